This design comes from an exercise in tuning for small area, a short achievable clock period and few clock cycles per item on the open sky130 flow, not from production work.
Where RTL was checked, it was by simulation tests only, not by an equivalence proof against the original.
Order is by start time. A run may have started before the one above it ended, and the first run may already hold edits.
Not every run is shown, and edits may drop behaviour that the tests do not exercise.
Function not checked in runs 2 and 3: the RTL went through the layout flow alone.
Power and IR drop assume default switching activity.

==> flow/config.mk <==
export PLATFORM = sky130hd
export DESIGN_NAME = result_requant_wb
export DESIGN_NICKNAME = result_requant_wb
export VERILOG_FILES = /design/flow/design.v
export SDC_FILE = /design/flow/constraint.sdc
export NUM_CORES = 4
export LEC_CHECK = 0
export CAP_MARGIN = 20
export CORE_MARGIN = 2
export CORE_UTILIZATION = 40
export SLEW_MARGIN = 20
==> flow/constraint.sdc <==
create_clock -name core_clock -period 8.0 [get_ports {clk}]
set_input_delay 1.6000 -clock core_clock [delete_from_list [all_inputs] [get_ports {clk}]]
set_output_delay 1.6000 -clock core_clock [all_outputs]
set_load 0.01 [all_outputs]
==> flow/design.v <==
module result_requant_wb #(
  parameter int ADDRESSSIZE    = 10,
  parameter int MATRIX_SIZE    = 32,
  parameter int PARTIAL_SUM_BW = 24,
  parameter int DATA_BW        = 8
) (
  input  logic                                clk,
  input  logic                                rstn,
  input  logic                                start,
  input  logic [ADDRESSSIZE-1:0]              src_addr,
  input  logic [ADDRESSSIZE-1:0]              dst_addr,
  input  logic [ADDRESSSIZE:0]                num_rows,
  input  logic [3:0]                          shift,
  input  logic                                relu_en,
  output logic                                busy,
  output logic                                done,
  output logic                                res_rd_en,
  output logic [ADDRESSSIZE-1:0]              res_rd_addr,
  input  logic [PARTIAL_SUM_BW*MATRIX_SIZE-1:0] res_rd_data,
  output logic                                ub_wr_en,
  output logic [ADDRESSSIZE-1:0]              ub_wr_addr,
  output logic [DATA_BW*MATRIX_SIZE-1:0]      ub_wr_data,
  input  logic                                ub_wr_ready
);
  localparam int PSB = PARTIAL_SUM_BW;
  localparam int NM  = PSB - DATA_BW;    
  logic                   r_valid;       
  logic                   r_zero;        
  logic                   r_last;        
  logic [ADDRESSSIZE:0]   r_left;        
  logic [ADDRESSSIZE-1:0] r_rd_addr;     
  logic [ADDRESSSIZE-1:0] r_wr_addr;
  logic [3:0]             r_shift;
  logic                   r_relu_en;
  logic [NM-1:0]          r_mask;        
  logic w_acc;       
  logic w_done;
  logic w_accept;    
  logic w_nz;
  assign w_acc    = r_valid & ub_wr_ready;
  assign w_done   = r_zero | (w_acc & r_last);
  assign busy     = r_valid & ~(ub_wr_ready & r_last);
  assign done     = w_done;
  assign w_accept = start & ~busy;
  assign w_nz     = |num_rows;
  assign res_rd_en   = (w_accept & w_nz) | (w_acc & ~r_last);
  assign res_rd_addr = (r_valid & ~r_last) ? r_rd_addr + 1'b1 : src_addr;
  assign ub_wr_en    = r_valid;
  assign ub_wr_addr  = r_wr_addr;
  always_ff @(posedge clk or negedge rstn) begin
    if (!rstn) begin
      r_valid   <= 1'b0;
      r_zero    <= 1'b0;
      r_last    <= 1'b0;
      r_left    <= '0;
      r_rd_addr <= '0;
      r_wr_addr <= '0;
      r_shift   <= '0;
      r_relu_en <= 1'b0;
      r_mask    <= '0;
    end else begin
      if (w_accept) begin
        r_valid   <= w_nz;
        r_zero    <= ~w_nz;
        r_last    <= (num_rows == 1);
        r_left    <= num_rows;
        r_rd_addr <= src_addr;
        r_wr_addr <= dst_addr;
        r_shift   <= shift;
        r_relu_en <= relu_en;
        for (int i = 0; i < NM; i++) r_mask[i] <= (i >= shift);
      end else begin
        r_zero <= 1'b0;
        if (w_acc) begin
          if (r_last) begin
            r_valid <= 1'b0;
          end else begin
            r_left    <= r_left - 1'b1;
            r_last    <= (r_left == 2);
            r_rd_addr <= r_rd_addr + 1'b1;
            r_wr_addr <= r_wr_addr + 1'b1;
          end
        end
      end
    end
  end
  genvar gi;
  generate
    for (gi = 0; gi < MATRIX_SIZE; gi++) begin : g_lane
      logic [PSB-1:0]     w_x;
      logic signed [PSB:0] w_u;
      logic [NM-1:0]      w_e;
      logic               w_ovf;
      logic               w_inc;
      logic [DATA_BW-1:0] w_t;
      logic [DATA_BW-1:0] w_q;
      assign w_x   = res_rd_data[PSB*gi +: PSB];
      assign w_u   = $signed({w_x, 1'b0}) >>> r_shift;
      assign w_e   = w_x[PSB-2:DATA_BW-1] ^ {NM{w_x[PSB-1]}};
      assign w_ovf = |(w_e & r_mask);
      assign w_t   = w_u[DATA_BW:1];
      assign w_inc = w_u[0] & ~(w_t == {1'b0, {(DATA_BW-1){1'b1}}});
      assign w_q = (r_relu_en && w_x[PSB-1]) ? '0 :
                   w_ovf ? {w_x[PSB-1], {(DATA_BW-1){~w_x[PSB-1]}}} :
                           w_t + w_inc;
      assign ub_wr_data[DATA_BW*gi +: DATA_BW] = w_q;
    end
  endgenerate
endmodule
==> flow/run.sh <==
#!/bin/bash
# synth_recipe.tcl (not shown) runs the flow's synth.tcl, then flattens the netlist and writes it again
# the make line also repeats each setting of config.mk as NAME=value (left out here)
make -C /OpenROAD-flow-scripts/flow DESIGN_CONFIG=/design/flow/config.mk WORK_HOME=/design/flow/orfs CLKGATE_MAP_FILE= SYNTH_SCRIPT=/design/flow/synth_recipe.tcl finish
==> results of run 1 <==
## cells in the mapped netlist (all sizes together) (15+ instances only)
cell type	n	area, um2
nand2b	15	93.8
a21boi	40	300
buf	228	1990
a31oi	68	425
o21a	16	120
o21ai	215	1090
o22ai	51	338
or4	27	206
nand2	252	953
mux4	641	14900
a21oi	215	1080
a21o	41	309
a211oi	31	245
nand4	79	500
a22o	22	193
xnor2	99	867
or2	24	150
o22a	38	335
inv	73	274
xor2	558	4890
and3	26	163
nor2	187	704
o211ai	25	203
mux2i	155	1580
dfrtp	55	1380
a22oi	279	2090
nor3	52	260
o31ai	22	165
mux2	155	1750
nand3	73	365
a221oi	22	193
and2	16	101
nor4	20	150
clkbuf	179	833
ha	68	851
## path summary, 6_finish.rpt
path	startpoint	to	slack [ns]	depth (start not counted)
min in group asynchronous	rstn	r_wr_addr[4]	1.43	2
worst max register to register	r_last	r_rd_addr[6]	5.19	6
worst min register to register	r_rd_addr[1]	r_rd_addr[1]	0.51	2
max in group asynchronous	rstn	r_shift[2]	5.92	2
worst max-delay path	res_rd_data[320]	ub_wr_data[110]	0.50	12
worst min-delay path	r_rd_addr[1]	r_rd_addr[1]	0.51	2
## critical path, stage by stage
cell and delay [ns]:
clkdlybuf4s50_1 0.50, mux4_4 0.65, mux4_2 0.52, and3_1 0.23, and4_1 0.18, a211oi_1 0.30
ha_1 0.22, and2_1 0.14, nand3_1 0.15, or4_1 0.54, a31oi_1 0.24, clkdlybuf4s50_1 0.62
## logic make-up (layout without fill, tap and decap cells)
kind of cell             count (synthesis)  after routing  synth area share
AO/OA/AOI/OAI                         1188           1188             0.194
other                                    0             64                 0
multiplexers                           951            951             0.436
buffers and inverters                  481           1277            0.0740
XOR/XNOR                               657            657             0.137
flip-flops                              55             55            0.0329
adder cells (fa/ha/maj)                 68             68            0.0203
AND/OR/NAND/NOR                        863            863             0.105
## cell type report
class,count,area [um2],area share
flip-flops and latches,55,1410,0.0266
clock buffers,5,125,0.00235
multi-input cells,3727,37500,0.705
diodes,64,160,0.00301
clock inverters,3,33.8,0.000636
well taps,1380,1730,0.0325
inverters,74,290,0.00546
repair buffers,1195,11900,0.224
## layout by cell type, fill, tap and decap left out, types with 71 or more instances in the layout
cell,count
mux4_1,129
nand4_1,78
clkdlybuf4s50_1,1086
mux2i_1,152
a22oi_1,279
buf_4,89
inv_1,71
nand2_1,247
nor2_1,184
mux2_2,155
xnor2_1,99
a21oi_1,214
mux4_2,507
xor2_1,558
nand3_1,73
o21ai_0,190
## layer usage
metal	global-route usage	vias up
met1	0.481	22329
met4	0.261	70
met2	0.622	3342
li1	-	18947
met5	0	-
met3	0.112	758
## power groups by stage
stage	logic (W)	clock network [W]	registers [W]
4_1_cts	0.0162	0.000256	0.000962
2_1_floorplan	0.0125	0	0.000500
3_3_place_gp	0.0161	0	0.000956
5_1_grt	0.0176	0.000268	0.000989
6_report	0.0165	0.000250	0.000989
3_5_place_dp	0.0161	0	0.000965
## registers in the layout (all words and copies together), names as in the netlist
name       flops
r_mask        16
r_left        11
r_rd_addr     10
r_wr_addr     10
r_shift        4
r_last         1
r_relu_en      1
r_valid        1
r_zero         1
## stage by stage
step | util | hold slack (ns)
finish | 0.513 | 0.508
global route | 0.512 | 0.578
CTS | 0.511 | 0.510
detailed placement | 0.510 | 0.490
global placement | 0.510 | 0.483
floorplan | - | 0.464
==> impl_metrics.tcl, run 1 <==
set metrics [dict create \
    dr_total_vias 45446 \
    met3WireLength_mm 26.1 \
    end_kind "output port" \
    io-pin-count 1088 \
    grt_max_degree 150 \
    rsz0062_at_grt "false" \
    antenna_found_initial 96 \
    slew_viol_final 0 \
    cts_buffer_depth 2 \
    drtIter0Drc 5094 \
    stdcell_count 6503 \
    max_clock_freq_ghz 0.133 \
    synth-async-reset-ratio 1.00 \
    core_area_mm2 0.104 \
    cap_violations 0 \
    start_util 0.404 \
    avgSynthCellArea_um2 9.83 \
    cts_made_buffers 5 \
    synth_nets 5139 \
    fin_ws_ns 0.498 \
    cts-htree-levels 2 \
    status "complete, no violations" \
    die-area_mm2 0.107 \
    viasPerCell 6.99 \
    cts_setup_buffers 0 \
    total_power_w 0.0177 \
    wl_per_cell_um 34.5 \
    post-route-period-util 0.938 \
    final_antenna_net_count 0 \
    setup_viol 0 \
    switchingPower_w 0.00984 \
    syn_area_mm2 0.0419 \
    postLayoutCellArea_mm2 0.0531 \
    firstDrtPassIters 7 \
    seqPwrFrac 0.056 \
    relSlewSlack 0.178 \
    clkSinkCount 55 \
    cts_tree "done" \
    gr-total-overflow 0 \
    p_comb_frac 0.930 \
    pre_cts_ws_ns 0.571 \
    grt_usage 0.398 \
    post-route-drc-count 0 \
    hold_viol 0 \
    ys_types 102 \
    crit_type "in -> out" \
    post_dp_cell_area_mm2 0.0528 \
    fin_crit_ns 7.50 \
    hold_path.class "reg -> reg" \
    fin_worst_skew_ns 0.0145 \
    nets 5934 \
    drive_above_1_share 0.176 \
    area_growth_pct 26.9 \
    grt_pass1_vias 43320 \
    fill_cells 9629 \
    gp_congestion 1.01 \
    met1_length_mm 79.9 \
    ys_seq_area_frac 0.0329 \
    rows 118 \
    switching_share 0.555 \
    tightest_slew_ns 1.23 \
    post_cts_resize_count 0 \
    synth_edf_count 0 \
    grt_pass1_wl_mm 315 \
    ys_seq_elements 55 \
    clkLatencyLatePin_ns 0.32 \
    cts_root_buffer "clkbuf_16" \
    top_layer "met5" \
    leakage_nw 19.0 \
    die_h_um 328 \
    met2_length_mm 100 \
    dp_cells 6431 \
    clk_pin_slew_ns 0.09 \
    required_ns 6.40 \
    vdd_drop_max_mv 0.317 \
    power.internal_w 0.00788 \
    fin_setup_tns_ns 0 \
    dp_hpwl_mm 171 \
    routed_wl_mm 225 \
    ys.flop_type "dfrtp_1" \
    cts_hold_buf 0 \
    crit_arrival_ns 5.90 \
    synthCells 4263 \
    yosys_warnings 1 \
    power_density_mw_per_mm2 334 \
    cp_max_fo 5 \
    die_w_um 328 \
    port_buffers 1087 \
    start_kind "input port" \
    power_frac_clock 0.014 \
]
Testbench counts, summed over its fixed seeds: cycles 6,864, rows 6,022.
==> inputs of run 2 (changes only) <==
--- a/flow/design.v
+++ b/flow/design.v
@@ -24,65 +24,92 @@
 );
   localparam int PSB = PARTIAL_SUM_BW;
   localparam int NM  = PSB - DATA_BW;    
-  logic                   r_valid;       
-  logic                   r_zero;        
-  logic                   r_last;        
-  logic [ADDRESSSIZE:0]   r_left;        
-  logic [ADDRESSSIZE-1:0] r_rd_addr;     
-  logic [ADDRESSSIZE-1:0] r_wr_addr;
-  logic [3:0]             r_shift;
-  logic                   r_relu_en;
-  logic [NM-1:0]          r_mask;        
-  logic w_acc;       
+  logic                           r_job;       
+  logic                           r_zero;      
+  logic                           r_rd_more;   
+  logic [ADDRESSSIZE:0]           r_rd_left;   
+  logic [ADDRESSSIZE-1:0]         r_rd_addr;   
+  logic                           r_s_valid;   
+  logic                           r_s_last;    
+  logic                           r_o_valid;   
+  logic                           r_o_last;    
+  logic [ADDRESSSIZE-1:0]         r_o_addr;
+  logic [DATA_BW*MATRIX_SIZE-1:0] r_o_data;
+  logic [3:0]                     r_shift;
+  logic                           r_relu_en;
+  logic [NM-1:0]                  r_mask;      
+  logic [DATA_BW*MATRIX_SIZE-1:0] w_quant;
+  logic w_free;      
+  logic w_move;      
+  logic w_rd;        
   logic w_done;
   logic w_accept;    
   logic w_nz;
-  assign w_acc    = r_valid & ub_wr_ready;
-  assign w_done   = r_zero | (w_acc & r_last);
-  assign busy     = r_valid & ~(ub_wr_ready & r_last);
+  assign w_free   = ~r_o_valid | ub_wr_ready;
+  assign w_move   = r_s_valid & w_free;
+  assign w_rd     = r_rd_more & (~r_s_valid | w_free);
+  assign w_done   = r_zero | (r_o_valid & ub_wr_ready & r_o_last);
+  assign busy     = r_job & ~(ub_wr_ready & r_o_valid & r_o_last);
   assign done     = w_done;
   assign w_accept = start & ~busy;
   assign w_nz     = |num_rows;
-  assign res_rd_en   = (w_accept & w_nz) | (w_acc & ~r_last);
-  assign res_rd_addr = (r_valid & ~r_last) ? r_rd_addr + 1'b1 : src_addr;
-  assign ub_wr_en    = r_valid;
-  assign ub_wr_addr  = r_wr_addr;
+  assign res_rd_en   = (w_accept & w_nz) | w_rd;
+  assign res_rd_addr = r_rd_more ? r_rd_addr : src_addr;
+  assign ub_wr_en    = r_o_valid;
+  assign ub_wr_addr  = r_o_addr;
+  assign ub_wr_data  = r_o_data;
   always_ff @(posedge clk or negedge rstn) begin
     if (!rstn) begin
-      r_valid   <= 1'b0;
+      r_job     <= 1'b0;
       r_zero    <= 1'b0;
-      r_last    <= 1'b0;
-      r_left    <= '0;
+      r_rd_more <= 1'b0;
+      r_rd_left <= '0;
       r_rd_addr <= '0;
-      r_wr_addr <= '0;
+      r_s_valid <= 1'b0;
+      r_s_last  <= 1'b0;
+      r_o_valid <= 1'b0;
+      r_o_last  <= 1'b0;
+      r_o_addr  <= '0;
       r_shift   <= '0;
       r_relu_en <= 1'b0;
       r_mask    <= '0;
     end else begin
+      if (w_move) begin
+        r_o_valid <= 1'b1;
+        r_o_last  <= r_s_last;
+        r_o_addr  <= r_o_addr + 1'b1;
+      end else if (ub_wr_ready) begin
+        r_o_valid <= 1'b0;
+      end
       if (w_accept) begin
-        r_valid   <= w_nz;
+        r_job     <= w_nz;
         r_zero    <= ~w_nz;
-        r_last    <= (num_rows == 1);
-        r_left    <= num_rows;
-        r_rd_addr <= src_addr;
-        r_wr_addr <= dst_addr;
+        r_rd_more <= (num_rows > 1);
+        r_rd_left <= num_rows - 1'b1;
+        r_rd_addr <= src_addr + 1'b1;
+        r_s_valid <= w_nz;
+        r_s_last  <= (num_rows == 1);
+        r_o_addr  <= dst_addr - 1'b1;
         r_shift   <= shift;
         r_relu_en <= relu_en;
         for (int i = 0; i < NM; i++) r_mask[i] <= (i >= shift);
       end else begin
         r_zero <= 1'b0;
-        if (w_acc) begin
-          if (r_last) begin
-            r_valid <= 1'b0;
-          end else begin
-            r_left    <= r_left - 1'b1;
-            r_last    <= (r_left == 2);
-            r_rd_addr <= r_rd_addr + 1'b1;
-            r_wr_addr <= r_wr_addr + 1'b1;
-          end
+        if (w_done) r_job <= 1'b0;
+        if (w_rd) begin
+          r_rd_more <= (r_rd_left != 1);
+          r_rd_left <= r_rd_left - 1'b1;
+          r_rd_addr <= r_rd_addr + 1'b1;
+          r_s_valid <= 1'b1;
+          r_s_last  <= (r_rd_left == 1);
+        end else if (w_move) begin
+          r_s_valid <= 1'b0;
         end
       end
     end
+  end
+  always_ff @(posedge clk) begin
+    if (w_move) r_o_data <= w_quant;
   end
   genvar gi;
   generate
@@ -103,7 +130,7 @@
       assign w_q = (r_relu_en && w_x[PSB-1]) ? '0 :
                    w_ovf ? {w_x[PSB-1], {(DATA_BW-1){~w_x[PSB-1]}}} :
                            w_t + w_inc;
-      assign ub_wr_data[DATA_BW*gi +: DATA_BW] = w_q;
+      assign w_quant[DATA_BW*gi +: DATA_BW] = w_q;
     end
   endgenerate
 endmodule
--- a/flow/config.mk
+++ b/flow/config.mk
@@ -8,4 +8,5 @@
 export CAP_MARGIN = 20
 export CORE_MARGIN = 2
 export CORE_UTILIZATION = 40
+export SETUP_SLACK_MARGIN = 4
 export SLEW_MARGIN = 20
==> run 2 against run 1 <==
  * Still clean
  * Global-route usage decreased by 2.8 points
  * Cell area rose by 20%
  * Total power increased by 31%
  * Clock skew rose by 0.024 ns
  * Final cell count rose by 7.6%
  * Count of clock-buffer cells in the layout rose by 46
  * Die area increased by 13%
  * Non-clock buffer count grew 92
  * Routed wire length grew 5.5%
  * Sequential cell count rose by 260
  * Core utilization is 2.9 points higher
  * Register-to-register slack worse by 1.1 ns
==> impl_metrics.tcl, run 2 <==
set metrics [dict create \
    max_clock_freq_ghz 0.236 \
    vdd_drop_max_mv 0.260 \
    ys.flop_type "edfxtp_1" \
    drtIter0Drc 5858 \
    die-area_mm2 0.122 \
    dp_hpwl_mm 169 \
    regMostFlops "r_o_data" \
    seqPwrFrac 0.138 \
    post-route-period-util 0.529 \
    cp_top_family "buffers and inverters" \
    synthCells 4329 \
    cts_tree "done" \
    synth_nets 5208 \
    synth_largest_area_cell "mux4_2" \
    ys_types 63 \
    grt_pass1_wl_mm 329 \
    tightest_slew_ns 1.21 \
    cts_made_buffers 44 \
    port_buffers 1087 \
    min-delay-start "r_s_last" \
    slew_viol_final 0 \
    p_comb_frac 0.766 \
    syn_area_mm2 0.0475 \
    cts_buffer_depth 3 \
    post-route-drc-count 0 \
    core_area_mm2 0.118 \
    hold_path.class "reg -> reg" \
    layout_commonest_cell "mux4_2" \
    start_kind "input port" \
    cp_max_fo 3 \
    grt_usage 0.370 \
    crit_arrival_ns 4.77 \
    rows 126 \
    largest_register_ffs 256 \
    ys_top_cells_by_count "mux4_2, xor2_1, a22oi_1, nand2_1, edfxtp_1" \
    yosys_warnings 1 \
    pre_cts_ws_ns 2.77 \
    avgSynthCellArea_um2 11.0 \
    final_antenna_net_count 0 \
    cts_root_buffer "clkbuf_16" \
    clk_pin_slew_ns 0.06 \
    r2r-start "r_shift[1]" \
    hold_viol 0 \
    reg_top3 "r_o_data x256, r_mask x16, r_rd_left x11" \
    required_ns 8.53 \
    fin_setup_tns_ns 0 \
    cap_violations 0 \
    synth_edf_count 256 \
    rsz0062_at_grt "true" \
    ys_seq_area_frac 0.193 \
    synthMostInstantiatedCell "mux4_2" \
    layout_common_cells "mux4_2, xor2_1, clkdlybuf4s50_1, dlymetal6s2s_1, a22oi_1" \
    clkLatencyLatePin_ns 0.64 \
    synth-async-reset-ratio 0.187 \
    switchingPower_w 0.0111 \
    start_util 0.403 \
    end_kind "flop" \
    gr-total-overflow 0 \
    io-pin-count 1088 \
    viasPerCell 6.89 \
    switching_share 0.479 \
    fin_crit_ns 4.23 \
    max_stage_delay_ns 0.19 \
    firstDrtPassIters 6 \
    power_density_mw_per_mm2 364 \
    dr_total_vias 48221 \
    cts_hold_buf 0 \
    antenna_found_initial 222 \
    relSlewSlack 0.187 \
    area_growth_pct 34.5 \
    gp_congestion 1.01 \
    ys_seq_elements 315 \
    drive_above_1_share 0.249 \
    cp-startpoint "ub_wr_ready" \
    die_h_um 349 \
    power.internal_w 0.0121 \
    synth_top_area_share 0.337 \
    synth.area.top_cells "mux4_2, edfxtp_1, xor2_1" \
    fill_cells 10359 \
    setup_viol 0 \
    fin_worst_skew_ns 0.0390 \
    power_frac_clock 0.095 \
    fin_util 0.542 \
    crit_type "in -> reg" \
    leakage_nw 25.6 \
    die_w_um 349 \
    cts-htree-levels 2 \
    fin_ws_ns 3.77 \
    path_common_cell "buf_4" \
    nets 6135 \
    grt_max_degree 138 \
    status "complete, no violations" \
    worst-path-buf-inv 23 \
    routed_wl_mm 237 \
    clkSinkCount 315 \
    cpMaxStageDelayCell "a21boi_4" \
    wl_per_cell_um 33.9 \
    reg2reg_setup_slack_ns 4.12 \
    grt_pass1_vias 44517 \
]
## run 2: kinds of logic after synthesis
logic type / count (synthesis) / share of synthesized area
mux: 835 / 0.365
buf+inv: 495 / 0.0466
xor+xnor: 651 / 0.120
simple gates: 826 / 0.0889
flops: 315 / 0.193
fa+ha+maj: 71 / 0.0187
compound gates: 1136 / 0.168
## run 2: worst reg2reg max path: cells and delay by family (launching register included)
family | cells | cell delay, ns
buf+inv | 3 | 0.68
mux | 1 | 0.63
xor+xnor | 1 | 0.17
fa+ha+maj | 2 | 0.38
compound gates | 3 | 0.53
flops | 1 | 0.58
simple gates | 4 | 0.69
## run 2: per-stage QoR
step / hold WS [ns] / power [W] / cell area [um2] / std cells
floorplan: 0.480 / 0.0146 / 47700 / 4329
finish: 0.524 / 0.0233 / 63900 / 6996
detailed placement: 0.504 / 0.0194 / 59300 / 6607
CTS: 0.528 / 0.0222 / 61500 / 6754
global placement: 0.500 / 0.0194 / 59300 / 6607
global route: 0.550 / 0.0246 / 63800 / 6934
## run 2: final cells by class
| cell class | instances | area [um2] | area share |
|---|---|---|---|
| timing repair buffer | 1287 | 13700 | 0.214 |
| sequential | 315 | 9200 | 0.144 |
| inverter | 86 | 323 | 0.00505 |
| multi-input combinational | 3522 | 36800 | 0.576 |
| clock buffer | 51 | 1170 | 0.0183 |
| tap | 1536 | 1920 | 0.0301 |
| clock inverter | 28 | 398 | 0.00622 |
| antenna | 171 | 428 | 0.00669 |
## run 2: metal layers
metal  GRT usage  up-vias  wire (um)
li1            -    19710          -
met1       0.468    23857      84400
met2       0.552     3703     105000
met3       0.116      879      30400
met4       0.231       72      17100
met5           0        -        486
## run 2: power by group through the flow
stage          registers, W  clock network (W)  logic [W]
2_1_floorplan       0.00292                  0     0.0117
3_3_place_gp        0.00328                  0     0.0161
3_5_place_dp        0.00328                  0     0.0162
4_1_cts             0.00319            0.00226     0.0168
5_1_grt             0.00323            0.00231     0.0190
6_report            0.00322            0.00222     0.0179
## run 2: worst paths after layout
path | endpoint | depth (start not counted)
worst min-delay path | r_o_last | 1
worst max register to register | r_o_data[54] | 14
min in group asynchronous | r_o_addr[9] | 2
worst min register to register | r_o_last | 1
worst max-delay path | r_job | 27
max in group asynchronous | r_shift[1] | 2
## run 2: what timing repair did
| item | in CTS | in global routing |
|---|---|---|
| gates cloned | 7 | 5 |
| setup buffers | 61 | 66 |
| endpoints found under the setup margin | 255 | 208 |
| endpoints found under the hold margin | 0 | 0 |
| pin swaps | 13 | 97 |
| gates resized for setup | 340 | 637 |
==> inputs of run 3 (changes only) <==
==> flow/design.v (replaced) <==
module result_requant_wb #(
  parameter int ADDRESSSIZE    = 10,
  parameter int MATRIX_SIZE    = 32,
  parameter int PARTIAL_SUM_BW = 24,
  parameter int DATA_BW        = 8
) (
  input  logic                                clk,
  input  logic                                rstn,
  input  logic                                start,
  input  logic [ADDRESSSIZE-1:0]              src_addr,
  input  logic [ADDRESSSIZE-1:0]              dst_addr,
  input  logic [ADDRESSSIZE:0]                num_rows,
  input  logic [3:0]                          shift,
  input  logic                                relu_en,
  output logic                                busy,
  output logic                                done,
  output logic                                res_rd_en,
  output logic [ADDRESSSIZE-1:0]              res_rd_addr,
  input  logic [PARTIAL_SUM_BW*MATRIX_SIZE-1:0] res_rd_data,
  output logic                                ub_wr_en,
  output logic [ADDRESSSIZE-1:0]              ub_wr_addr,
  output logic [DATA_BW*MATRIX_SIZE-1:0]      ub_wr_data,
  input  logic                                ub_wr_ready
);
  localparam int PSB = PARTIAL_SUM_BW;
  localparam int NM  = PSB - DATA_BW;    
  logic                   r_valid;       
  logic                   r_zero;        
  logic                   r_last;        
  logic [ADDRESSSIZE:0]   r_left;        
  logic [ADDRESSSIZE-1:0] r_rd_addr;     
  logic [ADDRESSSIZE-1:0] r_wr_addr;
  logic [3:0]             r_shift;
  logic                   r_relu_en;
  logic [NM-1:0]          r_mask;
  logic [3:0]             r_sa, r_sb;     
  logic w_acc;       
  logic w_done;
  logic w_accept;    
  logic w_nz;
  assign w_acc    = r_valid & ub_wr_ready;
  assign w_done   = r_zero | (w_acc & r_last);
  assign busy     = r_valid & ~(ub_wr_ready & r_last);
  assign done     = w_done;
  assign w_accept = start & ~busy;
  assign w_nz     = |num_rows;
  assign res_rd_en   = (w_accept & w_nz) | (w_acc & ~r_last);
  assign res_rd_addr = (r_valid & ~r_last) ? r_rd_addr + 1'b1 : src_addr;
  assign ub_wr_en    = r_valid;
  assign ub_wr_addr  = r_wr_addr;
  always_ff @(posedge clk or negedge rstn) begin
    if (!rstn) begin
      r_valid   <= 1'b0;
      r_zero    <= 1'b0;
      r_last    <= 1'b0;
      r_left    <= '0;
      r_rd_addr <= '0;
      r_wr_addr <= '0;
      r_shift   <= '0;
      r_relu_en <= 1'b0;
      r_mask    <= '0;
      r_sa      <= '0;
      r_sb      <= '0;
    end else begin
      if (w_accept) begin
        r_valid   <= w_nz;
        r_zero    <= ~w_nz;
        r_last    <= (num_rows == 1);
        r_left    <= num_rows;
        r_rd_addr <= src_addr;
        r_wr_addr <= dst_addr;
        r_shift   <= shift;
        r_relu_en <= relu_en;
        for (int i = 0; i < NM; i++) r_mask[i] <= (i >= shift);
        for (int i = 0; i < 4; i++) r_sa[i] <= (shift[3:2] == i);
        for (int i = 0; i < 4; i++) r_sb[i] <= (shift[1:0] == i);
      end else begin
        r_zero <= 1'b0;
        if (w_acc) begin
          if (r_last) begin
            r_valid <= 1'b0;
          end else begin
            r_left    <= r_left - 1'b1;
            r_last    <= (r_left == 2);
            r_rd_addr <= r_rd_addr + 1'b1;
            r_wr_addr <= r_wr_addr + 1'b1;
          end
        end
      end
    end
  end
  genvar gi;
  generate
    for (gi = 0; gi < MATRIX_SIZE; gi++) begin : g_lane
      logic [PSB-1:0]     w_x;
      logic signed [PSB:0] w_u;
      logic [NM-1:0]      w_e;
      logic               w_ovf;
      logic               w_inc;
      logic [DATA_BW-1:0] w_t;
      logic [DATA_BW-1:0] w_q;
      assign w_x   = res_rd_data[PSB*gi +: PSB];
      logic [12:0] w_v; logic [8:0] w_uu;
      for (genvar k = 0; k < 13; k++) begin : g_s1
        logic [3:0] w_c;
        for (genvar j = 0; j < 4; j++) begin : g_c
          assign w_c[j] = (k + 4*j + 1 <= PSB) ? ((k + 4*j == 0) ? 1'b0 : w_x[(k+4*j-1 < PSB) ? k+4*j-1 : PSB-1]) : w_x[PSB-1];
        end
        assign w_v[k] = |(w_c & r_sa);
      end
      for (genvar k = 0; k < 9; k++) begin : g_s2
        assign w_uu[k] = |(w_v[k +: 4] & r_sb);
      end
      assign w_u = 25'(w_uu);
      assign w_e   = w_x[PSB-2:DATA_BW-1] ^ {NM{w_x[PSB-1]}};
      assign w_ovf = w_x[PSB-1] ? ~&(w_x[PSB-2:DATA_BW-1] | ~r_mask) : |(w_x[PSB-2:DATA_BW-1] & r_mask);
      assign w_t   = w_u[DATA_BW:1];
      assign w_inc = w_u[0] & ~(w_t == {1'b0, {(DATA_BW-1){1'b1}}});
      assign w_q = (r_relu_en && w_x[PSB-1]) ? '0 :
                   w_ovf ? {w_x[PSB-1], {(DATA_BW-1){~w_x[PSB-1]}}} :
                           w_t + w_inc;
      assign ub_wr_data[DATA_BW*gi +: DATA_BW] = w_q;
    end
  endgenerate
endmodule
==> flow/flow/run.sh (new file) <==
#!/bin/bash
# Standard layout, with plain buf_1 cells as the port buffers (the resizer
# may still upsize them). Each tool's output goes to its own log file here.
set -euo pipefail
bash standard.sh BUFFER_PORTS_ARGS="-buffer_cell sky130_fd_sc_hd__buf_1" finish > make_finish.log 2>&1
==> flow/standard.sh (new file) <==
#!/bin/bash
# synth_recipe.tcl (not shown) runs the flow's synth.tcl, then flattens the netlist and writes it again
# the make line also repeats each setting of config.mk as NAME=value (left out here)
make -C /OpenROAD-flow-scripts/flow DESIGN_CONFIG=/design/flow/config.mk WORK_HOME=/design/flow/orfs CLKGATE_MAP_FILE= SYNTH_SCRIPT=/design/flow/synth_recipe.tcl "${@:-finish}"
--- a/flow/config.mk
+++ b/flow/config.mk
@@ -8,5 +8,5 @@
 export CAP_MARGIN = 20
 export CORE_MARGIN = 2
 export CORE_UTILIZATION = 40
-export SETUP_SLACK_MARGIN = 4
+export SETUP_SLACK_MARGIN = 2
 export SLEW_MARGIN = 20
removed: flow/run.sh
==> run 3 against run 2 <==
  * The flow now stops in 3_2_place_iop
  * Synthesized area fell by 33%
  * Synthesized cell count rose by 8.1%
==> impl_metrics.tcl, run 3 <==
set metrics [dict create \
    status "aborted with a tool error" \
    stop_stage "3_2_place_iop" \
    first-error "[ERROR PPL-0024] Number of IO pins (1088) exceeds maximum number of available positions (1034). Increase the die perimeter from 1146.70um to 1479.68um." \
    ys_top_cells_by_count "o21ai_0, a22o_1, nand2_1, a22oi_1, a21oi_1" \
    synth_nets 5557 \
    ys.flop_type "dfrtp_1" \
    synth_largest_area_cell "a22o_1" \
    synth_top_area_share 0.130 \
    synth_edf_count 0 \
    die_w_um 287 \
    synthCells 4681 \
    syn_area_mm2 0.0320 \
    ys_seq_elements 58 \
    yosys_warnings 1 \
    synth-async-reset-ratio 1.00 \
    rows 103 \
    synthMostInstantiatedCell "o21ai_0" \
    die_h_um 287 \
    start_util 0.405 \
    avgSynthCellArea_um2 6.83 \
    synth.area.top_cells "a22o_1, a22oi_1, o21ai_0" \
    ys_seq_area_frac 0.0454 \
    ys_types 98 \
]
==> run 3: cells by family after synthesis <==
family	after synthesis	synth area share
flops	58	0.0454
compound gates	2624	0.601
simple gates	1295	0.211
xor+xnor	134	0.0367
fa+ha+maj	68	0.0266
mux	6	0.00200
buf+inv	496	0.0773
==> inputs of run 4 (changes only) <==
==> flow/design.v (replaced) <==
module result_requant_wb #(
  parameter int ADDRESSSIZE    = 10,
  parameter int MATRIX_SIZE    = 32,
  parameter int PARTIAL_SUM_BW = 24,
  parameter int DATA_BW        = 8
) (
  input  logic                                clk,
  input  logic                                rstn,
  input  logic                                start,
  input  logic [ADDRESSSIZE-1:0]              src_addr,
  input  logic [ADDRESSSIZE-1:0]              dst_addr,
  input  logic [ADDRESSSIZE:0]                num_rows,
  input  logic [3:0]                          shift,
  input  logic                                relu_en,
  output logic                                busy,
  output logic                                done,
  output logic                                res_rd_en,
  output logic [ADDRESSSIZE-1:0]              res_rd_addr,
  input  logic [PARTIAL_SUM_BW*MATRIX_SIZE-1:0] res_rd_data,
  output logic                                ub_wr_en,
  output logic [ADDRESSSIZE-1:0]              ub_wr_addr,
  output logic [DATA_BW*MATRIX_SIZE-1:0]      ub_wr_data,
  input  logic                                ub_wr_ready
);
  localparam int PSB = PARTIAL_SUM_BW;
  logic                           r_job;       
  logic                           r_zero;      
  logic                           r_rd_more;   
  logic [ADDRESSSIZE:0]           r_rd_left;   
  logic [ADDRESSSIZE-1:0]         r_rd_addr;   
  logic                           r_s_valid;   
  logic                           r_s_last;    
  logic                           r_o_valid;   
  logic                           r_o_last;    
  logic [ADDRESSSIZE-1:0]         r_o_addr;
  logic [DATA_BW*MATRIX_SIZE-1:0] r_o_data;
  logic                           r_relu_en;
  logic [3:0]                     r_sa;        
  logic [3:0]                     r_sb;        
  logic [2:0]                     r_lm;        
  logic [DATA_BW*MATRIX_SIZE-1:0] w_quant;
  logic w_free;      
  logic w_move;      
  logic w_rd;        
  logic w_done;
  logic w_accept;    
  logic w_nz;
  assign w_free   = ~r_o_valid | ub_wr_ready;
  assign w_move   = r_s_valid & w_free;
  assign w_rd     = r_rd_more & (~r_s_valid | w_free);
  assign w_done   = r_zero | (r_o_valid & ub_wr_ready & r_o_last);
  assign busy     = r_job & ~(ub_wr_ready & r_o_valid & r_o_last);
  assign done     = w_done;
  assign w_accept = start & ~busy;
  assign w_nz     = |num_rows;
  assign res_rd_en   = w_accept | w_rd;
  assign res_rd_addr = r_rd_more ? r_rd_addr : src_addr;
  assign ub_wr_en    = r_o_valid;
  assign ub_wr_addr  = r_o_addr;
  assign ub_wr_data  = r_o_data;
  always_ff @(posedge clk or negedge rstn) begin
    if (!rstn) begin
      r_job     <= 1'b0;
      r_zero    <= 1'b0;
      r_rd_more <= 1'b0;
      r_rd_left <= '0;
      r_rd_addr <= '0;
      r_s_valid <= 1'b0;
      r_s_last  <= 1'b0;
      r_o_valid <= 1'b0;
      r_o_last  <= 1'b0;
      r_o_addr  <= '0;
      r_relu_en <= 1'b0;
      r_sa      <= '0;
      r_sb      <= '0;
      r_lm      <= '0;
    end else begin
      if (w_move) begin
        r_o_valid <= 1'b1;
        r_o_last  <= r_s_last;
        r_o_addr  <= r_o_addr + 1'b1;
      end else if (ub_wr_ready) begin
        r_o_valid <= 1'b0;
      end
      if (w_accept) begin
        r_job     <= w_nz;
        r_zero    <= ~w_nz;
        r_rd_more <= (num_rows > 1);
        r_rd_left <= num_rows - 1'b1;
        r_rd_addr <= src_addr + 1'b1;
        r_s_valid <= w_nz;
        r_s_last  <= (num_rows == 1);
        r_o_addr  <= dst_addr - 1'b1;
        r_relu_en <= relu_en;
        for (int i = 0; i < 4; i++) r_sa[i] <= (shift[3:2] == i);
        for (int i = 0; i < 4; i++) r_sb[i] <= (shift[1:0] == i);
        for (int i = 0; i < 3; i++) r_lm[i] <= (shift[1:0] <= i);
      end else begin
        r_zero <= 1'b0;
        if (w_done) r_job <= 1'b0;
        if (w_rd) begin
          r_rd_more <= (r_rd_left != 1);
          r_rd_left <= r_rd_left - 1'b1;
          r_rd_addr <= r_rd_addr + 1'b1;
          r_s_valid <= 1'b1;
          r_s_last  <= (r_rd_left == 1);
        end else if (w_move) begin
          r_s_valid <= 1'b0;
        end
      end
    end
  end
  always_ff @(posedge clk) begin
    if (w_move) r_o_data <= w_quant;
  end
  genvar gi, gk, gj;
  generate
    for (gi = 0; gi < MATRIX_SIZE; gi++) begin : g_lane
      logic [PSB-1:0]     w_x;
      logic               w_neg;
      logic [12:0]        w_v;
      logic [DATA_BW:0]   w_u;
      logic [4:0]         w_lm;
      logic               w_lo_p, w_lo_n, w_hi_p, w_hi_n;
      logic               w_ovf;
      logic [DATA_BW-1:0] w_y;
      logic [DATA_BW-1:0] w_q;
      assign w_x   = res_rd_data[PSB*gi +: PSB];
      assign w_neg = w_x[PSB-1];
      for (gk = 0; gk < 13; gk++) begin : g_s1
        logic [3:0] w_c;    
        for (gj = 0; gj < 4; gj++) begin : g_c
          if (gk + 4*gj == 0)         assign w_c[gj] = 1'b0;
          else if (gk + 4*gj <= PSB)  assign w_c[gj] = w_x[gk + 4*gj - 1];
          else                        assign w_c[gj] = w_neg;
        end
        assign w_v[gk] = |(w_c & r_sa);
      end
      for (gk = 0; gk <= DATA_BW; gk++) begin : g_s2
        assign w_u[gk] = |(w_v[gk +: 4] & r_sb);
      end
      assign w_lm   = {2'b11, r_lm};
      assign w_lo_p = |(w_v[12:8] & w_lm);
      assign w_lo_n = ~&(w_v[12:8] | ~w_lm);
      assign w_hi_p = (r_sa[0] & |w_x[22:12]) | (r_sa[1] & |w_x[22:16]) |
                      (r_sa[2] & |w_x[22:20]);
      assign w_hi_n = (r_sa[0] & ~&w_x[22:12]) | (r_sa[1] & ~&w_x[22:16]) |
                      (r_sa[2] & ~&w_x[22:20]);
      assign w_ovf  = w_neg ? (w_lo_n | w_hi_n) : (w_lo_p | w_hi_p);
      assign w_y = w_u[DATA_BW:1] + w_u[0];
      assign w_q = (r_relu_en && w_neg) ? '0 :
                   (w_ovf | (~w_neg & w_y[DATA_BW-1])) ? {w_neg, {(DATA_BW-1){~w_neg}}} :
                                                        w_y;
      assign w_quant[DATA_BW*gi +: DATA_BW] = w_q;
    end
  endgenerate
endmodule
==> flow/flow/run.sh (replaced) <==
#!/bin/bash
# Standard layout, with plain buf_1 cells as the port buffers (the resizer
# may still upsize them). Each tool's output goes to its own log file here.
set -euo pipefail
bash standard.sh \
  BUFFER_PORTS_ARGS="-buffer_cell sky130_fd_sc_hd__buf_1" \
  finish > make_finish.log 2>&1
--- a/flow/config.mk
+++ b/flow/config.mk
@@ -7,6 +7,6 @@
 export LEC_CHECK = 0
 export CAP_MARGIN = 20
 export CORE_MARGIN = 2
-export CORE_UTILIZATION = 40
-export SETUP_SLACK_MARGIN = 2
+export CORE_UTILIZATION = 27
+export SETUP_SLACK_MARGIN = 4.5
 export SLEW_MARGIN = 20
==> run 4 against run 3 <==
  * Now clean on timing, DRC and antenna
  * Synthesized cell count up 4.1%
  * Synthesized area up 22%
==> impl_metrics.tcl, run 4 <==
set metrics [dict create \
    clk_pin_slew_ns 0.05 \
    firstDrtPassIters 10 \
    die_h_um 384 \
    start_kind "input port" \
    viasPerCell 6.66 \
    yosys_warnings 1 \
    crit_arrival_ns 2.39 \
    end_kind "output port" \
    io-pin-count 1088 \
    core_area_mm2 0.143 \
    clkLatencyLatePin_ns 0.63 \
    synthMostInstantiatedCell "nand2_1" \
    synth.area.top_cells "edfxtp_1, a22oi_1, a22o_1" \
    hold_viol 0 \
    port_buffers 1087 \
    power_density_mw_per_mm2 474 \
    ys_seq_elements 305 \
    drtIter0Drc 7810 \
    synth_nets 5753 \
    fin_util 0.331 \
    r2r-start "r_sa[1]" \
    dp_hpwl_mm 165 \
    relSlewSlack 0.334 \
    cts_root_buffer "clkbuf_16" \
    slew_viol_final 0 \
    avgSynthCellArea_um2 8.00 \
    fill_cells 15459 \
    area_growth_pct 21.9 \
    die-area_mm2 0.148 \
    drive_above_1_share 0.0800 \
    fin_worst_skew_ns 0.0385 \
    fin_crit_ns 3.99 \
    fin_setup_tns_ns 0 \
    post-route-period-util 0.499 \
    worstReg2RegEnd "r_o_data[180]" \
    cts_hold_buf 0 \
    syn_area_mm2 0.0390 \
    worst-path-buf-inv 3 \
    synthCells 4874 \
    grt_usage 0.295 \
    seqCellArea_mm2 0.00895 \
    nets 6611 \
    setup_viol 0 \
    vdd_drop_max_mv 0.312 \
    required_ns 6.40 \
    cp_max_fo 3 \
    grt_pass1_wl_mm 325 \
    cp_top_family "simple AND/OR/NAND/NOR gates" \
    clkSinkCount 305 \
    cts_buffer_depth 3 \
    post-route-drc-count 0 \
    rsz0062_at_grt "true" \
    reg_top3 "r_o_data x256, r_rd_left x11" \
    whs_ns 0.506 \
    regMostFlops "r_o_data" \
    leakage_nw 15.8 \
    status "complete, no violations" \
    layout_commonest_cell "buf_1" \
    antenna_found_initial 103 \
    largest_register_ffs 256 \
    multi_input_area_mm2 0.0281 \
    max_clock_freq_ghz 0.250 \
    ys_seq_area_frac 0.229 \
    max_stage_delay_ns 0.20 \
    die_w_um 384 \
    cap_violations 0 \
    cpMaxStageDelayCell "nand3b_1" \
    synth_largest_area_cell "edfxtp_1" \
    path_cells "buf_8, nand3b_1, and2_4, nor2_4, inv_2, buf_6" \
    min-delay-start "r_s_last" \
    cts_tree "done" \
    grt_pass1_vias 46118 \
    cts-htree-levels 2 \
    wl_per_cell_um 30.5 \
    holdPathStages 2 \
    synth_top_area_share 0.197 \
    routed_wl_mm 237 \
    reg2reg_setup_slack_ns 4.52 \
    grt_max_degree 129 \
    dr_total_vias 51601 \
    tightest_slew_ns 0.999 \
    ys_types 94 \
    hold_path.class "reg -> reg" \
    ys.flop_type "edfxtp_1" \
    ff2ff_path_depth 10 \
    gp_congestion 1.09 \
    synth_edf_count 256 \
    cts_made_buffers 44 \
    ys_top_cells_by_count "nand2_1, o21ai_0, a22oi_1, a22o_1, edfxtp_1" \
    synth-async-reset-ratio 0.161 \
    whs_endpoint "r_s_last" \
    cp-startpoint "ub_wr_ready" \
    rows 139 \
    crit_type "in -> out" \
    gr-total-overflow 0 \
    final_antenna_net_count 0 \
    layout_common_cells "buf_1, nand2_1, o21ai_0, a22oi_1, a22o_1" \
    start_util 0.272 \
]
[run 4: report_power, final]
part | internal, W | switching (W)
registers | 0.00249 | 0.000543
logic | 0.00592 | 0.0114
clock network | 0.00126 | 0.000891
total | 0.00967 | 0.0129
[run 4: what timing repair did]
item                       CTS  global route
gates cloned                10             5
pin swaps                    2            18
setup buffers               36            24
gates resized for setup     60           121
setup endpoints to repair  268           235
[run 4: logic make-up after synthesis]
group                      count (synthesis)  synth area share
adders and majority gates                 71            0.0228
buffers and inverters                    492            0.0651
xor gates and xnor gates                 205            0.0460
AOI/OAI and AO/OA                       2443             0.451
DFF                                      305             0.229
and+or+nand+nor                         1343             0.183
muxes                                     15           0.00427
[run 4: metal layers]
metal  wire length [um]  share of wire  up-vias  GRT usage
met5                438         0.0019        -    0.00390
met4              17300          0.073       66      0.190
met3              35000           0.15      979      0.124
met2              96600           0.41     4311      0.421
met1              87200           0.37    24381      0.362
li1                   -              -    21864          -
[run 4: worst max-delay path by stage]
stage,end,slack [ns],cells past startpoint
2_1_floorplan,res_rd_en,4.13,5
3_3_place_gp,res_rd_en,3.32,7
5_1_grt,res_rd_en,3.99,6
4_1_cts,res_rd_en,3.98,6
3_5_place_dp,res_rd_en,3.31,7
6_report,res_rd_en,4.01,6
[run 4: stage by stage]
step | total power [W] | worst slack (ns) | instance area [um2] | instances
finish | 0.0226 | 4.01 | 47600 | 7750
global route | 0.0238 | 3.99 | 47500 | 7713
CTS | 0.0216 | 3.98 | 46700 | 7640
detailed placement | 0.0184 | 3.31 | 44100 | 7514
global placement | 0.0183 | 3.32 | 44100 | 7514
floorplan | 0.0141 | 4.13 | 39300 | 4874
[run 4: area by class of cell]
type	instances	area share
timing repair buffer	1212	0.127
clock inverter	34	0.00852
multi-input combinational	4077	0.590
antenna	81	0.00426
clock buffer	46	0.0238
sequential	305	0.188
tap	1903	0.0501
inverter	92	0.00768
[run 4: tightest hold or removal path, delay by kind of cell (launching register included)]
| family | cells | cell delay, ns |
|---|---|---|
| flops | 1 | 0.34 |
| simple gates | 2 | 0.13 |
Testbench counts for the RTL of run 4, summed over its fixed seeds: cycles 7,049, rows 6,022.
==> inputs of run 5 (changes only) <==
--- a/flow/design.v
+++ b/flow/design.v
@@ -45,40 +45,37 @@
   logic w_done;
   logic w_accept;    
   logic w_nz;
+  logic r_alive;     
+  logic w_ol;        
+  logic w_rd0;       
+  assign w_ol  = r_o_valid & r_o_last;
+  assign w_rd0 = r_rd_more & ~(r_s_valid & r_o_valid);
   assign w_free   = ~r_o_valid | ub_wr_ready;
   assign w_move   = r_s_valid & w_free;
-  assign w_rd     = r_rd_more & (~r_s_valid | w_free);
-  assign w_done   = r_zero | (r_o_valid & ub_wr_ready & r_o_last);
-  assign busy     = r_job & ~(ub_wr_ready & r_o_valid & r_o_last);
+  assign w_rd     = ub_wr_ready ? r_rd_more : w_rd0;
+  assign w_done   = ub_wr_ready ? (r_zero | w_ol) : r_zero;
+  assign busy     = ub_wr_ready ? (r_job & ~w_ol) : r_job;
   assign done     = w_done;
   assign w_accept = start & ~busy;
   assign w_nz     = |num_rows;
-  assign res_rd_en   = w_accept | w_rd;
+  assign res_rd_en   = ub_wr_ready ? ((r_alive & (~r_job | w_ol)) | r_rd_more) :
+                                     ((r_alive & ~r_job) | w_rd0);
   assign res_rd_addr = r_rd_more ? r_rd_addr : src_addr;
   assign ub_wr_en    = r_o_valid;
   assign ub_wr_addr  = r_o_addr;
   assign ub_wr_data  = r_o_data;
   always_ff @(posedge clk or negedge rstn) begin
     if (!rstn) begin
+      r_alive   <= 1'b0;
       r_job     <= 1'b0;
       r_zero    <= 1'b0;
       r_rd_more <= 1'b0;
-      r_rd_left <= '0;
-      r_rd_addr <= '0;
       r_s_valid <= 1'b0;
-      r_s_last  <= 1'b0;
       r_o_valid <= 1'b0;
-      r_o_last  <= 1'b0;
-      r_o_addr  <= '0;
-      r_relu_en <= 1'b0;
-      r_sa      <= '0;
-      r_sb      <= '0;
-      r_lm      <= '0;
     end else begin
+      r_alive <= 1'b1;
       if (w_move) begin
         r_o_valid <= 1'b1;
-        r_o_last  <= r_s_last;
-        r_o_addr  <= r_o_addr + 1'b1;
       end else if (ub_wr_ready) begin
         r_o_valid <= 1'b0;
       end
@@ -86,28 +83,37 @@
         r_job     <= w_nz;
         r_zero    <= ~w_nz;
         r_rd_more <= (num_rows > 1);
-        r_rd_left <= num_rows - 1'b1;
-        r_rd_addr <= src_addr + 1'b1;
         r_s_valid <= w_nz;
-        r_s_last  <= (num_rows == 1);
-        r_o_addr  <= dst_addr - 1'b1;
-        r_relu_en <= relu_en;
-        for (int i = 0; i < 4; i++) r_sa[i] <= (shift[3:2] == i);
-        for (int i = 0; i < 4; i++) r_sb[i] <= (shift[1:0] == i);
-        for (int i = 0; i < 3; i++) r_lm[i] <= (shift[1:0] <= i);
       end else begin
         r_zero <= 1'b0;
         if (w_done) r_job <= 1'b0;
         if (w_rd) begin
           r_rd_more <= (r_rd_left != 1);
-          r_rd_left <= r_rd_left - 1'b1;
-          r_rd_addr <= r_rd_addr + 1'b1;
           r_s_valid <= 1'b1;
-          r_s_last  <= (r_rd_left == 1);
         end else if (w_move) begin
           r_s_valid <= 1'b0;
         end
       end
+    end
+  end
+  always_ff @(posedge clk) begin
+    if (w_move) begin
+      r_o_last <= r_s_last;
+      r_o_addr <= r_o_addr + 1'b1;
+    end
+    if (w_accept) begin
+      r_rd_left <= num_rows - 1'b1;
+      r_rd_addr <= src_addr + 1'b1;
+      r_s_last  <= (num_rows == 1);
+      r_o_addr  <= dst_addr - 1'b1;
+      r_relu_en <= relu_en;
+      for (int i = 0; i < 4; i++) r_sa[i] <= (shift[3:2] == i);
+      for (int i = 0; i < 4; i++) r_sb[i] <= (shift[1:0] == i);
+      for (int i = 0; i < 3; i++) r_lm[i] <= (shift[1:0] <= i);
+    end else if (w_rd) begin
+      r_rd_left <= r_rd_left - 1'b1;
+      r_rd_addr <= r_rd_addr + 1'b1;
+      r_s_last  <= (r_rd_left == 1);
     end
   end
   always_ff @(posedge clk) begin
@@ -148,9 +154,9 @@
                       (r_sa[2] & ~&w_x[22:20]);
       assign w_ovf  = w_neg ? (w_lo_n | w_hi_n) : (w_lo_p | w_hi_p);
       assign w_y = w_u[DATA_BW:1] + w_u[0];
-      assign w_q = (r_relu_en && w_neg) ? '0 :
-                   (w_ovf | (~w_neg & w_y[DATA_BW-1])) ? {w_neg, {(DATA_BW-1){~w_neg}}} :
-                                                        w_y;
+      logic w_rz;
+      assign w_rz = r_relu_en & w_neg;
+      assign w_q = (w_rz | w_ovf | (~w_neg & w_y[DATA_BW-1])) ? {w_neg & ~w_rz, {(DATA_BW-1){~w_neg}}} : w_y;
       assign w_quant[DATA_BW*gi +: DATA_BW] = w_q;
     end
   endgenerate
--- a/flow/config.mk
+++ b/flow/config.mk
@@ -8,5 +8,5 @@
 export CAP_MARGIN = 20
 export CORE_MARGIN = 2
 export CORE_UTILIZATION = 27
-export SETUP_SLACK_MARGIN = 4.5
+export SETUP_SLACK_MARGIN = 4.6
 export SLEW_MARGIN = 20
==> run 5 against run 4 <==
  * Cell area up 0.51%
  * Setup slack better by 0.22 ns
  * Final cell count shrank 2.2%
  * Register-to-register slack gained 0.08 ns
  * Critical endpoint unchanged
  * Still clean
  * Sequential cell count up 1
  * Count of clock-buffer cells in the layout down 1
  * Largest power group unchanged
==> impl_metrics.tcl, run 5 <==
set metrics [dict create \
    synthMostInstantiatedCell "a22oi_1" \
    cts_hold_buf 0 \
    io-pin-count 1088 \
    viasPerCell 6.49 \
    layout_common_cells "buf_1, a22oi_1, nand2_1, a21oi_1, edfxtp_1" \
    gr-total-overflow 0 \
    grtUsageMet1 0.332 \
    status "complete, no violations" \
    synth_largest_area_cell "edfxtp_1" \
    tightest_slew_ns 1.01 \
    drive_above_1_share 0.122 \
    end_kind "output port" \
    cap_violations 0 \
    routed_wl_mm 222 \
    syn_area_mm2 0.0381 \
    start_util 0.272 \
    grt_usage 0.269 \
    synth_nets 5584 \
    top_usage_layer "met2" \
    power_density_mw_per_mm2 264 \
    synthCells 4705 \
    postLayoutCellArea_mm2 0.0478 \
    yosys_warnings 1 \
    fin_setup_tns_ns 0 \
    grt_pass1_wl_mm 297 \
    vdd_drop_max_mv 0.347 \
    max_clock_freq_ghz 0.265 \
    fin_crit_ns 3.77 \
    post-route-period-util 0.472 \
    synth.area.top_cells "edfxtp_1, a22oi_1, a21oi_1" \
    crit_arrival_ns 2.17 \
    clkSinkCount 306 \
    cts-htree-levels 2 \
    avgSynthCellArea_um2 8.10 \
    ys_top_cells_by_count "a22oi_1, nand2_1, a21oi_1, o21ai_0, edfxtp_1" \
    ys_seq_area_frac 0.240 \
    reg_top3 "r_o_data x256, r_rd_left x11" \
    nets 6505 \
    start_kind "input port" \
    cts_made_buffers 43 \
    synth_top_area_share 0.236 \
    core_area_mm2 0.140 \
    cts_buffer_depth 3 \
    ys_types 101 \
    crit_type "in -> out" \
    clk_pin_slew_ns 0.06 \
    met2_usage 0.402 \
    layout_commonest_cell "buf_1" \
    largest_register_ffs 256 \
    cp_max_fo 2 \
    grt_pass1_vias 44052 \
    clkLatencyLatePin_ns 0.61 \
    slew_viol_final 0 \
    post_dp_cell_area_mm2 0.0437 \
    area_growth_pct 25.4 \
    required_ns 6.40 \
    relSlewSlack 0.329 \
    dp_hpwl_mm 150 \
    synth_edf_count 300 \
    fin_worst_skew_ns 0.0215 \
    port_buffers 1087 \
    die_h_um 380 \
    use_met3 0.0970 \
    die_w_um 380 \
    setup_viol 0 \
    regMostFlops "r_o_data" \
    ys.flop_type "edfxtp_1" \
    hold_viol 0 \
    cts_root_buffer "clkbuf_16" \
    wl_per_cell_um 29.3 \
    final_antenna_net_count 0 \
    post-route-drc-count 0 \
    gp_congestion 0.987 \
    drtIter0Drc 7236 \
    rsz0062_at_grt "true" \
    ys_seq_elements 306 \
    cts_tree "done" \
    dr_total_vias 49224 \
    antenna_found_initial 73 \
    die-area_mm2 0.144 \
    grt_max_degree 143 \
    hold_path.class "reg -> reg" \
    rows 137 \
    leakage_nw 16.1 \
    firstDrtPassIters 13 \
    synth-async-reset-ratio 0.0196 \
]
-- run 5: cell count changes after synthesis, sizes merged, moves of 70 or more --
cell,change
nand2,+89
a22o,-226
o21a,-90
a22oi,+272
o22ai,-175
o21ai,-107
a21oi,+257
nand4,-70
-- run 5: what timing repair did --
item	in CTS	in global routing
setup buffers	20	53
endpoints found under the setup margin	258	250
resized for setup	89	216
gates cloned	11	29
pin swaps	5	50
-- run 5: cell type report --
type | count | area, um2
Fill cell | 14954 | 92100
Antenna cell | 43 | 108
Clock inverter | 34 | 304
Multi-Input combinational cell | 3977 | 27900
Inverter | 54 | 240
Clock buffer | 45 | 1100
Sequential cell | 306 | 9160
Timing Repair Buffer | 1244 | 6640
Tap cell | 1876 | 2350
-- run 5: critical path: stages --
cell and delay [ns]:
buf_6 0.10, nand2b_4 0.14, o21ai_4 0.14, nand2_1 0.07, buf_2 0.13
-- run 5: power by group --
part | total [W] | internal (W) | leakage (nW) | switching [W]
clock | 0.00198 | 0.00114 | 0.688 | 0.000841
sequential | 0.00273 | 0.00240 | 2.99 | 0.000335
combinational | 0.00790 | 0.00283 | 12.4 | 0.00507
total | 0.0126 | 0.00637 | 16.1 | 0.00625
-- run 5: path summary, 6_finish.rpt --
path                             start             to  slack, ns  cells past startpoint
hold reg to reg               r_s_last       r_o_last       0.43                      0
setup reg to reg               r_sa[3]  r_o_data[203]       4.60                     12
min in group asynchronous         rstn      r_rd_more       0.87                      1
hold / removal                r_s_last       r_o_last       0.43                      0
setup / recovery           ub_wr_ready      res_rd_en       4.23                      5
max in group asynchronous         rstn      r_s_valid       6.87                      1
-- run 5: cells by family after synthesis --
group | Yosys count | synth area share
AO/OA/AOI/OAI | 2369 | 0.451
XOR/XNOR | 223 | 0.0512
adder cells (fa/ha/maj) | 71 | 0.0233
buffers and inverters | 422 | 0.0596
flip-flops | 306 | 0.240
multiplexers | 24 | 0.00683
other | 1 | 0.0000984
AND/OR/NAND/NOR | 1289 | 0.168
-- run 5: layer usage --
| metal | vias to the layer above | part of all wire |
|---|---|---|
| li1 | 21075 | - |
| met1 | 23244 | 0.37 |
| met2 | 3913 | 0.41 |
| met3 | 942 | 0.14 |
| met4 | 50 | 0.073 |
| met5 | - | 0.0013 |
-- run 5: metrics by stage --
stage / util / power (W) / worst slack [ns] / hold WS, ns / instances
2_1_floorplan: - / 0.00759 / 3.70 / 0.400 / 4705
3_3_place_gp: 0.312 / 0.00961 / 3.53 / 0.410 / 7344
3_5_place_dp: 0.312 / 0.00965 / 3.57 / 0.421 / 7344
4_1_cts: 0.329 / 0.0120 / 4.22 / 0.424 / 7454
5_1_grt: 0.341 / 0.0132 / 4.20 / 0.449 / 7561
6_report: 0.342 / 0.0126 / 4.23 / 0.429 / 7579
Testbench counts for the RTL of run 5, summed over its fixed seeds: cycles 7,049, rows 6,022.
==> inputs of run 6 (changes only) <==
--- a/flow/design.v
+++ b/flow/design.v
@@ -45,55 +45,60 @@
   logic w_done;
   logic w_accept;    
   logic w_nz;
-  logic r_alive;     
-  logic w_ol;        
-  logic w_rd0;       
-  assign w_ol  = r_o_valid & r_o_last;
-  assign w_rd0 = r_rd_more & ~(r_s_valid & r_o_valid);
+  logic r_rd_en1;    
+  logic r_rd_en0;    
+  logic r_busy1;     
+  logic r_done1;     
+  logic n_job, n_zero, n_rd_more, n_s_valid, n_o_valid, n_o_last;
   assign w_free   = ~r_o_valid | ub_wr_ready;
   assign w_move   = r_s_valid & w_free;
-  assign w_rd     = ub_wr_ready ? r_rd_more : w_rd0;
-  assign w_done   = ub_wr_ready ? (r_zero | w_ol) : r_zero;
-  assign busy     = ub_wr_ready ? (r_job & ~w_ol) : r_job;
+  assign w_rd     = r_rd_more & (~r_s_valid | w_free);
+  assign w_done   = ub_wr_ready ? r_done1 : r_zero;
+  assign busy     = ub_wr_ready ? r_busy1 : r_job;
   assign done     = w_done;
   assign w_accept = start & ~busy;
   assign w_nz     = |num_rows;
-  assign res_rd_en   = ub_wr_ready ? ((r_alive & (~r_job | w_ol)) | r_rd_more) :
-                                     ((r_alive & ~r_job) | w_rd0);
+  assign res_rd_en   = ub_wr_ready ? r_rd_en1 : r_rd_en0;
   assign res_rd_addr = r_rd_more ? r_rd_addr : src_addr;
   assign ub_wr_en    = r_o_valid;
   assign ub_wr_addr  = r_o_addr;
   assign ub_wr_data  = r_o_data;
+  always_comb begin
+    n_o_valid = w_move ? 1'b1 : (ub_wr_ready ? 1'b0 : r_o_valid);
+    n_o_last  = w_move ? r_s_last : r_o_last;
+    if (w_accept) begin
+      n_job     = w_nz;
+      n_zero    = ~w_nz;
+      n_rd_more = (num_rows > 1);
+      n_s_valid = w_nz;
+    end else begin
+      n_job     = r_job & ~w_done;
+      n_zero    = 1'b0;
+      n_rd_more = w_rd ? (r_rd_left != 1) : r_rd_more;
+      n_s_valid = w_rd ? 1'b1 : (w_move ? 1'b0 : r_s_valid);
+    end
+  end
   always_ff @(posedge clk or negedge rstn) begin
     if (!rstn) begin
-      r_alive   <= 1'b0;
       r_job     <= 1'b0;
       r_zero    <= 1'b0;
       r_rd_more <= 1'b0;
       r_s_valid <= 1'b0;
       r_o_valid <= 1'b0;
+      r_rd_en1  <= 1'b0;
+      r_rd_en0  <= 1'b0;
+      r_busy1   <= 1'b0;
+      r_done1   <= 1'b0;
     end else begin
-      r_alive <= 1'b1;
-      if (w_move) begin
-        r_o_valid <= 1'b1;
-      end else if (ub_wr_ready) begin
-        r_o_valid <= 1'b0;
-      end
-      if (w_accept) begin
-        r_job     <= w_nz;
-        r_zero    <= ~w_nz;
-        r_rd_more <= (num_rows > 1);
-        r_s_valid <= w_nz;
-      end else begin
-        r_zero <= 1'b0;
-        if (w_done) r_job <= 1'b0;
-        if (w_rd) begin
-          r_rd_more <= (r_rd_left != 1);
-          r_s_valid <= 1'b1;
-        end else if (w_move) begin
-          r_s_valid <= 1'b0;
-        end
-      end
+      r_job     <= n_job;
+      r_zero    <= n_zero;
+      r_rd_more <= n_rd_more;
+      r_s_valid <= n_s_valid;
+      r_o_valid <= n_o_valid;
+      r_rd_en1  <= ~n_job | (n_o_valid & n_o_last) | n_rd_more;
+      r_rd_en0  <= ~n_job | (n_rd_more & ~(n_s_valid & n_o_valid));
+      r_busy1   <= n_job & ~(n_o_valid & n_o_last);
+      r_done1   <= n_zero | (n_o_valid & n_o_last);
     end
   end
   always_ff @(posedge clk) begin
--- a/flow/config.mk
+++ b/flow/config.mk
@@ -8,5 +8,6 @@
 export CAP_MARGIN = 20
 export CORE_MARGIN = 2
 export CORE_UTILIZATION = 27
-export SETUP_SLACK_MARGIN = 4.6
+export CTS_BUF_LIST = sky130_fd_sc_hd__clkbuf_8
+export SETUP_SLACK_MARGIN = 4.4
 export SLEW_MARGIN = 20
==> run 6 against run 5 <==
  * Clock power fell by 11%
  * First-iteration DRC count fell by 1.2%
  * Combinational power fell by 14%
  * Via count rose by 0.11%
  * Sequential power fell by 7%
==> impl_metrics.tcl, run 6 <==
set metrics [dict create \
    layout_commonest_cell "buf_1" \
    regMostFlops "r_o_data" \
    postLayoutCellArea_mm2 0.0463 \
    die_h_um 378 \
    fin_setup_tns_ns 0 \
    drtIter0Drc 7152 \
    ys_seq_elements 309 \
    ys_types 94 \
    tightest_slew_ns 1.06 \
    setup_viol 0 \
    relSlewSlack 0.295 \
    yosys_warnings 1 \
    cts_buffer_depth 3 \
    path_cells "buf_12, mux2_4, buf_6" \
    met2_usage 0.403 \
    pre_cts_ws_ns 3.53 \
    fin_crit_ns 3.76 \
    gp_congestion 1.00 \
    clk_pin_slew_ns 0.06 \
    routed_wl_mm 217 \
    fin_ws_ns 4.24 \
    muxShareOfSynthArea 0.00743 \
    crit_arrival_ns 2.16 \
    synth.area.top_cells "edfxtp_1, a22oi_1, nand2_1" \
    dr_total_vias 49278 \
    power_density_mw_per_mm2 239 \
    largest_register_ffs 256 \
    fin_worst_skew_ns 0.0369 \
    cap_violations 0 \
    grtUsageMet1 0.325 \
    cpMaxStageDelayCell "mux2_4" \
    wl_per_cell_um 28.4 \
    rows 137 \
    grt_max_degree 134 \
    synth-compound-area-share 0.450 \
    reg_top3 "r_o_data x256, r_rd_left x11" \
    dp_hpwl_mm 147 \
    ys_top_cells_by_count "a22oi_1, nand2_1, o21ai_0, a21oi_1, edfxtp_1" \
    clkSinkCount 309 \
    cts_made_buffers 59 \
    crit_type "in -> out" \
    nets 6505 \
    synthMostInstantiatedCell "a22oi_1" \
    core_area_mm2 0.139 \
    grt_pass1_wl_mm 293 \
    synth_largest_area_cell "edfxtp_1" \
    drive_above_1_share 0.0735 \
    start_util 0.271 \
    top_usage_layer "met2" \
    syn_area_mm2 0.0377 \
    use_met3 0.107 \
    io-pin-count 1088 \
    vdd_drop_max_mv 0.148 \
    dp_cells 7377 \
    synth_nets 5607 \
    synth_edf_count 299 \
    final_antenna_net_count 0 \
    cts_tree "done" \
    grt_pass1_vias 44429 \
    worst-path-buf-inv 2 \
    gr-total-overflow 0 \
    layout_common_cells "buf_1, a22oi_1, nand2_1, o21ai_0, a21oi_1" \
    synthCells 4728 \
    post-route-drc-count 0 \
    cp_max_fo 4 \
    synth_comb_area_leader "compound AO/OA/AOI/OAI gates" \
    antenna_found_initial 70 \
    ys.flop_type "edfxtp_1" \
    die_w_um 378 \
    cp_top_family "multiplexers" \
    hold_viol 0 \
    synth-async-reset-ratio 0.0291 \
    viasPerCell 6.46 \
    status "complete, no violations" \
    synthXorXnorAreaFrac 0.0513 \
    cts_root_buffer "clkbuf_8" \
    grt_usage 0.272 \
    port_buffers 1087 \
    avgSynthCellArea_um2 7.98 \
    synth_top_area_share 0.238 \
    leakage_nw 15.7 \
    end_kind "output port" \
    cts-htree-levels 2 \
    post-route-period-util 0.470 \
    yosys.area_share.simple 0.164 \
    slew_viol_final 0 \
    clkLatencyLatePin_ns 0.74 \
    area_growth_pct 22.6 \
    max_clock_freq_ghz 0.266 \
    stdcell_count 7628 \
    post_dp_cell_area_mm2 0.0430 \
    die-area_mm2 0.143 \
    hold_path.class "reg -> reg" \
    required_ns 6.40 \
    synth_fa_ha_area_frac 0.0235 \
    start_kind "input port" \
    fin_util 0.333 \
    max_stage_delay_ns 0.32 \
    rsz0062_at_grt "true" \
    cts_hold_buf 0 \
    ys_seq_area_frac 0.245 \
    firstDrtPassIters 12 \
]
## run 6: layout make-up
type | count | area (um2)
Antenna cell | 76 | 190
Clock buffer | 59 | 812
Clock inverter | 52 | 448
Fill cell | 14981 | 92800
Inverter | 75 | 310
Multi-Input combinational cell | 3976 | 26800
Sequential cell | 309 | 9230
Tap cell | 1876 | 2350
Timing Repair Buffer | 1205 | 6170
## run 6: per-stage QoR
stage	hold slack, ns	total power, W
finish	0.485	0.0111
global route	0.519	0.0116
CTS	0.490	0.0107
detailed placement	0.475	0.00857
global placement	0.466	0.00854
floorplan	0.439	0.00673
## run 6: kinds of logic (layout without fill, tap and decap cells)
family,count (synthesis),in the layout
multiplexers,26,26
AO/OA/AOI/OAI,2397,2397
buffers and inverters,443,1391
adder cells (fa/ha/maj),71,71
other,0,76
AND/OR/NAND/NOR,1261,1261
flip-flops,309,309
XOR/XNOR,221,221
## run 6: final timing paths
kind                                   from           end  slack (ns)  depth (start not counted)
worst max register to register      r_sa[1]  r_o_data[10]        4.50                         13
worst min register to register     r_o_last      r_o_last        0.49                          2
worst max-delay path            ub_wr_ready     res_rd_en        4.24                          3
max in group asynchronous              rstn     r_rd_more        6.87                          1
worst min-delay path               r_o_last      r_o_last        0.49                          2
min in group asynchronous              rstn     r_o_valid        0.78                          1
## run 6: what timing repair did
item	4_1_cts	5_1_grt
pin swaps	2	7
endpoints found under the setup margin	258	231
cloned	14	13
gates resized for setup	126	70
setup buffers	15	22
## run 6: tightest hold or removal path, cell delays in order, from the launching register on
cell and delay, ns:
dfxtp_1 0.31, mux2i_1 0.06, inv_1 0.08
## run 6: layer usage
metal / wire length [um] / up-vias
li1: - / 21120
met1: 79100 / 23226
met2: 91400 / 3956
met3: 30100 / 942
met4: 15600 / 34
met5: 225 / -
## run 6: report_power, final
group	switching [W]	total [W]	leakage [nW]	internal, W
clock	0.000835	0.00176	0.662	0.000929
sequential	0.000274	0.00253	3.03	0.00226
combinational	0.00435	0.00676	12.0	0.00241
total	0.00546	0.0111	15.7	0.00560
Testbench counts for the RTL of run 6, summed over its fixed seeds: cycles 7,049, rows 6,022.
==> inputs of run 7 (changes only) <==
--- a/flow/design.v
+++ b/flow/design.v
@@ -47,18 +47,17 @@
   logic w_nz;
   logic r_rd_en1;    
   logic r_rd_en0;    
-  logic r_busy1;     
-  logic r_done1;     
+  logic r_ol;        
   logic n_job, n_zero, n_rd_more, n_s_valid, n_o_valid, n_o_last;
   assign w_free   = ~r_o_valid | ub_wr_ready;
   assign w_move   = r_s_valid & w_free;
   assign w_rd     = r_rd_more & (~r_s_valid | w_free);
-  assign w_done   = ub_wr_ready ? r_done1 : r_zero;
-  assign busy     = ub_wr_ready ? r_busy1 : r_job;
+  assign w_done   = r_zero | (ub_wr_ready & r_ol);
+  assign busy     = r_job & ~(ub_wr_ready & r_ol);
   assign done     = w_done;
   assign w_accept = start & ~busy;
   assign w_nz     = |num_rows;
-  assign res_rd_en   = ub_wr_ready ? r_rd_en1 : r_rd_en0;
+  assign res_rd_en   = r_rd_en0 | (ub_wr_ready & r_rd_en1);
   assign res_rd_addr = r_rd_more ? r_rd_addr : src_addr;
   assign ub_wr_en    = r_o_valid;
   assign ub_wr_addr  = r_o_addr;
@@ -87,8 +86,7 @@
       r_o_valid <= 1'b0;
       r_rd_en1  <= 1'b0;
       r_rd_en0  <= 1'b0;
-      r_busy1   <= 1'b0;
-      r_done1   <= 1'b0;
+      r_ol      <= 1'b0;
     end else begin
       r_job     <= n_job;
       r_zero    <= n_zero;
@@ -97,8 +95,7 @@
       r_o_valid <= n_o_valid;
       r_rd_en1  <= ~n_job | (n_o_valid & n_o_last) | n_rd_more;
       r_rd_en0  <= ~n_job | (n_rd_more & ~(n_s_valid & n_o_valid));
-      r_busy1   <= n_job & ~(n_o_valid & n_o_last);
-      r_done1   <= n_zero | (n_o_valid & n_o_last);
+      r_ol      <= n_o_valid & n_o_last;
     end
   end
   always_ff @(posedge clk) begin
--- a/flow/config.mk
+++ b/flow/config.mk
@@ -9,5 +9,5 @@
 export CORE_MARGIN = 2
 export CORE_UTILIZATION = 27
 export CTS_BUF_LIST = sky130_fd_sc_hd__clkbuf_8
-export SETUP_SLACK_MARGIN = 4.4
+export SETUP_SLACK_MARGIN = 4.45
 export SLEW_MARGIN = 20
==> run 7 against run 6 <==
  * Combinational power is 3.7% higher
  * Largest power group unchanged
  * Critical path depth stayed put
  * Critical path type unchanged
  * Critical endpoint is now res_rd_addr[0]
  * Highest routed layer unchanged
  * Hold slack hardly changed
==> impl_metrics.tcl, run 7 <==
set metrics [dict create \
    firstDrtPassIters 10 \
    die_w_um 378 \
    layout_common_cells "buf_1, a22oi_1, nand2_1, a21oi_1, o21ai_0" \
    setup_viol 0 \
    leakage_nw 15.6 \
    synth.area.top_cells "edfxtp_1, a22oi_1, a21oi_1" \
    area_growth_pct 22.3 \
    cts-htree-levels 3 \
    regMostFlops "r_o_data" \
    status "complete, no violations" \
    synth_comb_area_leader "compound AO/OA/AOI/OAI gates" \
    syn_area_mm2 0.0378 \
    ys_top_cells_by_count "a22oi_1, nand2_1, a21oi_1, o21ai_0, edfxtp_1" \
    largest_register_ffs 256 \
    clkLatencyLatePin_ns 0.75 \
    max_clock_freq_ghz 0.269 \
    end_kind "output port" \
    drtIter0Drc 7178 \
    cts_root_buffer "clkbuf_8" \
    avgSynthCellArea_um2 7.99 \
    ys.flop_type "edfxtp_1" \
    viasPerCell 6.40 \
    synth_top_area_share 0.238 \
    layout_commonest_cell "buf_1" \
    port_buffers 1087 \
    ys_types 87 \
    worstReg2RegEnd "r_o_data[205]" \
    tightest_slew_ns 1.08 \
    ys_seq_elements 308 \
    grt_pass1_vias 44157 \
    crit_arrival_ns 2.11 \
    cts_made_buffers 67 \
    synthMostInstantiatedCell "a22oi_1" \
    post-route-drc-count 0 \
    start_kind "input port" \
    nets 6492 \
    grt_usage 0.270 \
    fin_ws_ns 4.29 \
    synthXorXnorAreaFrac 0.0513 \
    relSlewSlack 0.279 \
    fin_worst_skew_ns 0.0681 \
    fin_setup_tns_ns 0 \
    yosys.area_share.simple 0.164 \
    cap_violations 0 \
    min-delay-start "r_o_last" \
    gp_congestion 0.983 \
    rows 137 \
    gr-total-overflow 0 \
    ff2ff_path_depth 12 \
    wl_per_cell_um 27.8 \
    synth-compound-area-share 0.453 \
    drive_above_1_share 0.0805 \
    reg_top3 "r_o_data x256, r_rd_left x11" \
    die_h_um 378 \
    antenna_found_initial 87 \
    cts_buffer_depth 3 \
    slew_viol_final 0 \
    dp_hpwl_mm 152 \
    cts_hold_buf 0 \
    r2r-start "r_sa[2]" \
    post-route-period-util 0.464 \
    dr_total_vias 48741 \
    required_ns 6.40 \
    synth_fa_ha_area_frac 0.0235 \
    synthCells 4729 \
    fin_crit_ns 3.71 \
    synth_nets 5608 \
    clkSinkCount 308 \
    holdPathStages 2 \
    whs_endpoint "r_o_last" \
    core_area_mm2 0.139 \
    ys_seq_area_frac 0.244 \
    hold_path.class "reg -> reg" \
    grt_pass1_wl_mm 291 \
    synth_edf_count 299 \
    cp_max_fo 2 \
    crit_type "in -> out" \
    start_util 0.271 \
    whs_ns 0.486 \
    hold_viol 0 \
    final_antenna_net_count 0 \
    io-pin-count 1088 \
    synth-async-reset-ratio 0.0260 \
    grt_max_degree 168 \
    synth_largest_area_cell "edfxtp_1" \
    clk_pin_slew_ns 0.05 \
    power_density_mw_per_mm2 250 \
    reg2reg_setup_slack_ns 4.48 \
    muxShareOfSynthArea 0.00673 \
    yosys_warnings 1 \
    cts_tree "done" \
    rsz0062_at_grt "true" \
    pre_cts_ws_ns 3.66 \
    routed_wl_mm 212 \
    vdd_drop_max_mv 0.210 \
    die-area_mm2 0.143 \
]
[run 7: cell count changes after synthesis, moves of 20 or more]
cell,change
a22oi_2,+26
nor2_1,+20
a21oi_1,+23
o21ai_1,+29
o21ai_0,-47
[run 7: cells by family (layout without fill, tap and decap cells)]
kind of cell	count (synthesis)	in the layout
AOI/OAI and AO/OA	2397	2397
and+or+nand+nor	1260	1260
buffers and inverters	448	1386
DFF	308	308
xor gates and xnor gates	221	221
adders and majority gates	71	71
muxes	24	24
other	0	76
[run 7: worst max-delay path by stage]
stage | startpoint | end | slack (ns)
finish | src_addr[0] | res_rd_addr[0] | 4.29
global route | src_addr[0] | res_rd_addr[0] | 4.28
CTS | src_addr[0] | res_rd_addr[0] | 4.29
detailed placement | ub_wr_ready | r_rd_addr[9] | 3.66
global placement | ub_wr_ready | r_rd_addr[9] | 3.62
floorplan | ub_wr_ready | r_o_data[0] | 2.00
[run 7: cell type report]
type	instances	area (um2)
Antenna cell	76	190
Clock buffer	68	936
Clock inverter	55	517
Fill cell	14991	93000
Inverter	78	318
Multi-Input combinational cell	3973	26900
Sequential cell	308	9200
Tap cell	1876	2350
Timing Repair Buffer	1185	5740
[run 7: through the flow]
step,instances,utilization,total power [W],area (um2)
2_1_floorplan,4729,-,0.00710,38200
3_3_place_gp,7383,0.311,0.00899,43300
3_5_place_dp,7383,0.311,0.00904,43300
4_1_cts,7524,0.325,0.0112,45300
5_1_grt,7587,0.331,0.0122,46100
6_report,7619,0.332,0.0116,46200
[run 7: per-layer routing]
metal  share of wire  global-route usage  vias to the layer above
li1                -                   -                    21082
met1            0.38               0.335                    23196
met2            0.42               0.396                     3614
met3            0.14               0.101                      801
met4           0.064               0.158                       48
met5          0.0014                   0                        -
[run 7: worst max-delay path: stages]
cell	delay, ns
buf_8	0.10
mux2_4	0.27
buf_6	0.13
[run 7: where the power goes]
group	total (W)	internal (W)	switching, W
logic	0.00701	0.00249	0.00452
registers	0.00256	0.00229	0.000275
clock network	0.00198	0.00110	0.000881
total	0.0116	0.00588	0.00568
[run 7: what timing repair did]
item	4_1_cts	5_1_grt
setup buffers	14	10
gates resized for setup	80	124
endpoints found under the setup margin	246	253
pin swaps	3	3
gates cloned	4	9
Testbench counts for the RTL of run 7, summed over its fixed seeds: cycles 7,049, rows 6,022.
==> inputs of run 8 (changes only) <==
--- a/flow/config.mk
+++ b/flow/config.mk
@@ -6,8 +6,8 @@
 export NUM_CORES = 4
 export LEC_CHECK = 0
 export CAP_MARGIN = 20
-export CORE_MARGIN = 2
-export CORE_UTILIZATION = 27
+export CORE_AREA = 5 5 475 195
 export CTS_BUF_LIST = sky130_fd_sc_hd__clkbuf_8
+export DIE_AREA = 0 0 480 200
 export SETUP_SLACK_MARGIN = 4.45
 export SLEW_MARGIN = 20
==> run 8 against run 7 <==
  * Largest cell class unchanged
  * Sequential power about the same
  * Still clean
  * Die area is 33% lower
  * Clock power shrank 15%
  * Sequential share of layout area is 0.57 points higher
  * Cell area is 2.8% lower
  * Setup slack improved by 0.020 ns
  * Clock skew is 0.028 ns lower
  * Global-route usage rose by 12 points
  * Synthesized area unchanged
  * Largest power group unchanged
  * Core utilization increased by 18 points
  * Critical path depth unchanged
  * Via count up 1.0%
==> impl_metrics.tcl, run 8 <==
set metrics [dict create \
    worst-path-buf-inv 2 \
    synth_fa_ha_area_frac 0.0235 \
    rsz0062_at_grt "true" \
    ys_top_cells_by_count "a22oi_1, nand2_1, a21oi_1, o21ai_0, edfxtp_1" \
    crit_arrival_ns 2.09 \
    synthMostInstantiatedCell "a22oi_1" \
    ys_seq_area_frac 0.244 \
    vdd_drop_max_mv 0.204 \
    stdcell_count 6930 \
    dp_cells 6702 \
    die_w_um 480 \
    synth_edf_count 299 \
    seqCellArea_mm2 0.00920 \
    ys_seq_elements 308 \
    cts_hold_buf 0 \
    pre_cts_ws_ns 3.84 \
    synth-compound-area-share 0.453 \
    firstDrtPassIters 10 \
    fin_setup_tns_ns 0 \
    gp_congestion 1.05 \
    synth.area.top_cells "edfxtp_1, a22oi_1, a21oi_1" \
    nets 6475 \
    largest_register_ffs 256 \
    grt_pass1_vias 43944 \
    yosys_warnings 1 \
    muxShareOfSynthArea 0.00673 \
    multi_input_area_mm2 0.0268 \
    viasPerCell 7.11 \
    start_util 0.428 \
    cp_max_fo 2 \
    synth-async-reset-ratio 0.0260 \
    drive_above_1_share 0.0736 \
    cts_buffer_depth 3 \
    dp_hpwl_mm 146 \
    synth_nets 5608 \
    clkSinkCount 308 \
    layout_common_cells "buf_1, a22oi_1, nand2_1, a21oi_1, o21ai_0" \
    final_antenna_net_count 0 \
    avgSynthCellArea_um2 7.99 \
    cts_tree "done" \
    crit_type "in -> out" \
    layout_commonest_cell "buf_1" \
    end_kind "output port" \
    regMostFlops "r_o_data" \
    die_h_um 200 \
    reg_top3 "r_o_data x256, r_rd_left x11" \
    gr-total-overflow 0 \
    die-area_mm2 0.0960 \
    start_kind "input port" \
    cp_top_family "multiplexers" \
    synth_largest_area_cell "edfxtp_1" \
    fin_crit_ns 3.69 \
    antenna_found_initial 84 \
    hold_viol 0 \
    wl_per_cell_um 29.9 \
    fin_ws_ns 4.31 \
    drtIter0Drc 7541 \
    required_ns 6.40 \
    synth_comb_area_leader "compound AO/OA/AOI/OAI gates" \
    power_density_mw_per_mm2 252 \
    cts_root_buffer "clkbuf_8" \
    routed_wl_mm 207 \
    cts-htree-levels 2 \
    synthCells 4729 \
    relSlewSlack 0.262 \
    core_area_mm2 0.0881 \
    ys_types 87 \
    path_cells "buf_8, mux2_4, buf_6" \
    cap_violations 0 \
    grt_max_degree 151 \
    leakage_nw 15.4 \
    status "complete, no violations" \
    post-route-drc-count 0 \
    max_clock_freq_ghz 0.271 \
    fill_cells 8741 \
    dr_total_vias 49248 \
    tightest_slew_ns 1.11 \
    io-pin-count 1088 \
    area_growth_pct 18.9 \
    max_stage_delay_ns 0.27 \
    post-route-period-util 0.462 \
    ys.flop_type "edfxtp_1" \
    port_buffers 1087 \
    rows 69 \
    syn_area_mm2 0.0378 \
    cts_made_buffers 51 \
    grt_usage 0.387 \
    fin_worst_skew_ns 0.0403 \
    setup_viol 0 \
    hold_path.class "reg -> reg" \
    slew_viol_final 0 \
    yosys.area_share.simple 0.164 \
    grt_pass1_wl_mm 285 \
    clkLatencyLatePin_ns 0.72 \
    synth_top_area_share 0.238 \
    synthXorXnorAreaFrac 0.0513 \
    cpMaxStageDelayCell "mux2_4" \
    clk_pin_slew_ns 0.06 \
]
run 8: cell counts after synthesis:
Identical to the previous run, type by type.
run 8: cell families (layout without fill, tap and decap cells):
logic type | count (synthesis) | in the layout
AO/OA/AOI/OAI | 2397 | 2397
XOR/XNOR | 221 | 221
adder cells (fa/ha/maj) | 71 | 71
buffers and inverters | 448 | 1356
flip-flops | 308 | 308
multiplexers | 24 | 24
other | 0 | 86
AND/OR/NAND/NOR | 1260 | 1260
run 8: tightest hold or removal path, stage by stage (launching register included):
cell and delay, ns:
dfxtp_1 0.31, mux2i_1 0.08, inv_1 0.06
run 8: cell type report:
cell class              instances  area share
multi-input cells            3973       0.597
clock inverters                43     0.00987
diodes                         86     0.00479
inverters                      78     0.00711
repair buffers               1184       0.127
clock buffers                  51      0.0156
well taps                    1207      0.0336
flip-flops and latches        308       0.205
run 8: per-layer routing:
metal  vias up  routed length [um]  GRT usage
li1      21035                   -          -
met1     23489               79800      0.501
met2      3841               85700      0.571
met3       859               28400      0.133
met4        24               13500      0.209
met5         -                 171          0
run 8: worst paths after layout:
path	startpoint	endpoint	slack [ns]	cells past startpoint
worst max-delay path	src_addr[6]	res_rd_addr[6]	4.31	3
worst max register to register	r_sb[1]	r_o_data[206]	4.52	9
worst min register to register	r_o_last	r_o_last	0.48	2
worst min-delay path	r_o_last	r_o_last	0.48	2
max in group asynchronous	rstn	r_rd_more	6.86	1
min in group asynchronous	rstn	r_rd_en0	0.80	1
run 8: through the flow:
step                      power, W  hold WS, ns  utilization  instance area [um2]
final                       0.0113        0.480        0.509                44900
after global placement     0.00898        0.450        0.481                42400
after CTS                   0.0110        0.493        0.502                44200
after floorplan            0.00710        0.429            -                38200
after global routing        0.0119        0.515        0.509                44800
after detailed placement   0.00902        0.475        0.481                42400
run 8: power breakdown:
group / switching [W] / internal, W / total, W
sequential: 0.000277 / 0.00228 / 0.00256
combinational: 0.00459 / 0.00248 / 0.00707
clock: 0.000788 / 0.000896 / 0.00168
total: 0.00566 / 0.00566 / 0.0113
run 8: repair_timing:
action,in CTS,in global routing
setup buffers,21,9
endpoints found under the setup margin,269,263
gates resized for setup,92,56
pin swaps,2,4
cloned,7,11
==> inputs of run 9 (changes only) <==
--- a/flow/design.v
+++ b/flow/design.v
@@ -58,7 +58,7 @@
   assign w_accept = start & ~busy;
   assign w_nz     = |num_rows;
   assign res_rd_en   = r_rd_en0 | (ub_wr_ready & r_rd_en1);
-  assign res_rd_addr = r_rd_more ? r_rd_addr : src_addr;
+  assign res_rd_addr = r_rd_addr | (src_addr & {ADDRESSSIZE{~r_rd_more}});
   assign ub_wr_en    = r_o_valid;
   assign ub_wr_addr  = r_o_addr;
   assign ub_wr_data  = r_o_data;
@@ -84,6 +84,7 @@
       r_rd_more <= 1'b0;
       r_s_valid <= 1'b0;
       r_o_valid <= 1'b0;
+      r_rd_addr <= '0;
       r_rd_en1  <= 1'b0;
       r_rd_en0  <= 1'b0;
       r_ol      <= 1'b0;
@@ -93,6 +94,9 @@
       r_rd_more <= n_rd_more;
       r_s_valid <= n_s_valid;
       r_o_valid <= n_o_valid;
+      if (!n_rd_more)    r_rd_addr <= '0;
+      else if (w_accept) r_rd_addr <= src_addr + 1'b1;
+      else if (w_rd)     r_rd_addr <= r_rd_addr + 1'b1;
       r_rd_en1  <= ~n_job | (n_o_valid & n_o_last) | n_rd_more;
       r_rd_en0  <= ~n_job | (n_rd_more & ~(n_s_valid & n_o_valid));
       r_ol      <= n_o_valid & n_o_last;
@@ -105,7 +109,6 @@
     end
     if (w_accept) begin
       r_rd_left <= num_rows - 1'b1;
-      r_rd_addr <= src_addr + 1'b1;
       r_s_last  <= (num_rows == 1);
       r_o_addr  <= dst_addr - 1'b1;
       r_relu_en <= relu_en;
@@ -114,7 +117,6 @@
       for (int i = 0; i < 3; i++) r_lm[i] <= (shift[1:0] <= i);
     end else if (w_rd) begin
       r_rd_left <= r_rd_left - 1'b1;
-      r_rd_addr <= r_rd_addr + 1'b1;
       r_s_last  <= (r_rd_left == 1);
     end
   end
--- a/flow/config.mk
+++ b/flow/config.mk
@@ -6,8 +6,8 @@
 export NUM_CORES = 4
 export LEC_CHECK = 0
 export CAP_MARGIN = 20
-export CORE_AREA = 5 5 475 195
+export CORE_MARGIN = 2
+export CORE_UTILIZATION = 27
 export CTS_BUF_LIST = sky130_fd_sc_hd__clkbuf_8
-export DIE_AREA = 0 0 480 200
 export SETUP_SLACK_MARGIN = 4.45
 export SLEW_MARGIN = 20
==> run 9 against run 8 <==
  * Critical path type unchanged
  * Fmax up 0.36%
  * Setup slack better by 0.013 ns
  * Still clean
  * Die area up 50%
  * Sequential cell count unchanged
==> impl_metrics.tcl, run 9 <==
set metrics [dict create \
    power.internal_w 0.00606 \
    fin_worst_skew_ns 0.0493 \
    p_comb_frac 0.620 \
    leakage_nw 15.9 \
    yosys_warnings 1 \
    synth_top_area_share 0.228 \
    gr-total-overflow 0 \
    hold_path.class "reg -> reg" \
    synth_fa_ha_area_frac 0.0234 \
    antenna_found_initial 99 \
    crit_type "in -> out" \
    required_ns 6.40 \
    cpMaxStageDelayCell "a21bo_4" \
    switchingPower_w 0.00614 \
    die_h_um 379 \
    post_dp_cell_area_mm2 0.0434 \
    cp-startpoint "ub_wr_ready" \
    synthXorXnorAreaFrac 0.0507 \
    synth_comb_area_leader "compound AO/OA/AOI/OAI gates" \
    layout_common_cells "buf_1, a22oi_1, nand2_1, o21ai_0, a21oi_1" \
    fin_util 0.336 \
    clk_pin_slew_ns 0.06 \
    io-pin-count 1088 \
    fill_cells 14930 \
    path_cells "buf_8, a21bo_4, inv_4, buf_6" \
    gp_congestion 1.04 \
    cts_hold_buf 0 \
    cts_buffer_depth 3 \
    synth_edf_count 289 \
    total_power_w 0.0122 \
    synthMostInstantiatedCell "a22oi_1" \
    stdcell_count 7717 \
    clkSinkCount 308 \
    drive_above_1_share 0.0867 \
    crit_arrival_ns 2.08 \
    layout_commonest_cell "buf_1" \
    status "complete, no violations" \
    ys_seq_area_frac 0.241 \
    cts_tree "done" \
    slew_viol_final 0 \
    avgSynthCellArea_um2 7.95 \
    r2r-start "r_sa[0]" \
    final_antenna_net_count 0 \
    cp_max_fo 4 \
    cts_root_buffer "clkbuf_8" \
    power_frac_clock 0.154 \
    post-route-drc-count 0 \
    fin_setup_tns_ns 0 \
    regMostFlops "r_o_data" \
    muxShareOfSynthArea 0.00161 \
    wl_per_cell_um 29.5 \
    synthCells 4785 \
    synth-compound-area-share 0.455 \
    die-area_mm2 0.144 \
    synth-async-reset-ratio 0.0584 \
    synth.area.top_cells "edfxtp_1, a22oi_1, o21ai_0" \
    dp_cells 7431 \
    area_growth_pct 23.3 \
    grt_usage 0.280 \
    routed_wl_mm 227 \
    post-route-period-util 0.460 \
    port_buffers 1087 \
    min-delay-start "r_o_last" \
    power_density_mw_per_mm2 260 \
    synth_nets 5664 \
    reg_top3 "r_o_data x256, r_rd_left x11" \
    core_area_mm2 0.140 \
    grt_max_degree 127 \
    vdd_drop_max_mv 0.426 \
    start_kind "input port" \
    viasPerCell 6.55 \
    switching_share 0.503 \
    max_clock_freq_ghz 0.272 \
    max_stage_delay_ns 0.22 \
    dr_total_vias 50531 \
    postLayoutCellArea_mm2 0.0469 \
    cts-htree-levels 3 \
    cap_violations 0 \
    grt_pass1_vias 44735 \
    relSlewSlack 0.321 \
    ys.flop_type "edfxtp_1" \
    ys_types 97 \
    rsz0062_at_grt "true" \
    clkLatencyLatePin_ns 0.72 \
    start_util 0.272 \
    rows 137 \
    hold_viol 0 \
    drtIter0Drc 7894 \
    grt_pass1_wl_mm 302 \
    ys_seq_elements 308 \
    setup_viol 0 \
    dp_hpwl_mm 155 \
    worst-path-buf-inv 3 \
    cts_made_buffers 67 \
    syn_area_mm2 0.0380 \
    die_w_um 379 \
    end_kind "output port" \
    nets 6590 \
    synth_largest_area_cell "edfxtp_1" \
    ys_top_cells_by_count "a22oi_1, nand2_1, o21ai_0, a21oi_1, edfxtp_1" \
    fin_crit_ns 3.68 \
    seqPwrFrac 0.226 \
    firstDrtPassIters 9 \
    cp_top_family "buffers and inverters" \
    tightest_slew_ns 1.02 \
    largest_register_ffs 256 \
    seqCellArea_mm2 0.00915 \
    yosys.area_share.simple 0.171 \
    multi_input_area_mm2 0.0272 \
]
run 9: cell count changes after synthesis, moves of 18 or more:
cell / before / now
o21ai_0: 396 / 529
nand2_1: 589 / 608
a22oi_1: 701 / 648
o21ai_1: 73 / 16
nand4_1: 135 / 153
a21oi_1: 448 / 389
a22o_1: 174 / 217
run 9: per-stage QoR:
step                hold slack, ns  setup WS [ns]
finish                       0.466           4.32
global route                 0.491           4.32
global placement             0.450           3.17
floorplan                    0.429           1.94
detailed placement           0.448           3.15
CTS                          0.464           4.33
run 9: path summary, 6_finish.rpt:
check | depth (start not counted) | slack (ns) | end
max | 4 | 4.32 | busy
min | 2 | 0.47 | r_o_last
max reg2reg | 11 | 4.45 | r_o_data[190]
min reg2reg | 2 | 0.47 | r_o_last
max in group asynchronous | 1 | 6.87 | r_rd_addr[9]
min in group asynchronous | 1 | 0.81 | r_ol
run 9: cell families (layout without fill, tap and decap cells):
family	after synthesis	count (layout)
mux	6	6
flops	308	308
other cells	0	83
compound gates	2421	2421
xor+xnor	220	220
buf+inv	444	1416
simple gates	1315	1316
fa+ha+maj	71	71
run 9: area by class of cell:
| type | count | share of cell area |
|---|---|---|
| multi-input combinational | 4034 | 0.580 |
| sequential | 308 | 0.195 |
| timing repair buffer | 1226 | 0.135 |
| tap | 1876 | 0.0501 |
| clock buffer | 71 | 0.0208 |
| clock inverter | 45 | 0.00825 |
| inverter | 74 | 0.00654 |
| antenna | 83 | 0.00443 |
run 9: worst min-delay path: cells and delay by family (launching register included):
| kind | cells | cell delay, ns |
|---|---|---|
| muxes | 1 | 0.08 |
| buffers and inverters | 1 | 0.05 |
| DFF | 1 | 0.31 |
run 9: power by group through the flow:
stage | Combinational (W) | Sequential (W) | Clock (W)
3_3_place_gp | 0.00669 | 0.00277 | 0
5_1_grt | 0.00808 | 0.00277 | 0.00198
6_report | 0.00757 | 0.00275 | 0.00188
2_1_floorplan | 0.00455 | 0.00286 | 0
4_1_cts | 0.00700 | 0.00273 | 0.00192
3_5_place_dp | 0.00672 | 0.00276 | 0
run 9: metal layers:
layer  share of wire  track usage
met1            0.36        0.337
met2            0.41        0.408
met3            0.14        0.112
met4           0.079        0.188
met5          0.0025            0
run 9: timing repair:
action | CTS | global route
cloned | 9 | 24
setup buffers | 25 | 29
pin swaps | 5 | 12
gates resized for setup | 100 | 96
setup endpoints to repair | 277 | 238
endpoints found under the hold margin | 0 | 0
Testbench counts for the RTL of run 9, summed over its fixed seeds: cycles 7,049, rows 6,022.
==> inputs of run 10 (changes only) <==
--- a/flow/config.mk
+++ b/flow/config.mk
@@ -6,8 +6,8 @@
 export NUM_CORES = 4
 export LEC_CHECK = 0
 export CAP_MARGIN = 20
-export CORE_MARGIN = 2
-export CORE_UTILIZATION = 27
+export CORE_AREA = 5 5 475 195
 export CTS_BUF_LIST = sky130_fd_sc_hd__clkbuf_8
+export DIE_AREA = 0 0 480 200
 export SETUP_SLACK_MARGIN = 4.45
 export SLEW_MARGIN = 20
==> run 10 against run 9 <==
  * Critical path depth unchanged
  * Critical endpoint unchanged
  * Via count decreased by 0.67%
  * Cell area decreased by 3.7%
  * Largest cell class unchanged
  * Highest routed layer unchanged
  * Setup slack got worse by 0.0054 ns
  * Clock skew increased by 0.0074 ns
  * Sequential share of layout area increased by 0.74 points
  * Combinational power decreased by 2%
  * Synthesized cell count unchanged
  * Sequential power increased by 3%
  * Sequential cell count unchanged
==> impl_metrics.tcl, run 10 <==
set metrics [dict create \
    status "complete, no violations" \
    ys_types 97 \
    cp_max_fo 4 \
    relSlewSlack 0.278 \
    cts-htree-levels 2 \
    die_h_um 200 \
    rsz0062_at_grt "true" \
    required_ns 6.40 \
    cts_made_buffers 51 \
    synthMostInstantiatedCell "a22oi_1" \
    cts_hold_buf 0 \
    hold_path.class "reg -> reg" \
    total_power_w 0.0121 \
    die-area_mm2 0.0960 \
    gp_congestion 1.06 \
    antenna_found_initial 100 \
    post_dp_cell_area_mm2 0.0425 \
    worst-path-buf-inv 3 \
    crit_arrival_ns 2.09 \
    tightest_slew_ns 1.08 \
    port_buffers 1087 \
    fin_worst_skew_ns 0.0567 \
    clkSinkCount 308 \
    max_clock_freq_ghz 0.271 \
    end_kind "output port" \
    cap_violations 0 \
    max_stage_delay_ns 0.22 \
    path_cells "buf_8, a21bo_4, inv_4, buf_6" \
    gr-total-overflow 0 \
    rows 69 \
    fin_crit_ns 3.69 \
    cpMaxStageDelayCell "a21bo_4" \
    synth.area.top_cells "edfxtp_1, a22oi_1, o21ai_0" \
    dp_cells 6760 \
    leakage_nw 15.5 \
    grt_usage 0.410 \
    fin_util 0.513 \
    nets 6531 \
    syn_area_mm2 0.0380 \
    post-route-drc-count 0 \
    avgSynthCellArea_um2 7.95 \
    start_util 0.431 \
    grt_max_degree 166 \
    routed_wl_mm 221 \
    crit_type "in -> out" \
    ys_seq_area_frac 0.241 \
    cp_top_family "buffers and inverters" \
    cts_tree "done" \
    viasPerCell 7.18 \
    io-pin-count 1088 \
    dp_hpwl_mm 155 \
    reg2reg_setup_slack_ns 4.42 \
    layout_common_cells "buf_1, a22oi_1, nand2_1, o21ai_0, a21oi_1" \
    largest_register_ffs 256 \
    synthCells 4785 \
    firstDrtPassIters 12 \
    ys_seq_elements 308 \
    post-route-period-util 0.461 \
    core_area_mm2 0.0881 \
    synth_largest_area_cell "edfxtp_1" \
    fin_setup_tns_ns 0 \
    vdd_drop_max_mv 0.210 \
    stdcell_count 6995 \
    cts_root_buffer "clkbuf_8" \
    reg_top3 "r_o_data x256, r_rd_left x11" \
    final_antenna_net_count 0 \
    postLayoutCellArea_mm2 0.0452 \
    ys.flop_type "edfxtp_1" \
    power_density_mw_per_mm2 268 \
    hold_viol 0 \
    synth_nets 5664 \
    setup_viol 0 \
    area_growth_pct 18.8 \
    synth_edf_count 289 \
    synth-async-reset-ratio 0.0584 \
    start_kind "input port" \
    grt_pass1_wl_mm 298 \
    grt_pass1_vias 44072 \
    clk_pin_slew_ns 0.07 \
    regMostFlops "r_o_data" \
    drive_above_1_share 0.0737 \
    yosys_warnings 1 \
    die_w_um 480 \
    dr_total_vias 50194 \
    drtIter0Drc 8287 \
    ys_top_cells_by_count "a22oi_1, nand2_1, o21ai_0, a21oi_1, edfxtp_1" \
    synth_top_area_share 0.228 \
    slew_viol_final 0 \
    wl_per_cell_um 31.5 \
    clkLatencyLatePin_ns 0.78 \
    layout_commonest_cell "buf_1" \
    cts_buffer_depth 3 \
]
## run 10: changes by cell type in the layout (fill, tap and decap cells not counted), moves of 6 or more
cell,delta
nor3_1,+7
nor3_2,-7
clkbuf_16,-6
clkinv_1,-10
diode_2,+10
a22oi_2,-16
bufinv_16,+6
buf_6,-13
buf_4,-20
clkbuf_8,-20
a22oi_1,+16
## run 10: cell families after synthesis
group,Yosys count,share of synthesized area
simple gates,1315,0.171
flops,308,0.241
buf+inv,444,0.0583
mux,6,0.00161
fa+ha+maj,71,0.0234
compound gates,2421,0.455
xor+xnor,220,0.0507
## run 10: timing repair
action,in CTS,in global routing
pin swaps,5,5
resized for setup,78,59
cloned,7,12
setup buffers,19,8
endpoints found under the setup margin,259,240
## run 10: tightest hold or removal path: cells and delay by family (launching register included)
family | cells | cell delay, ns
muxes | 1 | 0.09
buffers and inverters | 1 | 0.06
DFF | 1 | 0.32
## run 10: report_power, final
group | switching, W | internal [W] | leakage [nW] | total [W]
Clock | 0.000868 | 0.00100 | 0.648 | 0.00187
Combinational | 0.00488 | 0.00252 | 11.8 | 0.00740
Sequential | 0.000424 | 0.00242 | 3.04 | 0.00284
Total | 0.00618 | 0.00594 | 15.5 | 0.0121
## run 10: path summary, 6_finish.rpt
path,from,to,depth (start not counted)
setup / recovery,ub_wr_ready,busy,4
hold / removal,r_o_last,r_o_last,2
setup reg to reg,r_sa[0],r_o_data[254],9
hold reg to reg,r_o_last,r_o_last,2
max in group asynchronous,rstn,r_rd_addr[0],1
min in group asynchronous,rstn,r_rd_addr[9],1
## run 10: stage by stage
stage | setup slack, ns | hold WS [ns]
3_3_place_gp | 3.73 | 0.445
2_1_floorplan | 1.94 | 0.429
6_report | 4.31 | 0.494
3_5_place_dp | 3.66 | 0.485
4_1_cts | 4.31 | 0.503
5_1_grt | 4.31 | 0.538
## run 10: layer usage
layer,up-vias,routed length [um],global-route usage
li1,21230,-,-
met4,32,13700,0.218
met5,-,205,0.00712
met1,23911,85200,0.542
met3,880,33000,0.158
met2,4141,88400,0.578
## run 10: cell type report
cell class / count / area [um2]
clock inverters: 45 / 541
diodes: 93 / 233
well taps: 1207 / 1510
inverters: 74 / 300
multi-input cells: 4033 / 27000
flip-flops and latches: 308 / 9150
fillers: 8827 / 43000
clock buffers: 51 / 702
repair buffers: 1184 / 5730
==> inputs of run 11 (changes only) <==
--- a/flow/design.v
+++ b/flow/design.v
@@ -58,7 +58,7 @@
   assign w_accept = start & ~busy;
   assign w_nz     = |num_rows;
   assign res_rd_en   = r_rd_en0 | (ub_wr_ready & r_rd_en1);
-  assign res_rd_addr = r_rd_addr | (src_addr & {ADDRESSSIZE{~r_rd_more}});
+  assign res_rd_addr = r_rd_more ? r_rd_addr : src_addr;
   assign ub_wr_en    = r_o_valid;
   assign ub_wr_addr  = r_o_addr;
   assign ub_wr_data  = r_o_data;
@@ -84,7 +84,6 @@
       r_rd_more <= 1'b0;
       r_s_valid <= 1'b0;
       r_o_valid <= 1'b0;
-      r_rd_addr <= '0;
       r_rd_en1  <= 1'b0;
       r_rd_en0  <= 1'b0;
       r_ol      <= 1'b0;
@@ -94,9 +93,6 @@
       r_rd_more <= n_rd_more;
       r_s_valid <= n_s_valid;
       r_o_valid <= n_o_valid;
-      if (!n_rd_more)    r_rd_addr <= '0;
-      else if (w_accept) r_rd_addr <= src_addr + 1'b1;
-      else if (w_rd)     r_rd_addr <= r_rd_addr + 1'b1;
       r_rd_en1  <= ~n_job | (n_o_valid & n_o_last) | n_rd_more;
       r_rd_en0  <= ~n_job | (n_rd_more & ~(n_s_valid & n_o_valid));
       r_ol      <= n_o_valid & n_o_last;
@@ -109,6 +105,7 @@
     end
     if (w_accept) begin
       r_rd_left <= num_rows - 1'b1;
+      r_rd_addr <= src_addr + 1'b1;
       r_s_last  <= (num_rows == 1);
       r_o_addr  <= dst_addr - 1'b1;
       r_relu_en <= relu_en;
@@ -117,6 +114,7 @@
       for (int i = 0; i < 3; i++) r_lm[i] <= (shift[1:0] <= i);
     end else if (w_rd) begin
       r_rd_left <= r_rd_left - 1'b1;
+      r_rd_addr <= r_rd_addr + 1'b1;
       r_s_last  <= (r_rd_left == 1);
     end
   end
--- a/flow/config.mk
+++ b/flow/config.mk
@@ -6,8 +6,8 @@
 export NUM_CORES = 4
 export LEC_CHECK = 0
 export CAP_MARGIN = 20
-export CORE_AREA = 5 5 475 195
+export CORE_AREA = 5 5 455 175
 export CTS_BUF_LIST = sky130_fd_sc_hd__clkbuf_8
-export DIE_AREA = 0 0 480 200
+export DIE_AREA = 0 0 460 180
 export SETUP_SLACK_MARGIN = 4.45
 export SLEW_MARGIN = 20
==> run 11 against run 10 <==
  * First-iteration DRC count rose by 5.6%
  * Core utilization increased by 7.7 points
  * Routed wire length down 10%
  * Synthesized cell count fell by 1.2%
  * Sequential share of layout area grew 0.32 points
  * Global-route usage increased by 2.2 points
  * Cell area is 1.0% lower
  * Fmax decreased by 0.68%
  * Combinational power decreased by 4.5%
  * Register-to-register slack improved by 0.09 ns
  * Via count fell by 1.4%
  * Highest routed layer unchanged
==> impl_metrics.tcl, run 11 <==
set metrics [dict create \
    grt_pass1_vias 43822 \
    end_kind "output port" \
    synthCells 4729 \
    slew_viol_final 0 \
    synthMostInstantiatedCell "a22oi_1" \
    port_buffers 1087 \
    ys_types 87 \
    viasPerCell 7.33 \
    syn_area_mm2 0.0378 \
    crit_arrival_ns 2.11 \
    drtIter0Drc 8750 \
    r2r-start "r_sa[1]" \
    cts_tree "done" \
    whs_ns 0.496 \
    tightest_slew_ns 1.26 \
    wl_per_cell_um 29.4 \
    layout_common_cells "buf_1, a22oi_1, nand2_1, a21oi_1, o21ai_0" \
    gr-total-overflow 0 \
    power_density_mw_per_mm2 253 \
    synth_largest_area_cell "edfxtp_1" \
    total_power_w 0.0113 \
    synth-async-reset-ratio 0.0260 \
    reg_top3 "r_o_data x256, r_rd_left x11" \
    status "complete, no violations" \
    die_h_um 180 \
    cts_buffer_depth 3 \
    cts_made_buffers 51 \
    gp_congestion 1.02 \
    post-route-period-util 0.464 \
    required_ns 6.40 \
    hold_path.class "reg -> reg" \
    die-area_mm2 0.0828 \
    clkLatencyLatePin_ns 0.72 \
    regMostFlops "r_o_data" \
    die_w_um 460 \
    drive_above_1_share 0.0730 \
    dr_total_vias 49490 \
    cap_violations 0 \
    hold_viol 0 \
    rows 62 \
    io-pin-count 1088 \
    ys.flop_type "edfxtp_1" \
    yosys_warnings 1 \
    grt_usage 0.432 \
    rsz0062_at_grt "true" \
    grt_pass1_wl_mm 280 \
    post-route-drc-count 0 \
    largest_register_ffs 256 \
    cts_hold_buf 0 \
    area_growth_pct 18.4 \
    relSlewSlack 0.161 \
    antenna_found_initial 93 \
    grt_max_degree 158 \
    start_kind "input port" \
    min-delay-start "r_o_last" \
    fin_setup_tns_ns 0 \
    cts-htree-levels 2 \
    whs_endpoint "r_o_last" \
    worstReg2RegEnd "r_o_data[67]" \
    cp_max_fo 2 \
    ys_seq_elements 308 \
    fin_util 0.589 \
    fin_worst_skew_ns 0.0550 \
    clk_pin_slew_ns 0.06 \
    core_area_mm2 0.0759 \
    holdPathStages 2 \
    ff2ff_path_depth 10 \
    leakage_nw 15.4 \
    synth_top_area_share 0.238 \
    avgSynthCellArea_um2 7.99 \
    synth.area.top_cells "edfxtp_1, a22oi_1, a21oi_1" \
    final_antenna_net_count 0 \
    ys_seq_area_frac 0.244 \
    synth_edf_count 299 \
    setup_viol 0 \
    ys_top_cells_by_count "a22oi_1, nand2_1, a21oi_1, o21ai_0, edfxtp_1" \
    reg2reg_setup_slack_ns 4.51 \
    fin_crit_ns 3.71 \
    synth_nets 5608 \
    crit_type "in -> out" \
    nets 6470 \
    start_util 0.498 \
    vdd_drop_max_mv 0.322 \
    routed_wl_mm 199 \
    clkSinkCount 308 \
    dp_hpwl_mm 138 \
    layout_commonest_cell "buf_1" \
    cts_root_buffer "clkbuf_8" \
    max_clock_freq_ghz 0.269 \
    firstDrtPassIters 8 \
]
[run 11: how the worst max path moves through the flow]
stage	from	endpoint	slack (ns)	depth (start not counted)
finish	src_addr[8]	res_rd_addr[8]	4.29	3
global route	src_addr[9]	res_rd_addr[9]	4.29	3
CTS	src_addr[9]	res_rd_addr[9]	4.29	3
floorplan	ub_wr_ready	r_o_data[0]	2.00	2
detailed placement	ub_wr_ready	r_o_data[160]	3.46	5
global placement	ub_wr_ready	r_o_data[160]	3.51	5
[run 11: routing by layer]
| layer | global-route usage | wire (um) | vias up |
|---|---|---|---|
| met2 | 0.636 | 83000 | 4264 |
| li1 | - | - | 21022 |
| met1 | 0.558 | 72500 | 23227 |
| met3 | 0.129 | 28200 | 967 |
| met4 | 0.261 | 14800 | 10 |
| met5 | 0 | 96 | - |
[run 11: report_power, final]
group	total [W]	leakage [nW]	internal, W	switching [W]
Combinational	0.00707	11.8	0.00249	0.00458
Sequential	0.00254	3.01	0.00228	0.000254
Clock	0.00170	0.611	0.000902	0.000799
[run 11: worst max-delay path, cell delays in order]
cell    delay [ns]
buf_8         0.10
mux2_4        0.28
buf_6         0.13
[run 11: layout make-up]
class,instances,area (um2)
fill,7126,31200
multi-input combinational,3973,26800
sequential,308,9200
timing repair buffer,1179,5700
tap,1024,1280
clock buffer,51,702
clock inverter,42,454
inverter,78,318
antenna,94,235
[run 11: kinds of logic (layout without fill, tap and decap cells)]
kind of cell / after synthesis / in the layout / synth area share
compound gates: 2397 / 2397 / 0.453
mux: 24 / 24 / 0.00673
other cells: 0 / 94 / 0
flops: 308 / 308 / 0.244
fa+ha+maj: 71 / 71 / 0.0235
xor+xnor: 221 / 221 / 0.0513
buf+inv: 448 / 1350 / 0.0574
simple gates: 1260 / 1260 / 0.164
[run 11: metrics by stage]
| stage | worst slack [ns] | cell area, um2 | cells |
|---|---|---|---|
| 3_5_place_dp | 3.46 | 42100 | 6520 |
| 6_report | 4.29 | 44700 | 6749 |
| 4_1_cts | 4.29 | 43900 | 6639 |
| 5_1_grt | 4.29 | 44700 | 6743 |
| 3_3_place_gp | 3.51 | 42100 | 6520 |
| 2_1_floorplan | 2.00 | 38200 | 4729 |
[run 11: timing repair]
| item | 4_1_cts | 5_1_grt |
|---|---|---|
| gates resized for setup | 89 | 79 |
| pin swaps | 3 | 2 |
| cloned | 6 | 9 |
| setup buffers | 20 | 7 |
| setup endpoints to repair | 344 | 315 |
Testbench counts for the RTL of run 11, summed over its fixed seeds: cycles 7,049, rows 6,022.
==> inputs of run 12 (changes only) <==
--- a/flow/config.mk
+++ b/flow/config.mk
@@ -6,8 +6,8 @@
 export NUM_CORES = 4
 export LEC_CHECK = 0
 export CAP_MARGIN = 20
-export CORE_AREA = 5 5 455 175
+export CORE_AREA = 5 5 475 195
 export CTS_BUF_LIST = sky130_fd_sc_hd__clkbuf_8
-export DIE_AREA = 0 0 460 180
-export SETUP_SLACK_MARGIN = 4.45
+export DIE_AREA = 0 0 480 200
+export SETUP_SLACK_MARGIN = 4.3
 export SLEW_MARGIN = 20
==> run 12 against run 11 <==
  * Cell area shrank 1.0%
  * Largest power group unchanged
  * Sequential power is 2% higher
  * Fmax rose by 0.46%
  * Sequential share of layout area increased by 0.21 points
  * Still clean
  * Critical endpoint is now res_rd_addr[4]
  * Total power decreased by 1.2%
  * Sequential cell count unchanged
  * Clock skew is 0.019 ns lower
==> impl_metrics.tcl, run 12 <==
set metrics [dict create \
    status "complete, no violations" \
    drive_above_1_share 0.0635 \
    die-area_mm2 0.0960 \
    syn_area_mm2 0.0378 \
    required_ns 6.40 \
    die_w_um 480 \
    whs_endpoint "r_o_last" \
    tightest_slew_ns 1.02 \
    viasPerCell 7.10 \
    grt_max_degree 161 \
    synthCells 4729 \
    dp_hpwl_mm 146 \
    grtUsageMet1 0.512 \
    setup_viol 0 \
    clkSinkCount 308 \
    fin_util 0.502 \
    synth_nets 5608 \
    fill_cells 8770 \
    yosys_warnings 1 \
    grt_usage 0.383 \
    hold_viol 0 \
    top_usage_layer "met2" \
    area_growth_pct 17.2 \
    cpMaxStageDelayCell "mux2_4" \
    largest_register_ffs 256 \
    grt_pass1_wl_mm 283 \
    max_clock_freq_ghz 0.271 \
    port_buffers 1087 \
    post-route-period-util 0.462 \
    fin_crit_ns 3.69 \
    slew_viol_final 0 \
    gr-total-overflow 0 \
    rows 69 \
    fin_worst_skew_ns 0.0358 \
    layout_common_cells "buf_1, a22oi_1, nand2_1, a21oi_1, o21ai_0" \
    synth_top_area_share 0.238 \
    rsz0062_at_grt "true" \
    synth_largest_area_cell "edfxtp_1" \
    reg2reg_setup_slack_ns 4.31 \
    core_area_mm2 0.0881 \
    nets 6460 \
    cts_tree "done" \
    post-route-drc-count 0 \
    regMostFlops "r_o_data" \
    hold_path.class "reg -> reg" \
    clkLatencyLatePin_ns 0.74 \
    layout_commonest_cell "buf_1" \
    leakage_nw 15.2 \
    synth-async-reset-ratio 0.0260 \
    path_cells "buf_6, mux2_4, buf_6" \
    end_kind "output port" \
    cp_top_family "multiplexers" \
    ys_types 87 \
    path_common_cell "buf_6" \
    avgSynthCellArea_um2 7.99 \
    max_stage_delay_ns 0.27 \
    crit_type "in -> out" \
    cp_max_fo 4 \
    worst-path-buf-inv 2 \
    cts_buffer_depth 3 \
    use_met3 0.116 \
    clk_pin_slew_ns 0.07 \
    worstReg2RegEnd "r_o_data[178]" \
    die_h_um 200 \
    vdd_drop_max_mv 0.221 \
    grt_pass1_vias 43417 \
    cap_violations 0 \
    firstDrtPassIters 12 \
    synth_edf_count 299 \
    ys_seq_elements 308 \
    start_kind "input port" \
    cts-htree-levels 2 \
    holdPathStages 2 \
    ys_top_cells_by_count "a22oi_1, nand2_1, a21oi_1, o21ai_0, edfxtp_1" \
    io-pin-count 1088 \
    ff2ff_path_depth 12 \
    gp_congestion 1.05 \
    r2r-start "r_sa[0]" \
    drtIter0Drc 7266 \
    met2_usage 0.562 \
    routed_wl_mm 202 \
    synthMostInstantiatedCell "a22oi_1" \
    power_density_mw_per_mm2 252 \
    wl_per_cell_um 29.3 \
    final_antenna_net_count 0 \
    start_util 0.428 \
    crit_arrival_ns 2.09 \
    min-delay-start "r_o_last" \
    antenna_found_initial 45 \
    relSlewSlack 0.322 \
    reg_top3 "r_o_data x256, r_rd_left x11" \
    ys_seq_area_frac 0.244 \
    cts_root_buffer "clkbuf_8" \
    fin_setup_tns_ns 0 \
    cts_made_buffers 52 \
    ys.flop_type "edfxtp_1" \
    dr_total_vias 48877 \
    synth.area.top_cells "edfxtp_1, a22oi_1, a21oi_1" \
]
-- run 12: cell type report --
type	count	area (um2)	area share
diodes	56	140	0.00317
clock buffers	58	798	0.0180
clock inverters	39	354	0.00800
inverters	78	334	0.00755
multi-input cells	3973	26600	0.601
flip-flops and latches	308	9200	0.208
well taps	1207	1510	0.0341
repair buffers	1168	5350	0.121
-- run 12: worst max path at each step --
stage / from / end / cells past startpoint
final: src_addr[4] / res_rd_addr[4] / 3
after global routing: r_sa[1] / r_o_data[94] / 14
after CTS: src_addr[3] / res_rd_addr[3] / 3
after detailed placement: res_rd_data[33] / r_o_data[14] / 8
after global placement: r_sa[1] / r_o_data[117] / 13
after floorplan: ub_wr_ready / r_o_data[0] / 2
-- run 12: worst min-delay path, delay by kind of cell, from the launching register on --
family	cells	cell delay, ns
buf+inv	1	0.05
flops	1	0.31
mux	1	0.09
-- run 12: power breakdown --
group / switching [W] / internal (W) / leakage (nW)
clock: 0.000840 / 0.000870 / 0.622
sequential: 0.000296 / 0.00228 / 3.01
combinational: 0.00447 / 0.00241 / 11.6
total: 0.00561 / 0.00556 / 15.2
-- run 12: kinds of logic (layout without fill, tap and decap cells) --
logic type	after synthesis	count (layout)	share of synthesized area
and+or+nand+nor	1260	1260	0.164
xor gates and xnor gates	221	221	0.0513
AOI/OAI and AO/OA	2397	2397	0.453
adders and majority gates	71	71	0.0235
other	0	56	0
muxes	24	24	0.00673
buffers and inverters	448	1343	0.0574
DFF	308	308	0.244
-- run 12: per-stage QoR --
stage          instances  total power [W]  instance area, um2  setup slack (ns)  hold WS [ns]
6_report            6887           0.0112               44300              4.31         0.481
2_1_floorplan       4729          0.00703               37800              2.00         0.429
4_1_cts             6819           0.0108               43600              4.31         0.483
5_1_grt             6865           0.0118               44200              4.21         0.537
3_5_place_dp        6711          0.00898               42100              3.84         0.466
3_3_place_gp        6710          0.00892               42100              3.92         0.455
-- run 12: timing repair --
item                       in CTS  in global routing
pin swaps                       1                  8
gates cloned                    3                  6
gates resized for setup        47                 77
setup buffers                   8                  6
hold buffers                    0                  0
setup endpoints to repair     141                206
-- run 12: metal layers --
layer	wire [um]	vias to the layer above
met5	46	-
met2	82500	3916
met4	13500	8
li1	-	20996
met1	78800	23101
met3	27100	856

separate check: timing with driven ports:
How much do the figures lean on ideal ports? The routed layouts below were timed once more, with nothing changed but the port constraints. Step 1: set_driving_cell puts a clkbuf_16 on clk and a buf_2 on each other input, an assumption about the parent block. Step 2 times the ports against the registers' clock, not the clock port: input delays grow and output delays shrink by t, the midpoint of the rising clock arrivals with the driver on. a / b / c = ideal ports / drivers / drivers and shift; a / b = the first two.
run	t (ns)	setup WS [ns]	clock arrival spread, ns
run 1	0.364	0.498 / 0.467 / 0.467	0.016 / 0.016
run 2	0.696	3.767 / 3.678 / 2.983	0.041 / 0.041
run 4	0.695	4.006 / 3.968 / 3.755	0.042 / 0.042
run 5	0.671	4.226 / 4.184 / 3.946	0.024 / 0.025
run 6	0.813	4.237 / 4.186 / 3.670	0.048 / 0.048
run 7	0.795	4.286 / 4.236 / 3.746	0.076 / 0.076
run 8	0.771	4.305 / 4.263 / 3.808	0.046 / 0.046
run 9	0.792	4.319 / 4.262 / 3.686	0.091 / 0.091
run 10	0.822	4.313 / 4.274 / 3.675	0.062 / 0.062
run 11	0.774	4.288 / 4.235 / 3.619	0.057 / 0.057
run 12	0.792	4.305 / 4.265 / 3.745	0.047 / 0.046
After both steps setup and hold are still met in every run listed. For run 2, which loses most, drivers alone change the setup slack by -0.089 ns; drivers and shift together by -0.784 ns.
